What follows belongs to an exercise in optimizing a design on an open flow for small area, a short achievable clock period and few clock cycles per item; a production flow would make more cautious choices. Where RTL was checked, it was by simulation tests only, not by an equivalence proof against the original. Order is by start time. A run may have started before the one above it ended, and the first run may already hold edits. The series may have gaps, and a smaller design here may also do less where the tests do not look. Function not checked in run 2: the RTL went through the layout flow alone.

### design/flow/run.sh
#!/bin/bash
# synth_recipe.tcl (not shown) runs the flow's synth.tcl, then flattens the netlist and writes it again
# the make line also repeats each setting of config.mk as NAME=value (left out here)
make -C /OpenROAD-flow-scripts/flow DESIGN_CONFIG=/design/flow/config.mk WORK_HOME=/design/flow/orfs CLKGATE_MAP_FILE= SYNTH_SCRIPT=/design/flow/synth_recipe.tcl finish
### design/flow/config.mk
export PLATFORM = sky130hd
export DESIGN_NAME = mdu_iter
export DESIGN_NICKNAME = mdu_iter
export VERILOG_FILES = /design/flow/design.v
export SDC_FILE = /design/flow/constraint.sdc
export NUM_CORES = 4
export LEC_CHECK = 0
export CAP_MARGIN = 20
export CORE_MARGIN = 2
export CORE_UTILIZATION = 40
export SETUP_SLACK_MARGIN = 0.3
export SLEW_MARGIN = 20
### design/flow/constraint.sdc
create_clock -name core_clock -period 9.0 [get_ports {clk}]
set_input_delay 1.8000 -clock core_clock [delete_from_list [all_inputs] [get_ports {clk}]]
set_output_delay 1.8000 -clock core_clock [all_outputs]
set_load 0.01 [all_outputs]
### design/flow/design.v
module mdu_iter #(
  parameter int XLEN     = 64,
  parameter int MUL_STEP = 4,
  parameter int DIV_STEP = 1
) (
  input  logic            clk,
  input  logic            reset,
  input  logic            flush,
  input  logic            in_valid,
  output logic            in_ready,
  input  logic [2:0]      op,
  input  logic            word,
  input  logic [XLEN-1:0] srca,
  input  logic [XLEN-1:0] srcb,
  output logic            out_valid,
  input  logic            out_ready,
  output logic [XLEN-1:0] result,
  output logic            busy
);
  localparam int PW = 2 * XLEN;
  localparam int CW = $clog2(XLEN);
  localparam logic [CW-1:0] MUL_LAST_X = XLEN / MUL_STEP - 1;
  localparam logic [CW-1:0] MUL_LAST_W = 32 / MUL_STEP - 1;
  localparam logic [CW-1:0] DIV_LAST_X = XLEN / DIV_STEP - 1;
  localparam logic [CW-1:0] DIV_LAST_W = 32 / DIV_STEP - 1;
  localparam logic signed [31:0] MIN32 = 32'sh8000_0000;
  localparam logic [XLEN-1:0]     MIN_X = {1'b1, {(XLEN-1){1'b0}}};
  typedef enum logic [1:0] {IDLE, MUL, DIV, DONE} state_t;
  typedef enum logic [2:0] {
    OP_MUL, OP_MULH, OP_MULHSU, OP_MULHU, OP_DIV, OP_DIVU, OP_REM, OP_REMU
  } op_t;
  function automatic logic [XLEN-1:0] wext(input logic [XLEN-1:0] v, input logic w);
    wext = w ? {{(XLEN-32){v[31]}}, v[31:0]} : v;
  endfunction
  function automatic logic [XLEN-1:0] mul_pick(input logic [PW-1:0] p, input logic neg,
                                               input logic hi, input logic w);
    logic [PW-1:0] s;
    s = neg ? -p : p;
    mul_pick = hi ? s[PW-1:XLEN] : wext(s[XLEN-1:0], w);
  endfunction
  state_t state_q, state_d;
  op_t    op_in;
  logic                  is_mul, is_rem, a_signed, b_signed, a_neg, b_neg;
  logic                  div_zero, div_ovf, special;
  logic signed [31:0]    a_lo, b_lo;
  logic [XLEN-1:0]       a_ext, b_ext, a_mag, b_mag, sp_val, min_val;
  logic [CW-1:0]         last_d;
  logic                  word_q, hi_q, neg_q, rneg_q, rem_sel_q;
  logic [CW-1:0]         cnt_q, last_q;
  logic [PW-1:0]         acc_q, mcand_q, mul_part, acc_nx;
  logic [XLEN-1:0]       mplier_q, quo_q, rem_q, dvsr_q, result_q;
  logic [XLEN-1:0]       div_quo, div_rem, quo_fix, rem_fix, mul_res, div_res;
  logic [XLEN:0]         trial;
  assign op_in  = op_t'(op);
  assign result = result_q;
  always_comb begin
    is_mul   = ~op[2];
    is_rem   = op[1];
    a_signed = (op_in == OP_MUL) || (op_in == OP_MULH) || (op_in == OP_MULHSU) ||
               (op_in == OP_DIV) || (op_in == OP_REM) || (word && is_mul);
    b_signed = (op_in == OP_MUL) || (op_in == OP_MULH) ||
               (op_in == OP_DIV) || (op_in == OP_REM) || (word && is_mul);
    a_lo     = srca[31:0];
    b_lo     = srcb[31:0];
    a_ext    = srca;
    b_ext    = srcb;
    min_val  = MIN_X;
    if (word) begin
      min_val = {{(XLEN-32){MIN32[31]}}, MIN32};
      if (a_signed) a_ext = {{(XLEN-32){a_lo[31]}}, a_lo};
      else          a_ext = {{(XLEN-32){1'b0}}, srca[31:0]};
      if (b_signed) b_ext = {{(XLEN-32){b_lo[31]}}, b_lo};
      else          b_ext = {{(XLEN-32){1'b0}}, srcb[31:0]};
    end
    a_neg    = a_signed & a_ext[XLEN-1];
    b_neg    = b_signed & b_ext[XLEN-1];
    a_mag    = a_neg ? -a_ext : a_ext;
    b_mag    = b_neg ? -b_ext : b_ext;
    div_zero = (b_ext == '0);
    div_ovf  = a_signed && (a_ext == min_val) && (b_ext == '1);
    special  = !is_mul && (div_zero || div_ovf);
    sp_val   = div_zero ? (is_rem ? a_ext : '1) : (is_rem ? '0 : a_ext);
    if (is_mul) last_d = word ? MUL_LAST_W : MUL_LAST_X;
    else        last_d = word ? DIV_LAST_W : DIV_LAST_X;
  end
  assign mul_part = mcand_q * {{(PW-MUL_STEP){1'b0}}, mplier_q[MUL_STEP-1:0]};
  assign acc_nx   = acc_q + mul_part;
  assign mul_res  = mul_pick(acc_nx, neg_q, hi_q, word_q);
  always_comb begin
    div_rem = rem_q;
    div_quo = quo_q;
    trial   = '0;
    for (int i = 0; i < DIV_STEP; i++) begin
      trial   = {div_rem, div_quo[XLEN-1]};
      div_quo = div_quo << 1;
      if (trial >= {1'b0, dvsr_q}) begin
        trial      = trial - {1'b0, dvsr_q};
        div_quo[0] = 1'b1;
      end
      div_rem = trial[XLEN-1:0];
    end
  end
  assign quo_fix = neg_q  ? -div_quo : div_quo;
  assign rem_fix = rneg_q ? -div_rem : div_rem;
  assign div_res = wext(rem_sel_q ? rem_fix : quo_fix, word_q);
  always_ff @(posedge clk) begin
    if (!reset) state_q <= IDLE;
    else        state_q <= state_d;
  end
  always_comb begin
    state_d   = state_q;
    in_ready  = (state_q == IDLE);
    out_valid = (state_q == DONE);
    busy      = (state_q != IDLE);
    case (state_q)
      IDLE: if (in_valid) begin
        if (is_mul) begin
          state_d = MUL;
        end else if (special) begin
          state_d = DONE;
        end else begin
          state_d = DIV;
        end
      end
      MUL:     if (cnt_q == last_q) state_d = DONE;
      DIV:     if (cnt_q == last_q) state_d = DONE;
      DONE:    if (out_ready) state_d = IDLE;
      default: state_d = IDLE;
    endcase
    if (flush) state_d = IDLE;
  end
  always_ff @(posedge clk) begin
    if (!reset) begin
      word_q    <= 1'b0;
      hi_q      <= 1'b0;
      neg_q     <= 1'b0;
      rneg_q    <= 1'b0;
      rem_sel_q <= 1'b0;
      cnt_q     <= '0;
      last_q    <= '0;
      acc_q     <= '0;
      mcand_q   <= '0;
      mplier_q  <= '0;
      quo_q     <= '0;
      rem_q     <= '0;
      dvsr_q    <= '0;
      result_q  <= '0;
    end else if (!flush) begin
      case (state_q)
        IDLE: if (in_valid) begin
          word_q    <= word;
          hi_q      <= is_mul && !word && (op_in != OP_MUL);
          neg_q     <= a_neg ^ b_neg;
          rneg_q    <= a_neg;
          rem_sel_q <= is_rem;
          cnt_q     <= '0;
          last_q    <= last_d;
          acc_q     <= '0;
          mcand_q   <= {{XLEN{1'b0}}, a_mag};
          mplier_q  <= b_mag;
          quo_q     <= word ? (a_mag << (XLEN - 32)) : a_mag;
          rem_q     <= '0;
          dvsr_q    <= b_mag;
          if (special) result_q <= wext(sp_val, word);
        end
        MUL: begin
          acc_q    <= acc_nx;
          mcand_q  <= mcand_q << MUL_STEP;
          mplier_q <= mplier_q >> MUL_STEP;
          if (cnt_q == last_q) result_q <= mul_res;
          else                 cnt_q    <= cnt_q + 1'b1;
        end
        DIV: begin
          quo_q <= div_quo;
          rem_q <= div_rem;
          if (cnt_q == last_q) result_q <= div_res;
          else                 cnt_q    <= cnt_q + 1'b1;
        end
        default: ;
      endcase
    end
  end
endmodule
==> flow_summary.yaml, run 1 <==
cts:
  cts_sinks: 593
  cts_root_buffer: "clkbuf_16"
  cts_buffers: 83
  cts_tree: "built"
  clk_latency_ns: 0.80
  path_clk_slew_ns: 0.06
  cts_hold_buf: 0
  htreeDepth: 3
  clockBufferDepth: 3
logic_synthesis:
  ys_seq_area_frac: 0.180
  synth-main-ff-cell: "dfxtp_1"
  ys_types: 102
  synth-edff-count: 0
  synth.avg_cell_area_um2: 7.12
  synth_area_mm2: 0.0660
  syn_nets: 9977
  netlist_instances: 9259
  async_reset_ff_frac: 0
  synth_seq_cells: 593
  yosysWarnings: 1
setup_path:
  cp_slowest_stage_delay_ns: 0.67
  start_kind: "flip-flop"
  path_max_fanout: 21
  crit_arrival_ns: 9.26
  crit_slowest_cell: "or4_1"
  cp.required_ns: 9.65
  endpoint_kind: "flip-flop"
  worstSetupPathType: "reg2reg"
sta:
  fmax_mhz: 116
  period_share: 0.957
  finClkSkew_ns: 0.0781
  maxSlewViolCount: 0
  tns_ns: 0
  worst_slack_ns: 0.390
  slew_headroom: 0.155
  hold_viol: 0
  period_needed_ns: 8.61
  rsz0062_at_grt: "false"
  setup-violations-final: 0
  worst_slew_pin_slew_ns: 1.26
grt:
  grt_max_degree: 173
  track_usage: 0.390
  overflow: 0
  grt_pass1_vias: 67932
  antenna_found_initial: 31
  grt_pass1_wl_mm: 486
layout:
  syn2layout_area_growth_pct: 13.0
  drive_gt1_frac: 0.0709
  fillers: 17070
  stdcell_area_mm2: 0.0745
  most-common-layout-cells: "nand2_1, nor2_1, a21oi_1"
  seqCellArea_mm2: 0.0119
  layout_commonest_cell: "nand2_1"
  fin_nets: 9990
  multiInputGateArea_mm2: 0.0497
floorplanning:
  fp.dieW_um: 410
  initial_core_util: 0.401
  die_area_mm2: 0.168
  io_pins: 204
  row_count: 149
  die_h_um: 410
  core_area_mm2: 0.164
place:
  hpwl_mm: 271
  portBuffers: 203
  dp_slack_ns: 0.128
  dpl_cell_area_mm2: 0.0713
  place_congestion: 1.05
detailed_routing:
  drt-initial-drc-count: 9432
  viasPerCell: 6.39
  wire_per_inst_um: 29.5
  drc: 0
  wirelength_mm: 340
  detail-route-antenna-nets: 0
  dr.pass1.iters: 9
  vias: 73799
flow_run:
  drv_cap: 0
outcome:
  status: "complete, no violations"
worst_hold_path:
  hp-class: "reg2reg"
## kinds of logic (layout without fill, tap and decap cells)
family          after synthesis  count (layout)  share of synthesized area
fa+ha+maj                   614             614                      0.158
buf+inv                    1251            1330                     0.0721
other cells                   0              16                          0
compound gates             2596            2596                      0.249
flops                       593             593                      0.180
simple gates               3693            3693                      0.271
mux                          97              97                     0.0149
xor+xnor                    415             415                     0.0551
## worst paths after layout
kind | from | cells after the start | slack [ns] | to
hold / removal | result_q[4] | 2 | 0.45 | result_q[4]
setup / recovery | mplier_q[2] | 25 | 0.39 | result_q[45]
hold reg to reg | result_q[4] | 2 | 0.45 | result_q[4]
setup reg to reg | mplier_q[2] | 25 | 0.39 | result_q[45]
## critical path: cells and delay by family (launching register included)
kind	cells	cell delay, ns
buffers and inverters	5	0.74
AOI/OAI and AO/OA	8	2.48
DFF	1	0.53
and+or+nand+nor	6	2.16
xor gates and xnor gates	2	0.70
adders and majority gates	4	1.87
## metal layers
layer,track usage,part of all wire,routed length (um),vias up
li1,-,-,-,32720
met1,0.551,0.43,147000,36135
met2,0.548,0.40,136000,4181
met3,0.0985,0.11,38200,745
met4,0.191,0.055,18800,18
met5,0,0.00039,132,-
## per-stage QoR
step	hold slack, ns	std cells	utilization
floorplan	0.427	9259	-
global placement	0.438	11373	0.434
detailed placement	0.438	11375	0.434
CTS	0.446	11526	0.452
global route	0.453	11534	0.453
finish	0.446	11543	0.453
## state kept, by name, indices dropped and copies added, names as in the netlist
name / count
acc_q: 128
cnt_q: 6
dvsr_q: 64
hi_q: 1
last_q: 4
mcand_q: 128
mplier_q: 64
neg_q: 1
quo_q: 64
rem_q: 64
rem_sel_q: 1
result_q: 64
rneg_q: 1
state_q: 2
word_q: 1
## synth_stat cells, drive strengths merged (23+ instances only)
master      n  area [um^2]
a2111oi    28          264
a211o      26          228
a211oi    133          998
a21boi     23          173
a21o       82          616
a21oi     846         4230
a221oi     62          543
a22oi      38          285
a311oi     30          263
a31oi     159          995
and2      516         3230
and3       71          449
and4       25          224
buf        66          312
clkbuf    567         2130
dfxtp     593        11900
fa        375         7510
ha        206         2580
inv       616         2310
maj3       33          330
mux2i      87          871
nand2    1047         3930
nand2b     52          325
nand3     319         1620
nand4     186         1160
nor2      920         3460
nor3      223         1120
nor4       89          603
o211ai    104          781
o21a       41          308
o21ai     594         2980
o21bai     28          210
o31ai      87          658
o41ai      41          359
or2        26          165
or3        79          499
or4        44          334
xnor2     251         2200
xor2      164         1440
## cell type report
class	count	area share
multi-input cells	7415	0.667
repair buffers	561	0.0649
flip-flops and latches	593	0.160
inverters	618	0.0312
clock buffers	108	0.0312
well taps	2189	0.0368
diodes	16	0.000537
clock inverters	43	0.00873
## what timing repair did
action,CTS,global route
setup endpoints to repair,8,48
resized for setup,2,34
setup buffers,0,1
endpoints found under the hold margin,0,0
pin swaps,0,1
Testbench counts, summed over its fixed seeds: cycles 163,600, items 4,800.
Power of run 1 is not shown: the default activity estimate is doubtful for this run.
==> run 2: changes to the inputs <==
==> design/flow/design.v (replaced) <==
module mdu_iter #(
  parameter int XLEN = 64
) (
  input  logic            clk,
  input  logic            reset,
  input  logic            flush,
  input  logic            in_valid,
  output logic            in_ready,
  input  logic [2:0]      op,
  input  logic            word,
  input  logic [XLEN-1:0] srca,
  input  logic [XLEN-1:0] srcb,
  output logic            out_valid,
  input  logic            out_ready,
  output logic [XLEN-1:0] result,
  output logic            busy
);
  localparam int SW = 70;   
  typedef enum logic [2:0] {S_IDLE, S_PRE1, S_PRE2, S_ITER, S_POST} st_t;
  function automatic logic [6:0] clz64(input logic [63:0] x);
    logic [31:0] v1; logic [0:0] c1 [32];
    logic [15:0] v2; logic [1:0] c2 [16];
    logic [7:0]  v3; logic [2:0] c3 [8];
    logic [3:0]  v4; logic [3:0] c4 [4];
    logic [1:0]  v5; logic [4:0] c5 [2];
    logic        v6; logic [5:0] c6;
    for (int i = 0; i < 32; i++) begin
      v1[i] = x[2*i+1] | x[2*i];
      c1[i] = ~x[2*i+1];
    end
    for (int i = 0; i < 16; i++) begin
      v2[i] = v1[2*i+1] | v1[2*i];
      c2[i] = v1[2*i+1] ? {1'b0, c1[2*i+1]} : {1'b1, c1[2*i]};
    end
    for (int i = 0; i < 8; i++) begin
      v3[i] = v2[2*i+1] | v2[2*i];
      c3[i] = v2[2*i+1] ? {1'b0, c2[2*i+1]} : {1'b1, c2[2*i]};
    end
    for (int i = 0; i < 4; i++) begin
      v4[i] = v3[2*i+1] | v3[2*i];
      c4[i] = v3[2*i+1] ? {1'b0, c3[2*i+1]} : {1'b1, c3[2*i]};
    end
    for (int i = 0; i < 2; i++) begin
      v5[i] = v4[2*i+1] | v4[2*i];
      c5[i] = v4[2*i+1] ? {1'b0, c4[2*i+1]} : {1'b1, c4[2*i]};
    end
    v6 = v5[1] | v5[0];
    c6 = v5[1] ? {1'b0, c5[1]} : {1'b1, c5[0]};
    clz64 = v6 ? {1'b0, c6} : 7'd64;
  endfunction
  function automatic logic [2:0] booth(input logic b2, input logic b1, input logic b0);
    booth[0] = b1 ^ b0;                                   
    booth[1] = (b2 & ~b1 & ~b0) | (~b2 & b1 & b0);        
    booth[2] = b2 & ~(b1 & b0);                           
  endfunction
  st_t         state_q;
  logic        res_v_q;
  logic [65:0] m_q;
  logic [63:0] l_q;
  logic [65:0] rq_q;
  logic [6:0]  cnt_q;
  logic        f_mul_q, f_mulh_q, f_div_q, f_rem_q, f_word_q, f_asgn_q, f_munsg_q;
  logic        qneg_q, rneg_q, pb_q;
  logic        d_mulh, d_div, d_usgn_w, d_asgn, d_bsgn;
  logic [63:0] a_in, b_in;
  always_comb begin
    d_div    = op[2];
    d_mulh   = ~op[2] & (op[1:0] != 2'b00) & ~word;
    d_usgn_w = op[2] & op[0];                  
    d_asgn   = word ? ~d_usgn_w : ~((op == 3'd3) | d_usgn_w);
    d_bsgn   = word ? ~d_usgn_w : ~((op == 3'd2) | (op == 3'd3) | d_usgn_w);
    a_in     = word ? {{32{srca[31] & ~d_usgn_w}}, srca[31:0]} : srca;
    b_in     = word ? {{32{srcb[31] & ~d_usgn_w}}, srcb[31:0]} : srcb;
  end
  logic        a_neg, b_neg, bzero;
  logic [6:0]  za, zb;
  logic [7:0]  sh8;
  logic [3:0]  mq;             
  logic [5:0]  sh_amt;
  logic [65:0] shifted;
  assign a_neg = f_asgn_q & l_q[63];
  assign b_neg = m_q[65];
  assign za    = clz64(l_q ^ {64{a_neg}});
  assign zb    = clz64(m_q[63:0] ^ {64{b_neg}});
  assign bzero = (zb == 7'd64) & ~b_neg;
  assign sh8   = {1'b0, (zb == 7'd64) ? 7'd63 : zb} - {1'b0, za} + {7'd0, a_neg};
  assign mq    = 4'((zb - 7'd1) >> 2);
  assign sh_amt  = (state_q == S_PRE1) ? {mq, 2'b00} : cnt_q[5:0];
  assign shifted = m_q << sh_amt;
  logic [2:0]    bd1, bd0;
  logic [SW-1:0] xop, msx, sel1, sel0, pp1, pp0, csa_s, csa_c, sum;
  logic          xinv;
  logic          x_zero, x_acc4, x_h, x_l, x_post;
  logic          in_iter, in_pre1, in_post;
  assign in_iter = (state_q == S_ITER);
  assign in_pre1 = (state_q == S_PRE1);
  assign in_post = (state_q == S_POST);
  always_comb begin
    bd1 = 3'b000;
    bd0 = 3'b000;
    if (f_mul_q) begin
      bd1 = booth(l_q[63], l_q[62], l_q[61]);
      bd0 = booth(l_q[61], l_q[60], l_q[59]);
    end else if (f_mulh_q) begin
      if (in_post) begin
        bd0 = booth(1'b0, 1'b0, pb_q);
      end else begin
        bd1 = booth(l_q[3], l_q[2], l_q[1]);
        bd0 = booth(l_q[1], l_q[0], pb_q & ~in_pre1);
      end
    end else if (in_iter) begin
      bd0 = b_neg ? 3'b001 : 3'b101;
    end
    xinv = 1'b0;
    if (f_mul_q)
      xop = {rq_q[SW-5:0], 4'b0000};
    else if (f_mulh_q)
      xop = in_pre1 ? '0 : {{(SW-66){rq_q[65]}}, rq_q};
    else if (in_pre1) begin
      xop  = {{(SW-64){1'b0}}, l_q};
      xinv = a_neg;
    end else if (in_post) begin
      xop  = {{(SW-64){1'b0}}, f_rem_q ? l_q : rq_q[63:0]};
      xinv = f_rem_q ? rneg_q : qneg_q;
    end else
      xop = {{(SW-64){1'b0}}, l_q};
    msx  = {{(SW-66){m_q[65]}}, m_q};
    sel1 = bd1[0] ? msx : bd1[1] ? {msx[SW-2:0], 1'b0} : '0;
    sel0 = bd0[0] ? msx : bd0[1] ? {msx[SW-2:0], 1'b0} : '0;
    pp1  = {sel1[SW-3:0], 2'b00} ^ {SW{bd1[2]}};
    pp0  = sel0 ^ {SW{bd0[2]}};
    csa_s = (xop ^ {SW{xinv}}) ^ pp1 ^ pp0;
    csa_c = {((xop ^ {SW{xinv}}) & pp1 | (xop ^ {SW{xinv}}) & pp0 | pp1 & pp0), bd1[2]} ;
    sum   = csa_s + csa_c[SW-1:0] + {{(SW-1){1'b0}}, bd0[2] | xinv};
  end
  logic q_bit;
  assign q_bit = ~sum[SW-1];
  function automatic logic [63:0] wext(input logic [63:0] v, input logic w);
    wext = w ? {{32{v[31]}}, v[31:0]} : v;
  endfunction
  logic accept, stall, need_post, last;
  assign in_ready  = (state_q == S_IDLE);
  assign out_valid = res_v_q;
  assign busy      = res_v_q | (state_q != S_IDLE);
  assign result    = rq_q[63:0];
  assign accept    = in_valid & (state_q == S_IDLE) & ~flush;
  assign stall     = res_v_q;                  
  assign last      = (cnt_q == 7'd0);
  assign need_post = f_rem_q | qneg_q | f_word_q;
  st_t  state_d;
  logic done;
  always_comb begin
    state_d = state_q;
    done    = 1'b0;
    case (state_q)
      S_IDLE: if (accept) state_d = S_PRE1;
      S_PRE1: if (!stall) begin
        if (f_mul_q || f_mulh_q) state_d = S_ITER;
        else if (bzero || sh8[7]) begin
          if (f_rem_q) state_d = S_POST;
          else begin state_d = S_IDLE; done = 1'b1; end
        end else state_d = S_PRE2;
      end
      S_PRE2: if (!stall) state_d = S_ITER;
      S_ITER: if (!stall && last) begin
        if (f_div_q ? need_post : f_munsg_q) state_d = S_POST;
        else begin state_d = S_IDLE; done = 1'b1; end
      end
      S_POST: if (!stall) begin state_d = S_IDLE; done = 1'b1; end
      default: state_d = S_IDLE;
    endcase
  end
  always_ff @(posedge clk) begin
    if (!reset || flush) begin
      state_q <= S_IDLE;
      res_v_q <= 1'b0;
    end else begin
      state_q <= state_d;
      res_v_q <= done | (res_v_q & ~out_ready);
    end
  end
  always_ff @(posedge clk) begin
    if (accept) begin
      m_q       <= {{2{b_in[63] & d_bsgn}}, b_in};
      l_q       <= a_in;
      f_mul_q   <= ~op[2] & ~d_mulh;
      f_mulh_q  <= d_mulh;
      f_div_q   <= d_div;
      f_rem_q   <= op[2] & op[1];
      f_word_q  <= word;
      f_asgn_q  <= d_asgn;
      f_munsg_q <= d_mulh & (op[1:0] == 2'b11);
    end else if (!stall) begin
      case (state_q)
        S_PRE1: begin
          if (f_mul_q) begin
            l_q   <= shifted[63:0];
            m_q   <= {{2{l_q[63]}}, l_q};
            rq_q  <= '0;
            cnt_q <= 7'd15 - {3'd0, mq};
          end else if (f_mulh_q) begin
            rq_q  <= sum[69:4];
            l_q   <= {sum[3:0], l_q[63:4]};
            pb_q  <= l_q[3];
            cnt_q <= 7'd14;
          end else begin
            l_q    <= sum[63:0];
            rq_q   <= {66{bzero}};
            cnt_q  <= sh8[6:0];
            qneg_q <= (a_neg ^ b_neg) & ~bzero;
            rneg_q <= a_neg;
            pb_q   <= 1'b0;
          end
        end
        S_PRE2: m_q <= shifted;
        S_ITER: begin
          cnt_q <= cnt_q - 7'd1;
          if (f_mul_q) begin
            rq_q <= {2'b00, wext(sum[63:0], f_word_q)};
            l_q  <= {l_q[59:0], 4'b0000};
          end else if (f_mulh_q) begin
            rq_q <= sum[69:4];
            l_q  <= {sum[3:0], l_q[63:4]};
            pb_q <= l_q[3];
          end else begin
            rq_q <= {rq_q[64:0], q_bit};
            if (q_bit) l_q <= sum[63:0];
            m_q  <= {m_q[65], m_q[65:1]};
          end
        end
        S_POST: rq_q <= {2'b00, wext(sum[63:0], f_word_q)};
        default: ;
      endcase
    end
  end
endmodule
==> run 2 against run 1 <==
Still clean on timing, DRC and antenna. Critical path depth shrank 1. Die area shrank 49%. Fmax grew 3.7%.
==> flow_summary.yaml, run 2 <==
logic_synthesis:
  yosysMostFrequentCell: "nand2_1"
  synth_area_mm2: 0.0335
  async_reset_ff_frac: 0
  synth_compound_area_frac: 0.301
  synth.avg_cell_area_um2: 7.34
  netlist.area_leader.share: 0.191
  ys_seq_area_frac: 0.193
  synth-main-ff-cell: "edfxtp_1"
  synthTopCellsByCount: "nand2_1, a21oi_1, clkbuf_1"
  synth_seq_cells: 217
  synth_area_leaders: "edfxtp_1, a21oi_1, mux2i_1"
  yosysWarnings: 11
  synth_largest_area_cell: "edfxtp_1"
  synthXorXnorAreaFrac: 0.0732
  ys_types: 110
  yosys-mux-area-fraction: 0.0881
  synth_adder_area_share: 0.0755
  syn_nets: 4864
  synth_comb_area_leader: "compound AO/OA/AOI/OAI gates"
  synth-edff-count: 213
  synthSimpleGateAreaFrac: 0.180
  netlist_instances: 4568
setup_path:
  path_max_fanout: 17
  crit_slowest_cell: "fa_1"
  cp_slowest_stage_delay_ns: 0.55
  start_kind: "flip-flop"
  cp-startpoint: "state_q[2]"
  worstSetupPathType: "reg2reg"
  cpLargestDelayFamily: "compound AO/OA/AOI/OAI gates"
  crit_arrival_ns: 8.67
  cp_num_buf_inv: 1
  cp.required_ns: 9.36
  rrSetupSlack_ns: 0.70
  regToRegStartpoint: "state_q[2]"
  reg2reg_to: "rq_q[52]"
  endpoint_kind: "flip-flop"
  worstRegToRegCells: 24
  crit_chain: "or3b_4 -> and2_1 -> ha_1 -> nand2_1 -> a311oi_2 -> a21o_4 -> nand2_1 -> xnor2_1 -> fa_1 -> inv_1 -> fa_1 -> fa_1 -> a21o_1 -> a221oi_1 -> o21ai_0 -> a211o_1 -> a221o_1 -> a31o_2 -> a21oi_1 -> o21ai_1 -> a21oi_1 -> xor2_1 -> a22o_1 -> o21ai_0"
  path_common_cell: "fa_1"
cts:
  path_clk_slew_ns: 0.06
  cts_buffers: 30
  postCtsSetupRepairBufs: 0
  htreeDepth: 1
  clockBufferDepth: 3
  cts_root_buffer: "clkbuf_16"
  cts_tree: "built"
  clk_latency_ns: 0.63
  cts_sinks: 217
layout:
  fin_nets: 4675
  layout_commonest_cell: "nand2_1"
  fillers: 8598
  most-common-layout-cells: "nand2_1, a21oi_1, nor2_1, o21ai_0, mux2i_1"
  syn2layout_area_growth_pct: 8.89
  top_regs: "m_q: 66 flops, rq_q: 66 flops, l_q: 64 flops"
  drive_gt1_frac: 0.0559
  final_core_util: 0.438
  multiInputGateArea_mm2: 0.0243
  seqCellArea_mm2: 0.00648
sta:
  maxSlewViolCount: 0
  period_needed_ns: 8.30
  rsz0062_at_grt: "false"
  finClkSkew_ns: 0.0198
  tns_ns: 0
  worst_slew_pin_slew_ns: 1.32
  fmax_mhz: 120
  period_share: 0.923
  hold_viol: 0
  slew_headroom: 0.111
  setup-violations-final: 0
detailed_routing:
  detail-route-antenna-nets: 0
  vias: 36846
  drc: 0
  drt-initial-drc-count: 5781
  wire_per_inst_um: 30.1
  viasPerCell: 6.72
  dr.pass1.iters: 8
  wirelength_mm: 165
floorplanning:
  die_area_mm2: 0.0861
  fp.dieW_um: 294
  initial_core_util: 0.403
  die_h_um: 294
  core_area_mm2: 0.0833
  row_count: 106
  io_pins: 204
grt:
  track_usage: 0.367
  antenna_found_initial: 9
  grt_pass1_wl_mm: 235
  grt_max_degree: 119
  overflow: 0
  grt_pass1_vias: 33549
flow_run:
  drv_cap: 0
place:
  hpwl_mm: 121
  portBuffers: 203
  place_congestion: 1.04
worst_hold_path:
  hold_depth: 2
  hp-class: "reg2reg"
  hold_path_startpoint: "cnt_q[6]"
  hold_end: "cnt_q[6]"
outcome:
  status: "complete, no violations"
==> run 2: repair_timing <==
action	4_1_cts	5_1_grt
resized for setup	0	4
setup endpoints to repair	0	76
hold buffers	0	0
==> run 2: area by class of cell <==
class,instances,area share
Multi-Input combinational cell,3652,0.666
Sequential cell,217,0.177
Timing Repair Buffer,293,0.0759
Tap cell,1080,0.0370
Clock buffer,42,0.0229
Inverter,185,0.0191
Clock inverter,8,0.00189
Antenna cell,2,0.000137
==> run 2: cell families after synthesis <==
logic type               after synthesis
AO/OA/AOI/OAI                       1561
AND/OR/NAND/NOR                     1371
buffers and inverters                699
XOR/XNOR                             280
multiplexers                         280
flip-flops                           217
adder cells (fa/ha/maj)              159
other                                  1
==> run 2: layer usage <==
layer | GRT usage | share of wire | up-vias
li1 | - | - | 16025
met1 | 0.499 | 0.39 | 17634
met2 | 0.537 | 0.42 | 2712
met3 | 0.0872 | 0.13 | 471
met4 | 0.197 | 0.062 | 4
met5 | 0 | 0.00018 | -
==> run 2: worst max path at each step <==
stage	endpoint	cells past startpoint
final	rq_q[52]	24
after global routing	l_q[48]	24
after CTS	rq_q[64]	25
after detailed placement	rq_q[64]	25
after global placement	rq_q[64]	25
after floorplan	l_q[0]	29
==> run 2: per-stage QoR <==
| step | std cells | cell area (um^2) | hold slack (ns) | worst slack [ns] |
|---|---|---|---|---|
| 2_1_floorplan | 4568 | 33500 | 0.535 | 0.483 |
| 3_3_place_gp | 5427 | 35600 | 0.662 | 0.635 |
| 3_5_place_dp | 5427 | 35600 | 0.646 | 0.559 |
| 4_1_cts | 5477 | 36500 | 0.665 | 0.520 |
| 5_1_grt | 5477 | 36500 | 0.737 | 0.332 |
| 6_report | 5479 | 36500 | 0.665 | 0.695 |
==> run 2: worst register-to-register path: stages, from the launching register on <==
cell and delay (ns):
dfxtp_1 0.45, or3b_4 0.48, and2_1 0.20, ha_1 0.28
nand2_1 0.06, a311oi_2 0.46, a21o_4 0.29, nand2_1 0.11
xnor2_1 0.17, fa_1 0.55, inv_1 0.06, fa_1 0.44
fa_1 0.47, a21o_1 0.23, a221oi_1 0.42, o21ai_0 0.37
a211o_1 0.42, a221o_1 0.38, a31o_2 0.30, a21oi_1 0.45
o21ai_1 0.40, a21oi_1 0.29, xor2_1 0.48, a22o_1 0.23
o21ai_0 0.07
Power of run 2 is not shown: the default activity estimate is doubtful for this run.
==> run 3: changes to the inputs <==
==> design/flow/design.v (replaced) <==
module mdu_iter #(
  parameter int XLEN = 64
) (
  input  logic            clk,
  input  logic            reset,
  input  logic            flush,
  input  logic            in_valid,
  output logic            in_ready,
  input  logic [2:0]      op,
  input  logic            word,
  input  logic [XLEN-1:0] srca,
  input  logic [XLEN-1:0] srcb,
  output logic            out_valid,
  input  logic            out_ready,
  output logic [XLEN-1:0] result,
  output logic            busy
);
  localparam int SW = 70;   
  typedef enum logic [2:0] {S_IDLE, S_PRE1, S_PRE2, S_ITER, S_POST} st_t;
  function automatic logic [6:0] clz64(input logic [63:0] x);
    logic [31:0] v1; logic [0:0] c1 [32];
    logic [15:0] v2; logic [1:0] c2 [16];
    logic [7:0]  v3; logic [2:0] c3 [8];
    logic [3:0]  v4; logic [3:0] c4 [4];
    logic [1:0]  v5; logic [4:0] c5 [2];
    logic        v6; logic [5:0] c6;
    for (int i = 0; i < 32; i++) begin
      v1[i] = x[2*i+1] | x[2*i];
      c1[i] = ~x[2*i+1];
    end
    for (int i = 0; i < 16; i++) begin
      v2[i] = v1[2*i+1] | v1[2*i];
      c2[i] = v1[2*i+1] ? {1'b0, c1[2*i+1]} : {1'b1, c1[2*i]};
    end
    for (int i = 0; i < 8; i++) begin
      v3[i] = v2[2*i+1] | v2[2*i];
      c3[i] = v2[2*i+1] ? {1'b0, c2[2*i+1]} : {1'b1, c2[2*i]};
    end
    for (int i = 0; i < 4; i++) begin
      v4[i] = v3[2*i+1] | v3[2*i];
      c4[i] = v3[2*i+1] ? {1'b0, c3[2*i+1]} : {1'b1, c3[2*i]};
    end
    for (int i = 0; i < 2; i++) begin
      v5[i] = v4[2*i+1] | v4[2*i];
      c5[i] = v4[2*i+1] ? {1'b0, c4[2*i+1]} : {1'b1, c4[2*i]};
    end
    v6 = v5[1] | v5[0];
    c6 = v5[1] ? {1'b0, c5[1]} : {1'b1, c5[0]};
    clz64 = v6 ? {1'b0, c6} : 7'd64;
  endfunction
  function automatic logic [2:0] booth(input logic b2, input logic b1, input logic b0);
    booth[0] = b1 ^ b0;                                   
    booth[1] = (b2 & ~b1 & ~b0) | (~b2 & b1 & b0);        
    booth[2] = b2 & ~(b1 & b0);                           
  endfunction
  st_t         state_q;
  logic        res_v_q;
  logic [65:0] m_q;
  logic [63:0] l_q;
  logic [65:0] rq_q;
  logic [6:0]  cnt_q;
  logic [6:0]  za_q, zb_q;      
  logic [2:0]  bd1_q, bd0_q;    
  logic        f_mul_q, f_mulh_q, f_div_q, f_rem_q, f_word_q, f_asgn_q, f_munsg_q;
  logic        qneg_q, rneg_q, pb_q, first_q, bz_q, skip_q;
  logic        d_mulh, d_div, d_usgn_w, d_asgn, d_bsgn;
  logic [63:0] a_in, b_in;
  always_comb begin
    d_div    = op[2];
    d_mulh   = ~op[2] & (op[1:0] != 2'b00) & ~word;
    d_usgn_w = op[2] & op[0];                  
    d_asgn   = word ? ~d_usgn_w : ~((op == 3'd3) | d_usgn_w);
    d_bsgn   = word ? ~d_usgn_w : ~((op == 3'd2) | (op == 3'd3) | d_usgn_w);
    a_in     = word ? {{32{srca[31] & ~d_usgn_w}}, srca[31:0]} : srca;
    b_in     = word ? {{32{srcb[31] & ~d_usgn_w}}, srcb[31:0]} : srcb;
  end
  logic        in_iter, in_pre1, in_post;
  logic        a_neg, b_neg, bzero, swap;
  logic [6:0]  zm, zbc;
  logic [7:0]  sh8;
  logic [3:0]  mq;             
  logic [5:0]  sh_amt;
  logic [65:0] sh_in, shifted;
  assign in_iter = (state_q == S_ITER);
  assign in_pre1 = (state_q == S_PRE1);
  assign in_post = (state_q == S_POST);
  assign a_neg   = f_asgn_q & l_q[63];
  assign b_neg   = m_q[65];
  assign bzero   = (zb_q == 7'd64) & ~b_neg;
  assign zbc     = (zb_q == 7'd64) ? 7'd63 : zb_q;
  assign sh8     = {1'b0, zbc} - {1'b0, za_q} + {7'd0, a_neg};
  assign swap    = (za_q > zb_q);
  assign zm      = swap ? za_q : zb_q;
  assign mq      = 4'((zm - 7'd1) >> 2);
  assign sh_amt  = f_mul_q ? {mq, 2'b00} : sh8[5:0];
  assign sh_in   = (f_mul_q & swap) ? {{2{l_q[63]}}, l_q} : m_q;
  assign shifted = sh_in << sh_amt;
  logic [SW-1:0] xop, msx, sel1, sel0, pp1, pp0, csa_s, csa_c, sum;
  logic          xinv;
  always_comb begin
    xinv = 1'b0;
    if (f_mul_q)
      xop = first_q ? '0 : {rq_q[SW-5:0], 4'b0000};
    else if (f_mulh_q)
      xop = first_q ? '0 : {{(SW-66){rq_q[65]}}, rq_q};
    else if (in_pre1) begin
      xop  = {{(SW-64){1'b0}}, l_q};
      xinv = a_neg;
    end else if (in_post) begin
      xop  = {{(SW-64){1'b0}}, f_rem_q ? l_q : rq_q[63:0]};
      xinv = f_rem_q ? rneg_q : qneg_q;
    end else
      xop = {{(SW-64){1'b0}}, l_q};
    msx  = {{(SW-66){m_q[65]}}, m_q};
    sel1 = bd1_q[0] ? msx : bd1_q[1] ? {msx[SW-2:0], 1'b0} : '0;
    sel0 = bd0_q[0] ? msx : bd0_q[1] ? {msx[SW-2:0], 1'b0} : '0;
    pp1  = {sel1[SW-3:0], 2'b00} ^ {SW{bd1_q[2]}};
    pp0  = sel0 ^ {SW{bd0_q[2]}};
    csa_s = (xop ^ {SW{xinv}}) ^ pp1 ^ pp0;
    csa_c = {((xop ^ {SW{xinv}}) & pp1 | (xop ^ {SW{xinv}}) & pp0 | pp1 & pp0), bd1_q[2]};
    sum   = csa_s + csa_c[SW-1:0] + {{(SW-1){1'b0}}, bd0_q[2] | xinv};
  end
  logic q_bit;
  assign q_bit = ~sum[SW-1];
  function automatic logic [63:0] wext(input logic [63:0] v, input logic w);
    wext = w ? {{32{v[31]}}, v[31:0]} : v;
  endfunction
  logic accept, stall, need_post, last, fin, writes_rq, skip;
  assign last      = (cnt_q == 7'd0);
  assign need_post = f_div_q ? (f_rem_q | qneg_q | f_word_q) : f_munsg_q;
  assign fin       = (state_q == S_POST) | ((state_q == S_ITER) & last & ~need_post);
  assign writes_rq = (state_q == S_ITER) | (state_q == S_POST);
  assign stall     = res_v_q & writes_rq;     
  assign in_ready  = (state_q == S_IDLE) | (fin & ~res_v_q);
  assign out_valid = res_v_q;
  assign busy      = res_v_q | (state_q != S_IDLE);
  assign result    = rq_q[63:0];
  assign accept    = in_valid & in_ready & ~flush;
  assign skip      = bzero | sh8[7];
  st_t  state_d;
  logic done;
  always_comb begin
    state_d = state_q;
    done    = 1'b0;
    case (state_q)
      S_IDLE: if (accept) state_d = S_PRE1;
      S_PRE1: state_d = (f_div_q && skip) ? S_POST : S_ITER;
      S_ITER: if (!stall && last) state_d = need_post ? S_POST : S_IDLE;
      S_POST: if (!stall) state_d = S_IDLE;
      default: state_d = S_IDLE;
    endcase
    if (fin && !stall) begin
      done = 1'b1;
      if (accept) state_d = S_PRE1;
    end
  end
  always_ff @(posedge clk) begin
    if (!reset || flush) begin
      state_q <= S_IDLE;
      res_v_q <= 1'b0;
    end else begin
      state_q <= state_d;
      res_v_q <= done | (res_v_q & ~out_ready);
    end
  end
  always_ff @(posedge clk) begin
    if (!stall) begin
      case (state_q)
        S_PRE1: begin
          first_q <= 1'b1;
          pb_q    <= 1'b0;
          if (f_mul_q) begin
            l_q   <= shifted[63:0];
            if (!swap) m_q <= {{2{l_q[63]}}, l_q};
            cnt_q <= 7'd15 - {3'd0, mq};
            bd1_q <= booth(shifted[63], shifted[62], shifted[61]);
            bd0_q <= booth(shifted[61], shifted[60], shifted[59]);
          end else if (f_mulh_q) begin
            cnt_q <= 7'd15;
            bd1_q <= booth(l_q[3], l_q[2], l_q[1]);
            bd0_q <= booth(l_q[1], l_q[0], 1'b0);
          end else begin
            l_q    <= sum[63:0];
            m_q    <= shifted;
            cnt_q  <= sh8[6:0];
            qneg_q <= (a_neg ^ b_neg) & ~bzero;
            rneg_q <= a_neg;
            bz_q   <= bzero;
            skip_q <= skip;
            bd1_q  <= 3'b000;
            bd0_q  <= skip ? 3'b000 : b_neg ? 3'b001 : 3'b101;
          end
        end
        S_ITER: begin
          cnt_q   <= cnt_q - 7'd1;
          first_q <= 1'b0;
          if (f_mul_q) begin
            rq_q  <= {2'b00, wext(sum[63:0], f_word_q)};
            l_q   <= {l_q[59:0], 4'b0000};
            bd1_q <= booth(l_q[59], l_q[58], l_q[57]);
            bd0_q <= booth(l_q[57], l_q[56], l_q[55]);
          end else if (f_mulh_q) begin
            rq_q  <= sum[69:4];
            l_q   <= {sum[3:0], l_q[63:4]};
            pb_q  <= l_q[3];
            if (last) begin
              bd1_q <= 3'b000;
              bd0_q <= booth(1'b0, 1'b0, l_q[3]);
            end else begin
              bd1_q <= booth(l_q[7], l_q[6], l_q[5]);
              bd0_q <= booth(l_q[5], l_q[4], l_q[3]);
            end
          end else begin
            rq_q <= {first_q ? 65'd0 : rq_q[64:0], q_bit};
            if (q_bit) l_q <= sum[63:0];
            m_q  <= {m_q[65], m_q[65:1]};
            if (last) bd0_q <= 3'b000;
          end
        end
        S_POST: begin
          if (f_div_q && !f_rem_q && skip_q) rq_q <= {66{bz_q}};
          else                               rq_q <= {2'b00, wext(sum[63:0], f_word_q)};
        end
        default: ;
      endcase
    end
    if (accept) begin
      m_q       <= {{2{b_in[63] & d_bsgn}}, b_in};
      l_q       <= a_in;
      za_q      <= clz64(a_in ^ {64{a_in[63] & d_asgn}});
      zb_q      <= clz64(b_in ^ {64{b_in[63] & d_bsgn}});
      bd1_q     <= 3'b000;
      bd0_q     <= 3'b000;
      f_mul_q   <= ~op[2] & ~d_mulh;
      f_mulh_q  <= d_mulh;
      f_div_q   <= d_div;
      f_rem_q   <= op[2] & op[1];
      f_word_q  <= word;
      f_asgn_q  <= d_asgn;
      f_munsg_q <= d_mulh & (op[1:0] == 2'b11);
    end
  end
endmodule
--- a/design/flow/config.mk
+++ b/design/flow/config.mk
@@ -9,4 +9,4 @@
 export CORE_MARGIN = 2
 export CORE_UTILIZATION = 40
-export SETUP_SLACK_MARGIN = 0.3
+export SETUP_SLACK_MARGIN = 3
 export SLEW_MARGIN = 20
==> run 3 against run 2 <==
Routed wire length is 17% higher. Sequential share of layout area is 0.19 points lower. Die area is 4.8% higher. Global-route usage is 4.5 points higher. Count of clock-buffer cells in the layout is 5 lower. Cell count is 4.7% higher. Critical path depth is 6 lower. Critical path type unchanged. First-iteration DRC count is 5.2% higher. Clock skew is 0.019 ns higher.
==> flow_summary.yaml, run 3 <==
setup_path:
  crit_arrival_ns: 6.29
  crit_chain: "nor2b_2 -> a22oi_1 -> xnor2_1 -> fa_1 -> ha_1 -> o21ai_2 -> nand2b_1 -> a21oi_1 -> o31a_1 -> buf_4 -> o21bai_1 -> a221oi_1 -> o31a_1 -> xor2_1 -> buf_4 -> nor2_1 -> a21o_1 -> a221o_1"
  cpLargestDelayFamily: "compound AO/OA/AOI/OAI gates"
  cp.required_ns: 9.36
  path_max_fanout: 14
  rrSetupSlack_ns: 3.07
  worstSetupPathType: "reg2reg"
  cp_num_buf_inv: 2
  start_kind: "flip-flop"
  crit_slowest_cell: "nor2b_2"
  endpoint_kind: "flip-flop"
  cp_slowest_stage_delay_ns: 0.88
floorplanning:
  fp.dieW_um: 301
  die_h_um: 301
  initial_core_util: 0.405
  core_area_mm2: 0.0869
  io_pins: 204
  die_area_mm2: 0.0903
  row_count: 108
sta:
  period_needed_ns: 5.93
  rsz0062_at_grt: "false"
  tns_ns: 0
  fmax_mhz: 169
  maxSlewViolCount: 0
  setup-violations-final: 0
  worst_slew_pin_slew_ns: 1.12
  finClkSkew_ns: 0.0392
  hold_viol: 0
  holdWs_ns: 0.627
  slew_headroom: 0.250
  period_share: 0.659
cts:
  cts_sinks: 239
  cts_buffers: 30
  path_clk_slew_ns: 0.07
  cts_tree: "built"
  clockBufferDepth: 3
  htreeDepth: 1
  clk_latency_ns: 0.64
  cts_root_buffer: "clkbuf_16"
outcome:
  status: "complete, no violations"
layout:
  most-common-layout-cells: "nand2_1, a21oi_1, nor2_1"
  top_regs: "m_q: 66 flops, rq_q: 66 flops, l_q: 64 flops"
  instances_no_fill: 5734
  drive_gt1_frac: 0.112
  layout_commonest_cell: "nand2_1"
  syn2layout_area_growth_pct: 14.8
  fillers: 8844
  fin_nets: 4857
detailed_routing:
  detail-route-antenna-nets: 0
  wire_per_inst_um: 33.7
  dr.pass1.iters: 6
  vias: 39876
  wirelength_mm: 193
  viasPerCell: 6.95
  drc: 0
  drt-initial-drc-count: 6082
grt:
  grt_pass1_wl_mm: 272
  antenna_found_initial: 10
  overflow: 0
  grt_max_degree: 171
  grt_pass1_vias: 36885
  track_usage: 0.412
logic_synthesis:
  netlist.area_leader.share: 0.196
  ys_seq_area_frac: 0.201
  synth_largest_area_cell: "edfxtp_1"
  async_reset_ff_frac: 0
  synth_area_leaders: "edfxtp_1, a21oi_1, nand2_1"
  netlist_instances: 4628
  synth-main-ff-cell: "edfxtp_1"
  synth_area_mm2: 0.0352
  synthTopCellsByCount: "nand2_1, a21oi_1, nor2_1"
  synth-edff-count: 229
  yosysWarnings: 11
  synth_seq_cells: 239
  syn_nets: 4934
  yosysMostFrequentCell: "nand2_1"
  ys_types: 106
  synth.avg_cell_area_um2: 7.60
place:
  place_congestion: 1.03
  hpwl_mm: 144
  portBuffers: 203
  place_inst: 5602
worst_hold_path:
  hp-class: "reg2reg"
flow_run:
  drv_cap: 0
-- run 3: path summary, 6_finish.rpt --
kind / depth (start not counted) / to / start
min reg2reg: 1 / cnt_q[0] / cnt_q[0]
max: 18 / rq_q[19] / bd0_q[1]
min: 1 / cnt_q[0] / cnt_q[0]
max reg2reg: 18 / rq_q[19] / bd0_q[1]
-- run 3: layer usage --
metal  vias to the layer above  routed length (um)  track usage
met1                     19286               73600        0.533
li1                      16929                   -            -
met3                       632               24400        0.117
met5                         -                  39      0.00159
met2                      3023               79900        0.601
met4                         6               15300        0.263
-- run 3: logic make-up after synthesis --
group | count (synthesis) | synth area share
AO/OA/AOI/OAI | 1660 | 0.306
buffers and inverters | 597 | 0.0758
multiplexers | 247 | 0.0830
XOR/XNOR | 277 | 0.0690
flip-flops | 239 | 0.201
adder cells (fa/ha/maj) | 169 | 0.0755
AND/OR/NAND/NOR | 1439 | 0.189
-- run 3: layout make-up --
cell class,count,area (um^2),area share
multi-input combinational,3798,26700,0.661
sequential,239,7090,0.176
timing repair buffer,375,3710,0.0919
tap,1155,1450,0.0358
clock buffer,37,797,0.0197
inverter,107,420,0.0104
clock inverter,19,215,0.00533
antenna,4,10.0,0.000248
-- run 3: worst reg2reg max path, delay by kind of cell, from the launching register on --
family	cells	cell delay [ns]
AO/OA/AOI/OAI	9	2.33
XOR/XNOR	2	0.49
adder cells (fa/ha/maj)	2	0.81
buffers and inverters	2	0.38
flip-flops	1	0.64
AND/OR/NAND/NOR	3	1.02
-- run 3: per-stage QoR --
stage	cell area (um^2)	utilization	setup WS (ns)
6_report	40400	0.465	3.07
5_1_grt	40400	0.465	2.95
4_1_cts	39600	0.455	2.94
3_5_place_dp	37400	0.431	1.94
3_3_place_gp	37400	0.430	2.08
2_1_floorplan	35400	-	2.37
-- run 3: timing repair --
action,in CTS,in global routing
hold endpoints to repair,0,0
resized for setup,143,120
setup buffers,40,22
pin swaps,28,36
gates cloned,6,4
hold buffers,0,0
setup endpoints to repair,218,187
Testbench counts for the RTL of run 3, summed over its fixed seeds: cycles 49,659, items 4,800.
Power of run 3 is not shown: the default activity estimate is doubtful for this run.
==> run 4: changes to the inputs <==
--- a/design/flow/design.v
+++ b/design/flow/design.v
@@ -62,6 +62,9 @@
   logic [6:0]  za_q, zb_q;      
   logic [2:0]  bd1_q, bd0_q;    
+  logic [3:0]  xs_q;            
+  logic        xinv_q;          
   logic        f_mul_q, f_mulh_q, f_div_q, f_rem_q, f_word_q, f_asgn_q, f_munsg_q;
   logic        qneg_q, rneg_q, pb_q, first_q, bz_q, skip_q;
+  logic        ap2_q;           
   logic        d_mulh, d_div, d_usgn_w, d_asgn, d_bsgn;
   logic [63:0] a_in, b_in;
@@ -89,5 +92,5 @@
   assign bzero   = (zb_q == 7'd64) & ~b_neg;
   assign zbc     = (zb_q == 7'd64) ? 7'd63 : zb_q;
-  assign sh8     = {1'b0, zbc} - {1'b0, za_q} + {7'd0, a_neg};
+  assign sh8     = {1'b0, zbc} - {1'b0, za_q} + {7'd0, ap2_q};
   assign swap    = (za_q > zb_q);
   assign zm      = swap ? za_q : zb_q;
@@ -99,17 +102,9 @@
   logic          xinv;
   always_comb begin
-    xinv = 1'b0;
-    if (f_mul_q)
-      xop = first_q ? '0 : {rq_q[SW-5:0], 4'b0000};
-    else if (f_mulh_q)
-      xop = first_q ? '0 : {{(SW-66){rq_q[65]}}, rq_q};
-    else if (in_pre1) begin
-      xop  = {{(SW-64){1'b0}}, l_q};
-      xinv = a_neg;
-    end else if (in_post) begin
-      xop  = {{(SW-64){1'b0}}, f_rem_q ? l_q : rq_q[63:0]};
-      xinv = f_rem_q ? rneg_q : qneg_q;
-    end else
-      xop = {{(SW-64){1'b0}}, l_q};
+    xop  = ({SW{xs_q[0]}} & {rq_q[SW-5:0], 4'b0000})
+         | ({SW{xs_q[1]}} & {{(SW-66){rq_q[65]}}, rq_q})
+         | ({SW{xs_q[2]}} & {{(SW-64){1'b0}}, l_q})
+         | ({SW{xs_q[3]}} & {{(SW-64){1'b0}}, rq_q[63:0]});
+    xinv = xinv_q;
     msx  = {{(SW-66){m_q[65]}}, m_q};
     sel1 = bd1_q[0] ? msx : bd1_q[1] ? {msx[SW-2:0], 1'b0} : '0;
@@ -128,5 +123,5 @@
   logic accept, stall, need_post, last, fin, writes_rq, skip;
   assign last      = (cnt_q == 7'd0);
-  assign need_post = f_div_q ? (f_rem_q | qneg_q | f_word_q) : f_munsg_q;
+  assign need_post = f_div_q ? (f_rem_q ? rneg_q : qneg_q) : f_munsg_q;
   assign fin       = (state_q == S_POST) | ((state_q == S_ITER) & last & ~need_post);
   assign writes_rq = (state_q == S_ITER) | (state_q == S_POST);
@@ -170,4 +165,6 @@
           first_q <= 1'b1;
           pb_q    <= 1'b0;
+          xs_q    <= 4'b0000;
+          xinv_q  <= 1'b0;
           if (f_mul_q) begin
             l_q   <= shifted[63:0];
@@ -189,4 +186,6 @@
             skip_q <= skip;
             bd1_q  <= 3'b000;
+            xs_q   <= (!skip || f_rem_q) ? 4'b0100 : 4'b0000;
+            xinv_q <= skip & f_rem_q & a_neg;
             bd0_q  <= skip ? 3'b000 : b_neg ? 3'b001 : 3'b101;
           end
@@ -196,4 +195,5 @@
           first_q <= 1'b0;
           if (f_mul_q) begin
+            xs_q  <= 4'b0001;
             rq_q  <= {2'b00, wext(sum[63:0], f_word_q)};
             l_q   <= {l_q[59:0], 4'b0000};
@@ -201,4 +201,5 @@
             bd0_q <= booth(l_q[57], l_q[56], l_q[55]);
           end else if (f_mulh_q) begin
+            xs_q  <= 4'b0010;
             rq_q  <= sum[69:4];
             l_q   <= {sum[3:0], l_q[63:4]};
@@ -212,8 +213,13 @@
             end
           end else begin
-            rq_q <= {first_q ? 65'd0 : rq_q[64:0], q_bit};
+            if (f_rem_q) rq_q <= {2'b00, wext(q_bit ? sum[63:0] : l_q, f_word_q)};
+            else         rq_q <= {2'b00, wext({first_q ? 63'd0 : rq_q[62:0], q_bit}, f_word_q)};
             if (q_bit) l_q <= sum[63:0];
             m_q  <= {m_q[65], m_q[65:1]};
-            if (last) bd0_q <= 3'b000;
+            if (last) begin
+              bd0_q  <= 3'b000;
+              xs_q   <= f_rem_q ? 4'b0100 : 4'b1000;
+              xinv_q <= f_rem_q ? rneg_q : qneg_q;
+            end
           end
         end
@@ -229,7 +235,10 @@
       l_q       <= a_in;
       za_q      <= clz64(a_in ^ {64{a_in[63] & d_asgn}});
+      ap2_q     <= a_in[63] & d_asgn & ~|(~a_in[63:1] & a_in[62:0]);
       zb_q      <= clz64(b_in ^ {64{b_in[63] & d_bsgn}});
       bd1_q     <= 3'b000;
       bd0_q     <= 3'b000;
+      xs_q      <= {1'b0, d_div, 2'b00};
+      xinv_q    <= d_div & d_asgn & a_in[63];
       f_mul_q   <= ~op[2] & ~d_mulh;
       f_mulh_q  <= d_mulh;
--- a/design/flow/config.mk
+++ b/design/flow/config.mk
@@ -6,7 +6,8 @@
 export NUM_CORES = 4
 export LEC_CHECK = 0
+export ABC_AREA = 1
 export CAP_MARGIN = 20
 export CORE_MARGIN = 2
-export CORE_UTILIZATION = 40
-export SETUP_SLACK_MARGIN = 3
+export CORE_UTILIZATION = 65
+export SETUP_SLACK_MARGIN = 4
 export SLEW_MARGIN = 20
==> run 4 against run 3 <==
The flow now stops in global routing (5_1_grt). Synthesized area is 8.8% higher. Synthesized cell count is 32% higher.
==> flow_summary.yaml, run 4 <==
floorplanning:
  initial_core_util: 0.660
  io_pins: 204
  die_h_um: 247
  row_count: 88
  fp.dieW_um: 247
place:
  place_congestion: 1.20
  hpwl_mm: 147
  portBuffers: 203
cts:
  htreeDepth: 1
  cts_root_buffer: "clkbuf_16"
  clockBufferDepth: 3
  cts_sinks: 245
  cts_buffers: 31
logic_synthesis:
  synthTopCellsByCount: "nand2_1, o21ai_0, inv_1"
  synth_area_leaders: "edfxtp_1, nand2_1, o21ai_0"
  yosysWarnings: 11
  synth_seq_cells: 245
  yosysMostFrequentCell: "nand2_1"
  ys_types: 78
  syn_nets: 6398
  ys_seq_area_frac: 0.189
  netlist_instances: 6092
  synth-main-ff-cell: "edfxtp_1"
  async_reset_ff_frac: 0
  synth-edff-count: 232
  netlist.area_leader.share: 0.182
  synth_area_mm2: 0.0383
  synth.avg_cell_area_um2: 6.28
  synth_largest_area_cell: "edfxtp_1"
grt:
  overflow: 3
  grt_pass1_vias: 47443
  grt_pass1_wl_mm: 317
  track_usage: 0.709
  grt_max_degree: 162
outcome:
  first-error: "[ERROR GRT-0116] Global routing finished with congestion. Check the congestion regions in the DRC Viewer."
  stop_stage: "global routing (5_1_grt)"
  status: "stopped before the end"
==> run 4: kinds of logic after synthesis <==
kind of cell,synth area share
AND/OR/NAND/NOR,0.294
AO/OA/AOI/OAI,0.251
buffers and inverters,0.133
XOR/XNOR,0.0639
flip-flops,0.189
adder cells (fa/ha/maj),0.0694
multiplexers,0.000262
==> run 4: routing by layer <==
layer	GRT overflow	track usage
met1	0	0.763
met2	2	0.840
met3	0	0.554
met4	1	0.625
met5	0	0.317
==> run 4: how the worst min path moves through the flow <==
stage               startpoint       end  slack (ns)  cells past startpoint
floorplan             bd1_q[1]  bd1_q[1]        0.47                      2
global placement      bd1_q[1]  bd1_q[1]        0.50                      2
detailed placement    bd1_q[1]  bd1_q[1]        0.50                      2
CTS                   bd1_q[1]  bd1_q[1]        0.51                      2
==> run 4: metrics by stage <==
step,hold slack [ns],instances,setup WS [ns],utilization,cell area [um^2]
after detailed placement,0.499,6675,2.55,0.681,39500
after CTS,0.508,6776,3.94,0.721,41700
after floorplan,0.466,6092,4.03,-,38300
after global placement,0.499,6674,2.68,0.681,39500
==> run 4: timing repair <==
item	CTS
setup buffers	30
hold buffers	0
pin swaps	19
resized for setup	233
cloned	13
setup endpoints to repair	331
Testbench counts for the RTL of run 4, summed over its fixed seeds: cycles 48,793, items 4,800.
==> run 5: changes to the inputs <==
--- a/design/flow/design.v
+++ b/design/flow/design.v
@@ -55,5 +55,5 @@
   endfunction
   st_t         state_q;
-  logic        res_v_q;
+  logic        res_v_q, res_w_q;
   logic [65:0] m_q;
   logic [63:0] l_q;
@@ -62,8 +62,10 @@
   logic [6:0]  za_q, zb_q;      
   logic [2:0]  bd1_q, bd0_q;    
-  logic [3:0]  xs_q;            
+  logic [2:0]  xs_q;            
   logic        xinv_q;          
   logic        f_mul_q, f_mulh_q, f_div_q, f_rem_q, f_word_q, f_asgn_q, f_munsg_q;
   logic        qneg_q, rneg_q, pb_q, first_q, bz_q, skip_q;
+  logic        ff_q, mc_q;      
+  logic [3:0]  ffc_q;           
   logic        ap2_q;           
   logic        d_mulh, d_div, d_usgn_w, d_asgn, d_bsgn;
@@ -104,6 +106,5 @@
     xop  = ({SW{xs_q[0]}} & {rq_q[SW-5:0], 4'b0000})
          | ({SW{xs_q[1]}} & {{(SW-66){rq_q[65]}}, rq_q})
-         | ({SW{xs_q[2]}} & {{(SW-64){1'b0}}, l_q})
-         | ({SW{xs_q[3]}} & {{(SW-64){1'b0}}, rq_q[63:0]});
+         | ({SW{xs_q[2]}} & {{(SW-64){1'b0}}, l_q});
     xinv = xinv_q;
     msx  = {{(SW-66){m_q[65]}}, m_q};
@@ -118,10 +119,7 @@
   logic q_bit;
   assign q_bit = ~sum[SW-1];
-  function automatic logic [63:0] wext(input logic [63:0] v, input logic w);
-    wext = w ? {{32{v[31]}}, v[31:0]} : v;
-  endfunction
   logic accept, stall, need_post, last, fin, writes_rq, skip;
-  assign last      = (cnt_q == 7'd0);
-  assign need_post = f_div_q ? (f_rem_q ? rneg_q : qneg_q) : f_munsg_q;
+  assign last      = ff_q ? (cnt_q == 7'd3) : (cnt_q == 7'd0);
+  assign need_post = f_div_q ? (f_rem_q ? rneg_q : qneg_q) : mc_q;
   assign fin       = (state_q == S_POST) | ((state_q == S_ITER) & last & ~need_post);
   assign writes_rq = (state_q == S_ITER) | (state_q == S_POST);
@@ -130,9 +128,11 @@
   assign out_valid = res_v_q;
   assign busy      = res_v_q | (state_q != S_IDLE);
-  assign result    = rq_q[63:0];
+  assign result    = res_w_q ? {{32{rq_q[31]}}, rq_q[31:0]} : rq_q[63:0];
   assign accept    = in_valid & in_ready & ~flush;
   assign skip      = bzero | sh8[7];
   st_t  state_d;
   logic done;
+  logic [6:0] cnt_nx;
+  assign cnt_nx = cnt_q - (ff_q ? 7'd4 : 7'd1);
   always_comb begin
     state_d = state_q;
@@ -158,4 +158,5 @@
       res_v_q <= done | (res_v_q & ~out_ready);
     end
+    if (done) res_w_q <= f_word_q;
   end
   always_ff @(posedge clk) begin
@@ -165,6 +166,9 @@
           first_q <= 1'b1;
           pb_q    <= 1'b0;
-          xs_q    <= 4'b0000;
+          xs_q    <= 3'b000;
           xinv_q  <= 1'b0;
+          ff_q    <= 1'b0;
+          mc_q    <= f_munsg_q & l_q[63];
+          ffc_q   <= (za_q == 7'd0) ? 4'd0 : 4'((za_q - 7'd1) >> 2);
           if (f_mul_q) begin
             l_q   <= shifted[63:0];
@@ -186,5 +190,5 @@
             skip_q <= skip;
             bd1_q  <= 3'b000;
-            xs_q   <= (!skip || f_rem_q) ? 4'b0100 : 4'b0000;
+            xs_q   <= (!skip || f_rem_q) ? 3'b100 : 3'b000;
             xinv_q <= skip & f_rem_q & a_neg;
             bd0_q  <= skip ? 3'b000 : b_neg ? 3'b001 : 3'b101;
@@ -195,17 +199,26 @@
           first_q <= 1'b0;
           if (f_mul_q) begin
-            xs_q  <= 4'b0001;
-            rq_q  <= {2'b00, wext(sum[63:0], f_word_q)};
+            xs_q  <= 3'b001;
+            rq_q  <= {2'b00, sum[63:0]};
             l_q   <= {l_q[59:0], 4'b0000};
             bd1_q <= booth(l_q[59], l_q[58], l_q[57]);
             bd0_q <= booth(l_q[57], l_q[56], l_q[55]);
           end else if (f_mulh_q) begin
-            xs_q  <= 4'b0010;
-            rq_q  <= sum[69:4];
-            l_q   <= {sum[3:0], l_q[63:4]};
-            pb_q  <= l_q[3];
+            xs_q  <= 3'b010;
+            if (ff_q) begin
+              rq_q  <= {{16{rq_q[65]}}, rq_q[65:16]};
+              cnt_q <= cnt_q - 7'd4;
+            end else begin
+              rq_q  <= sum[69:4];
+              l_q   <= {4'b0000, l_q[63:4]};
+              pb_q  <= l_q[3];
+            end
+            ff_q <= ~last & (cnt_nx < {3'd0, ffc_q}) & (cnt_nx >= 7'd3);
             if (last) begin
               bd1_q <= 3'b000;
-              bd0_q <= booth(1'b0, 1'b0, l_q[3]);
+              bd0_q <= {2'b00, mc_q};
+            end else if (cnt_nx < {3'd0, ffc_q}) begin
+              bd1_q <= 3'b000;
+              bd0_q <= 3'b000;
             end else begin
               bd1_q <= booth(l_q[7], l_q[6], l_q[5]);
@@ -213,11 +226,11 @@
             end
           end else begin
-            if (f_rem_q) rq_q <= {2'b00, wext(q_bit ? sum[63:0] : l_q, f_word_q)};
-            else         rq_q <= {2'b00, wext({first_q ? 63'd0 : rq_q[62:0], q_bit}, f_word_q)};
+            if (f_rem_q) rq_q <= {2'b00, q_bit ? sum[63:0] : l_q};
+            else         rq_q <= {2'b00, first_q ? 63'd0 : rq_q[62:0], q_bit};
             if (q_bit) l_q <= sum[63:0];
             m_q  <= {m_q[65], m_q[65:1]};
             if (last) begin
               bd0_q  <= 3'b000;
-              xs_q   <= f_rem_q ? 4'b0100 : 4'b1000;
+              xs_q   <= f_rem_q ? 3'b100 : 3'b010;
               xinv_q <= f_rem_q ? rneg_q : qneg_q;
             end
@@ -226,5 +239,5 @@
         S_POST: begin
           if (f_div_q && !f_rem_q && skip_q) rq_q <= {66{bz_q}};
-          else                               rq_q <= {2'b00, wext(sum[63:0], f_word_q)};
+          else                               rq_q <= {2'b00, sum[63:0]};
         end
         default: ;
@@ -239,5 +252,5 @@
       bd1_q     <= 3'b000;
       bd0_q     <= 3'b000;
-      xs_q      <= {1'b0, d_div, 2'b00};
+      xs_q      <= {d_div, 2'b00};
       xinv_q    <= d_div & d_asgn & a_in[63];
       f_mul_q   <= ~op[2] & ~d_mulh;
--- a/design/flow/config.mk
+++ b/design/flow/config.mk
@@ -9,5 +9,5 @@
 export CAP_MARGIN = 20
 export CORE_MARGIN = 2
-export CORE_UTILIZATION = 65
+export CORE_UTILIZATION = 40
 export SETUP_SLACK_MARGIN = 4
 export SLEW_MARGIN = 20
==> run 5 against run 4 <==
Now clean on timing, DRC and antenna. Synthesized cell count grew 5.8%. Synthesized area grew 2.7%.
==> flow_summary.yaml, run 5 <==
outcome:
  status: "complete, no violations"
logic_synthesis:
  synth-main-ff-cell: "edfxtp_1"
  ys_seq_area_frac: 0.189
  synth_seq_cells: 251
  synth-edff-count: 239
  syn_nets: 6759
  netlist.area_leader.share: 0.183
  synth_area_mm2: 0.0393
  synth.avg_cell_area_um2: 6.10
  yosysMostFrequentCell: "nand2_1"
  synthTopCellsByCount: "nand2_1, inv_1, nand3_1"
  synth_area_leaders: "edfxtp_1, nand2_1, nand3_1"
  synth_largest_area_cell: "edfxtp_1"
  async_reset_ff_frac: 0
  yosysWarnings: 11
  netlist_instances: 6445
  ys_types: 81
floorplanning:
  fp.dieW_um: 317
  row_count: 114
  core_area_mm2: 0.0970
  io_pins: 204
  die_h_um: 317
  die_area_mm2: 0.101
  initial_core_util: 0.405
cts:
  htreeDepth: 2
  path_clk_slew_ns: 0.07
  clk_latency_ns: 0.61
  cts_hold_buf: 0
  cts_buffers: 35
  cts_root_buffer: "clkbuf_16"
  cts_sinks: 251
  cts_tree: "built"
  clockBufferDepth: 3
detailed_routing:
  wire_per_inst_um: 31.4
  dr.pass1.iters: 9
  detail-route-antenna-nets: 0
  viasPerCell: 6.38
  vias: 49839
  drt-initial-drc-count: 8930
  drc: 0
  wirelength_mm: 245
grt:
  grt_max_degree: 164
  met3_usage: 0.135
  grt_pass1_vias: 44328
  grt_pass1_wl_mm: 333
  antenna_found_initial: 28
  top_usage_layer: "met2"
  track_usage: 0.454
  overflow: 0
  grt_use_met2: 0.652
  grt_use_met1: 0.604
sta:
  period_needed_ns: 5.11
  period_share: 0.568
  tns_ns: 0
  slew_headroom: 0.188
  rsz0062_at_grt: "true"
  fmax_mhz: 196
  maxSlewViolCount: 0
  finClkSkew_ns: 0.0444
  setup-violations-final: 0
  hold_viol: 0
  worst_slew_pin_slew_ns: 1.22
worst_hold_path:
  hp-class: "reg2reg"
  hold_path_startpoint: "f_word_q"
setup_path:
  start_kind: "flip-flop"
  cp_num_buf_inv: 8
  cp_slowest_stage_delay_ns: 0.49
  path_common_cell: "nand2_1"
  crit_arrival_ns: 5.45
  cpLargestDelayFamily: "simple AND/OR/NAND/NOR gates"
  path_max_fanout: 17
  cp-startpoint: "l_q[57]"
  endpoint_kind: "flip-flop"
  cp.required_ns: 9.34
  worstSetupPathType: "reg2reg"
  crit_slowest_cell: "inv_1"
  regToRegStartpoint: "l_q[57]"
layout:
  seqCellArea_mm2: 0.00743
  syn2layout_area_growth_pct: 16.7
  final_core_util: 0.473
  top_regs: "m_q: 66 flops, rq_q: 66 flops, l_q: 64 flops"
  stdcell_area_mm2: 0.0458
  fin_nets: 6812
  drive_gt1_frac: 0.0998
  most-common-layout-cells: "nand2_1, inv_1, nand3_1"
  layout_commonest_cell: "nand2_1"
  fillers: 10478
  multiInputGateArea_mm2: 0.0280
place:
  place_congestion: 1.07
  hpwl_mm: 189
  dpl_cell_area_mm2: 0.0416
  portBuffers: 203
flow_run:
  drv_cap: 0
run 5: cell count changes after synthesis, moves of 78 or more:
| cell | previous run | this run |
|---|---|---|
| o22ai_1 | 38 | 116 |
| inv_1 | 683 | 799 |
| a21oi_1 | 276 | 370 |
| nand2_1 | 1447 | 1619 |
| nand3_1 | 586 | 673 |
| o21ai_0 | 781 | 617 |
run 5: layout make-up:
| cell class | instances | area share |
|---|---|---|
| antenna | 12 | 0.000655 |
| clock buffer | 45 | 0.0208 |
| clock inverter | 15 | 0.00358 |
| inverter | 828 | 0.0716 |
| multi-input combinational | 4953 | 0.611 |
| sequential | 251 | 0.162 |
| tap | 1276 | 0.0348 |
| timing repair buffer | 427 | 0.0953 |
| timing repair inverter | 2 | 0.000382 |
run 5: timing repair:
| item | in CTS | in global routing |
|---|---|---|
| cloned | 4 | 22 |
| setup buffers | 39 | 83 |
| gates resized for setup | 179 | 259 |
| endpoints found under the setup margin | 243 | 157 |
| pin swaps | 9 | 39 |
run 5: final timing paths:
| check | endpoint | slack [ns] | depth (start not counted) |
|---|---|---|---|
| setup / recovery | l_q[45] | 3.89 | 26 |
| hold reg to reg | res_w_q | 0.42 | 0 |
| hold / removal | res_w_q | 0.42 | 0 |
| setup reg to reg | l_q[45] | 3.89 | 26 |
run 5: metal layers:
metal  wire length, um  vias up
met5               235        -
met4             18400       32
met3             35500      767
met2             98000     4079
met1             92900    23258
li1                  -    21703
run 5: stage by stage:
stage / hold slack (ns) / instances / worst slack (ns)
floorplan: 0.400 / 6445 / 4.03
global placement: 0.409 / 7589 / 2.31
detailed placement: 0.427 / 7589 / 2.31
CTS: 0.422 / 7692 / 3.94
global route: 0.437 / 7802 / 3.77
finish: 0.417 / 7809 / 3.89
run 5: cell families (layout without fill, tap and decap cells):
| logic type | after synthesis | in the layout | synth area share |
|---|---|---|---|
| flip-flops | 251 | 251 | 0.189 |
| AO/OA/AOI/OAI | 1516 | 1516 | 0.220 |
| adder cells (fa/ha/maj) | 177 | 177 | 0.0701 |
| other | 0 | 12 | 0 |
| XOR/XNOR | 266 | 266 | 0.0595 |
| buffers and inverters | 1254 | 1317 | 0.133 |
| AND/OR/NAND/NOR | 2979 | 2992 | 0.328 |
| multiplexers | 2 | 2 | 0.000510 |
Testbench counts for the RTL of run 5, summed over its fixed seeds: cycles 46,714, items 4,800.
Power of run 5 is not shown: the default activity estimate is doubtful for this run.
==> run 6: changes to the inputs <==
--- a/design/flow/design.v
+++ b/design/flow/design.v
@@ -71,4 +71,5 @@
   logic        d_mulh, d_div, d_usgn_w, d_asgn, d_bsgn;
   logic [63:0] a_in, b_in;
+  logic [6:0]  za_in;
   always_comb begin
     d_div    = op[2];
@@ -79,4 +80,5 @@
     a_in     = word ? {{32{srca[31] & ~d_usgn_w}}, srca[31:0]} : srca;
     b_in     = word ? {{32{srcb[31] & ~d_usgn_w}}, srcb[31:0]} : srcb;
+    za_in    = clz64(a_in ^ {64{a_in[63] & d_asgn}});
   end
   logic        in_iter, in_pre1, in_post;
@@ -124,5 +126,5 @@
   assign fin       = (state_q == S_POST) | ((state_q == S_ITER) & last & ~need_post);
   assign writes_rq = (state_q == S_ITER) | (state_q == S_POST);
-  assign stall     = res_v_q & writes_rq;     
+  assign stall     = res_v_q & ~out_ready & writes_rq;
   assign in_ready  = (state_q == S_IDLE) | (fin & ~res_v_q);
   assign out_valid = res_v_q;
@@ -139,5 +141,5 @@
     done    = 1'b0;
     case (state_q)
-      S_IDLE: if (accept) state_d = S_PRE1;
+      S_IDLE: if (accept) state_d = d_mulh ? S_ITER : S_PRE1;
       S_PRE1: state_d = (f_div_q && skip) ? S_POST : S_ITER;
       S_ITER: if (!stall && last) state_d = need_post ? S_POST : S_IDLE;
@@ -147,5 +149,5 @@
     if (fin && !stall) begin
       done = 1'b1;
-      if (accept) state_d = S_PRE1;
+      if (accept) state_d = d_mulh ? S_ITER : S_PRE1;
     end
   end
@@ -169,6 +171,4 @@
           xinv_q  <= 1'b0;
           ff_q    <= 1'b0;
-          mc_q    <= f_munsg_q & l_q[63];
-          ffc_q   <= (za_q == 7'd0) ? 4'd0 : 4'((za_q - 7'd1) >> 2);
           if (f_mul_q) begin
             l_q   <= shifted[63:0];
@@ -177,8 +177,4 @@
             bd1_q <= booth(shifted[63], shifted[62], shifted[61]);
             bd0_q <= booth(shifted[61], shifted[60], shifted[59]);
-          end else if (f_mulh_q) begin
-            cnt_q <= 7'd15;
-            bd1_q <= booth(l_q[3], l_q[2], l_q[1]);
-            bd0_q <= booth(l_q[1], l_q[0], 1'b0);
           end else begin
             l_q    <= sum[63:0];
@@ -247,9 +243,14 @@
       m_q       <= {{2{b_in[63] & d_bsgn}}, b_in};
       l_q       <= a_in;
-      za_q      <= clz64(a_in ^ {64{a_in[63] & d_asgn}});
+      za_q      <= za_in;
+      cnt_q     <= 7'd15;
+      pb_q      <= 1'b0;
+      ff_q      <= 1'b0;
+      mc_q      <= d_mulh & (op[1:0] == 2'b11) & a_in[63];
+      ffc_q     <= (za_in == 7'd0) ? 4'd0 : 4'((za_in - 7'd1) >> 2);
       ap2_q     <= a_in[63] & d_asgn & ~|(~a_in[63:1] & a_in[62:0]);
       zb_q      <= clz64(b_in ^ {64{b_in[63] & d_bsgn}});
-      bd1_q     <= 3'b000;
-      bd0_q     <= 3'b000;
+      bd1_q     <= d_mulh ? booth(a_in[3], a_in[2], a_in[1]) : 3'b000;
+      bd0_q     <= d_mulh ? booth(a_in[1], a_in[0], 1'b0) : 3'b000;
       xs_q      <= {d_div, 2'b00};
       xinv_q    <= d_div & d_asgn & a_in[63];
==> design/flow/flow/run.sh (new file) <==
#!/bin/bash
set -euo pipefail
bash standard.sh finish 'BUFFER_PORTS_ARGS=-buffer_cell sky130_fd_sc_hd__buf_1' > flow_make.log 2>&1
==> design/flow/standard.sh (new file) <==
#!/bin/bash
# synth_recipe.tcl (not shown) runs the flow's synth.tcl, then flattens the netlist and writes it again
# the make line also repeats each setting of config.mk as NAME=value (left out here)
make -C /OpenROAD-flow-scripts/flow DESIGN_CONFIG=/design/flow/config.mk WORK_HOME=/design/flow/orfs CLKGATE_MAP_FILE= SYNTH_SCRIPT=/design/flow/synth_recipe.tcl "${@:-finish}"
removed: design/flow/run.sh
==> run 6 against run 5 <==
Sequential share of layout area about the same. Clock skew up 0.020 ns. Highest routed layer unchanged. Core utilization rose by 0.32 points. Via count is 2.4% higher. Final area fell by 1.1%.
==> flow_summary.yaml, run 6 <==
outcome:
  status: "complete, no violations"
layout:
  most-common-layout-cells: "nand2_1, inv_1, nand3_1"
  top_regs: "m_q: 66 flops, rq_q: 66 flops, l_q: 64 flops"
  final_core_util: 0.476
  layout_commonest_cell: "nand2_1"
  fillers: 10140
  fin_nets: 6726
  drive_gt1_frac: 0.110
  syn2layout_area_growth_pct: 17.5
sta:
  rsz0062_at_grt: "true"
  tns_ns: 0
  fmax_mhz: 200
  worst_slew_pin_slew_ns: 1.29
  hold_viol: 0
  finClkSkew_ns: 0.0644
  maxSlewViolCount: 0
  period_share: 0.556
  period_needed_ns: 5.00
  setup-violations-final: 0
  slew_headroom: 0.130
logic_synthesis:
  synth-edff-count: 236
  async_reset_ff_frac: 0
  synth_area_mm2: 0.0386
  netlist_instances: 6371
  yosysMostFrequentCell: "nand2_1"
  synth_area_leaders: "edfxtp_1, nand2_1, o21ai_0"
  synth_largest_area_cell: "edfxtp_1"
  synthXorXnorAreaFrac: 0.0613
  synth.avg_cell_area_um2: 6.06
  synthTopCellsByCount: "nand2_1, inv_1, o21ai_0"
  ys_types: 64
  synth_seq_cells: 250
  netlist.area_leader.share: 0.184
  synth_adder_area_share: 0.0714
  syn_nets: 6685
  synth_compound_area_frac: 0.224
  synth_comb_area_leader: "simple AND/OR/NAND/NOR gates"
  yosys-mux-area-fraction: 0.000551
  synth-main-ff-cell: "edfxtp_1"
  yosysWarnings: 11
  synthSimpleGateAreaFrac: 0.327
  ys_seq_area_frac: 0.191
setup_path:
  worstSetupPathType: "reg2reg"
  endpoint_kind: "flip-flop"
  regToRegStartpoint: "state_q[1]"
  start_kind: "flip-flop"
  path_max_fanout: 52
  cp_slowest_stage_delay_ns: 0.47
  cp-startpoint: "state_q[1]"
  crit_chain: "nor2_1 -> inv_1 -> nor2_2 -> inv_2 -> o21ai_1 -> nand2_1 -> o22ai_2 -> nand3_4 -> nand2_4 -> clkinv_4 -> buf_4 -> buf_4 -> a221oi_1 -> nand2_1"
  rrSetupSlack_ns: 4.00
  reg2reg_to: "m_q[43]"
  crit_arrival_ns: 5.34
  crit_path_end: "m_q[43]"
  worstRegToRegCells: 14
  crit_slowest_cell: "nand2_4"
  cp.required_ns: 9.34
place:
  portBuffers: 203
  hpwl_mm: 184
  place_congestion: 1.09
detailed_routing:
  drc: 0
  wire_per_inst_um: 32.7
  drt-initial-drc-count: 9041
  wirelength_mm: 253
  detail-route-antenna-nets: 0
  viasPerCell: 6.61
  vias: 51018
  dr.pass1.iters: 11
cts:
  cts_tree: "built"
  cts_root_buffer: "clkbuf_16"
  cts_hold_buf: 0
  cts_sinks: 250
  clk_latency_ns: 0.64
  htreeDepth: 2
  clockBufferDepth: 3
  cts_buffers: 37
  path_clk_slew_ns: 0.06
flow_run:
  drv_cap: 0
floorplanning:
  die_area_mm2: 0.0989
  die_h_um: 315
  core_area_mm2: 0.0953
  row_count: 113
  initial_core_util: 0.405
  io_pins: 204
  fp.dieW_um: 315
grt:
  antenna_found_initial: 28
  grt_max_degree: 93
  track_usage: 0.473
  grt_pass1_vias: 45156
  grt_pass1_wl_mm: 335
  overflow: 0
worst_hold_path:
  hp-class: "reg2reg"
[run 6: per-stage QoR]
stage | setup WS (ns) | hold WS [ns] | area [um^2] | std cells
6_report | 4.00 | 0.446 | 45300 | 7723
3_3_place_gp | 2.48 | 0.415 | 39800 | 7502
2_1_floorplan | 4.41 | 0.400 | 38600 | 6371
4_1_cts | 3.95 | 0.445 | 42300 | 7607
5_1_grt | 3.91 | 0.455 | 45300 | 7712
3_5_place_dp | 2.46 | 0.431 | 39800 | 7502
[run 6: kinds of logic after synthesis]
logic type	Yosys count
simple gates	2958
xor+xnor	270
compound gates	1514
fa+ha+maj	177
mux	2
flops	250
buf+inv	1200
[run 6: how the worst min path moves through the flow]
stage	start	endpoint	slack, ns	cells past startpoint
floorplan	f_word_q	res_w_q	0.40	0
global placement	f_word_q	res_w_q	0.42	0
detailed placement	f_word_q	res_w_q	0.43	0
CTS	f_word_q	res_w_q	0.44	0
global route	f_word_q	res_w_q	0.46	0
finish	f_word_q	res_w_q	0.45	0
[run 6: layout make-up]
class / count / area [um^2] / share of cell area
multi-input combinational: 4930 / 28800 / 0.635
sequential: 250 / 7370 / 0.163
timing repair buffer: 398 / 3110 / 0.0686
inverter: 786 / 3100 / 0.0684
tap: 1265 / 1580 / 0.0349
clock buffer: 43 / 948 / 0.0209
clock inverter: 23 / 284 / 0.00626
timing repair inverter: 9 / 80.1 / 0.00177
antenna: 19 / 47.5 / 0.00105
[run 6: critical path, delay by kind of cell, from the launching register on]
kind	cells	cell delay [ns]
AOI/OAI and AO/OA	3	0.76
buffers and inverters	5	1.65
DFF	1	0.42
and+or+nand+nor	6	1.76
[run 6: timing repair]
action | in CTS | in global routing
resized for setup | 231 | 492
setup buffers | 28 | 67
gates cloned | 11 | 30
pin swaps | 11 | 99
endpoints found under the setup margin | 261 | 218
hold endpoints to repair | 0 | 0
[run 6: per-layer routing]
metal  track usage  vias to the layer above  share of wire
li1              -                    21520              -
met1         0.572                    23482           0.34
met2         0.670                     4637           0.39
met3         0.173                     1355           0.16
met4         0.384                       24           0.11
met5      0.000967                        -        0.00069
Testbench counts for the RTL of run 6, summed over its fixed seeds: cycles 46,030, items 4,800.
Power of run 6 is not shown: the default activity estimate is doubtful for this run.
==> run 7: changes to the inputs <==
==> design/flow/run.sh (new file) <==
#!/bin/bash
# synth_recipe.tcl (not shown) runs the flow's synth.tcl, then flattens the netlist and writes it again
# the make line also repeats each setting of config.mk as NAME=value (left out here)
make -C /OpenROAD-flow-scripts/flow DESIGN_CONFIG=/design/flow/config.mk WORK_HOME=/design/flow/orfs CLKGATE_MAP_FILE= SYNTH_SCRIPT=/design/flow/synth_recipe.tcl finish
removed: design/flow/flow/run.sh
removed: design/flow/standard.sh
==> run 7 against run 6 <==
Worst setup slack got worse by 0.11 ns. Core utilization grew 0.80 points. Critical path depth grew 8. Register-to-register slack got worse by 0.11 ns. Via count decreased by 0.80%. Worst hold slack worse by 0.0013 ns. Cell count is 0.27% lower. Count of clock-buffer cells in the layout increased by 3. Sequential share of layout area decreased by 0.27 points. Clock skew shrank 0.0095 ns. Sequential cell count stayed put. Synthesized area did not move. Largest cell class unchanged.
==> flow_summary.yaml, run 7 <==
detailed_routing:
  wire_per_inst_um: 32.3
  wl_met2_mm: 98.0
  dr.pass1.iters: 10
  top_layer_used: "met5"
  drt-initial-drc-count: 8933
  met3_length_mm: 38.0
  vias: 50611
  wirelength_mm: 249
  viasPerCell: 6.57
  detail-route-antenna-nets: 0
  met1Wirelength_mm: 86.2
  drc: 0
sta:
  period_needed_ns: 5.11
  holdWs_ns: 0.444
  finClkSkew_ns: 0.0548
  tns_ns: 0
  worst_slew_pin_slew_ns: 1.21
  setup-violations-final: 0
  fmax_mhz: 196
  slew_headroom: 0.185
  hold_viol: 0
  period_share: 0.568
  worst_slack_ns: 3.89
  maxSlewViolCount: 0
  rsz0062_at_grt: "true"
logic_synthesis:
  ys_types: 64
  netlist.area_leader.share: 0.184
  synth.avg_cell_area_um2: 6.06
  yosysMostFrequentCell: "nand2_1"
  synth_seq_cells: 250
  async_reset_ff_frac: 0
  synth-main-ff-cell: "edfxtp_1"
  ys_seq_area_frac: 0.191
  synthTopCellsByCount: "nand2_1, inv_1, o21ai_0"
  synth_area_leaders: "edfxtp_1, nand2_1, o21ai_0"
  synth_largest_area_cell: "edfxtp_1"
  synth_area_mm2: 0.0386
  synth-edff-count: 236
  yosysWarnings: 11
  netlist_instances: 6371
  syn_nets: 6685
layout:
  syn2layout_area_growth_pct: 19.5
  fin_nets: 6713
  top_regs: "m_q: 66 flops, rq_q: 66 flops, l_q: 64 flops"
  layout_commonest_cell: "nand2_1"
  final_core_util: 0.484
  fillers: 10161
  most-common-layout-cells: "nand2_1, inv_1, nand3_1"
  drive_gt1_frac: 0.102
setup_path:
  path_max_fanout: 5
  crit_slowest_cell: "edfxtp_1"
  worstSetupPathType: "reg2reg"
  cp_slowest_stage_delay_ns: 0.92
  path_common_cell: "nand2_1"
  cpLargestDelayFamily: "compound AO/OA/AOI/OAI gates"
  cp.required_ns: 9.37
  cp_num_buf_inv: 3
  start_kind: "flip-flop"
  crit_arrival_ns: 5.48
  endpoint_kind: "flip-flop"
  crit_chain: "inv_1 -> o221ai_1 -> xor2_1 -> fa_1 -> inv_1 -> ha_4 -> nand2_2 -> o21a_1 -> o21ai_0 -> a21oi_1 -> o21ai_2 -> nand3_1 -> nand2_1 -> xnor2_1 -> buf_4 -> nand2_1 -> o21ai_4 -> nand2_1 -> nand2_1 -> nand2_1 -> nand2_1 -> nand2_1"
flow_run:
  drv_cap: 0
grt:
  grt_max_degree: 80
  antenna_found_initial: 22
  track_usage: 0.468
  grt_pass1_vias: 44987
  overflow: 0
  grt_pass1_wl_mm: 333
floorplanning:
  row_count: 113
  io_pins: 204
  fp.dieW_um: 315
  core_area_mm2: 0.0953
  initial_core_util: 0.405
  die_h_um: 315
  die_area_mm2: 0.0989
cts:
  clk_latency_ns: 0.61
  clockBufferDepth: 3
  cts_root_buffer: "clkbuf_16"
  htreeDepth: 2
  cts_buffers: 36
  cts_sinks: 250
  cts_tree: "built"
  path_clk_slew_ns: 0.06
place:
  place_congestion: 1.08
  hpwl_mm: 184
  portBuffers: 203
  dp_slack_ns: 2.55
outcome:
  status: "complete, no violations"
worst_hold_path:
  hp-class: "reg2reg"
[run 7: cell counts after synthesis]
Identical to the previous run, type by type.
[run 7: final timing paths]
| kind | from | endpoint | slack, ns | depth (start not counted) |
|---|---|---|---|---|
| hold / removal | f_word_q | res_w_q | 0.44 | 0 |
| setup / recovery | l_q[21] | rq_q[59] | 3.89 | 22 |
| hold reg to reg | f_word_q | res_w_q | 0.44 | 0 |
| setup reg to reg | l_q[21] | rq_q[59] | 3.89 | 22 |
[run 7: per-layer routing]
metal	up-vias	global-route usage
met5	-	0
met4	14	0.375
met3	1205	0.164
met2	4373	0.666
met1	23541	0.571
li1	21478	-
[run 7: metrics by stage]
| step | cell area [um^2] | std cells |
|---|---|---|
| 5_1_grt | 46100 | 7688 |
| 2_1_floorplan | 38600 | 6371 |
| 3_3_place_gp | 41100 | 7509 |
| 6_report | 46100 | 7702 |
| 3_5_place_dp | 41100 | 7509 |
| 4_1_cts | 43100 | 7591 |
[run 7: final cells by class]
| cell class | instances | area, um^2 | share of cell area |
|---|---|---|---|
| Multi-Input combinational cell | 4929 | 28600 | 0.621 |
| Sequential cell | 250 | 7370 | 0.160 |
| Timing Repair Buffer | 390 | 4130 | 0.0895 |
| Inverter | 786 | 3100 | 0.0672 |
| Tap cell | 1265 | 1580 | 0.0343 |
| Clock buffer | 46 | 958 | 0.0208 |
| Clock inverter | 16 | 272 | 0.00589 |
| Timing Repair inverter | 6 | 43.8 | 0.000950 |
| Antenna cell | 14 | 35.0 | 0.000760 |
[run 7: cells by family (layout without fill, tap and decap cells)]
family                   Yosys count  in the layout  share of synthesized area
other                              0             14                          0
XOR/XNOR                         270            270                     0.0613
AO/OA/AOI/OAI                   1514           1514                      0.224
adder cells (fa/ha/maj)          177            177                     0.0714
multiplexers                       2              2                   0.000551
AND/OR/NAND/NOR                 2958           2966                      0.327
buffers and inverters           1200           1244                      0.125
flip-flops                       250            250                      0.191
[run 7: timing repair]
| item | in CTS | in global routing |
|---|---|---|
| setup buffers | 15 | 72 |
| cloned | 5 | 25 |
| hold buffers | 0 | 0 |
| endpoints found under the setup margin | 198 | 166 |
| hold endpoints to repair | 0 | 0 |
| pin swaps | 7 | 53 |
| resized for setup | 157 | 462 |
Power of run 7 is not shown: the default activity estimate is doubtful for this run.
==> run 8: changes to the inputs <==
--- a/design/flow/design.v
+++ b/design/flow/design.v
@@ -103,4 +103,23 @@
   assign sh_in   = (f_mul_q & swap) ? {{2{l_q[63]}}, l_q} : m_q;
   assign shifted = sh_in << sh_amt;
+  function automatic logic [SW-1:0] add_sk(input logic [SW-1:0] x, input logic [SW-1:0] y,
+                                           input logic ci);
+    logic [SW:0] g, p, gn, pn;        
+    g = {x & y, ci};
+    p = {x ^ y, 1'b0};
+    for (int k = 0; (1 << k) < SW + 1; k++) begin
+      gn = g;
+      pn = p;
+      for (int i = 0; i < SW + 1; i++) begin
+        if ((i >> k) & 1) begin
+          gn[i] = g[i] | (p[i] & g[((i >> k) << k) - 1]);
+          pn[i] = p[i] & p[((i >> k) << k) - 1];
+        end
+      end
+      g = gn;
+      p = pn;
+    end
+    add_sk = x ^ y ^ g[SW-1:0];
+  endfunction
   logic [SW-1:0] xop, msx, sel1, sel0, pp1, pp0, csa_s, csa_c, sum;
   logic          xinv;
@@ -117,5 +136,5 @@
     csa_s = (xop ^ {SW{xinv}}) ^ pp1 ^ pp0;
     csa_c = {((xop ^ {SW{xinv}}) & pp1 | (xop ^ {SW{xinv}}) & pp0 | pp1 & pp0), bd1_q[2]};
-    sum   = csa_s + csa_c[SW-1:0] + {{(SW-1){1'b0}}, bd0_q[2] | xinv};
+    sum   = add_sk(csa_s, csa_c, bd0_q[2] | xinv);
   end
   logic q_bit;
==> design/flow/flow/run.sh (new file) <==
#!/bin/bash
set -euo pipefail
bash standard.sh finish 'BUFFER_PORTS_ARGS=-buffer_cell sky130_fd_sc_hd__buf_1' > flow_make.log 2>&1
==> design/flow/standard.sh (new file) <==
#!/bin/bash
# synth_recipe.tcl (not shown) runs the flow's synth.tcl, then flattens the netlist and writes it again
# the make line also repeats each setting of config.mk as NAME=value (left out here)
make -C /OpenROAD-flow-scripts/flow DESIGN_CONFIG=/design/flow/config.mk WORK_HOME=/design/flow/orfs CLKGATE_MAP_FILE= SYNTH_SCRIPT=/design/flow/synth_recipe.tcl "${@:-finish}"
removed: design/flow/run.sh
==> run 8 against run 7 <==
Synthesized area rose by 0.32%. Critical path type unchanged. Critical endpoint is now rq_q[31]. First-iteration DRC count increased by 3.2%. Global-route usage down 4.1 points. Via count is 3.2% lower.
==> flow_summary.yaml, run 8 <==
setup_path:
  worstSetupPathType: "reg2reg"
  cp_slowest_stage_delay_ns: 0.65
  path_max_fanout: 5
  cp_num_buf_inv: 8
  endpoint_kind: "flip-flop"
  cpLargestDelayFamily: "adder cells"
  start_kind: "flip-flop"
  crit_arrival_ns: 5.47
  cp.required_ns: 9.36
  crit_slowest_cell: "fa_2"
sta:
  rsz0062_at_grt: "true"
  setup-violations-final: 0
  period_share: 0.568
  worst_slew_pin_slew_ns: 1.18
  maxSlewViolCount: 0
  hold_viol: 0
  period_needed_ns: 5.12
  finClkSkew_ns: 0.0245
  slew_headroom: 0.213
  fmax_mhz: 195
  tns_ns: 0
cts:
  cts_hold_buf: 0
  cts_sinks: 250
  cts_buffers: 35
  cts_root_buffer: "clkbuf_16"
  clockBufferDepth: 3
  htreeDepth: 2
  cts_tree: "built"
  path_clk_slew_ns: 0.06
  clk_latency_ns: 0.61
logic_synthesis:
  netlist_instances: 6437
  async_reset_ff_frac: 0
  synthTopCellsByCount: "nand2_1, inv_1, nand3_1"
  synth_area_mm2: 0.0387
  synth-edff-count: 236
  synth-main-ff-cell: "edfxtp_1"
  syn_nets: 6756
  ys_seq_area_frac: 0.190
  synth_seq_cells: 250
  synth_area_leaders: "edfxtp_1, nand2_1, nand3_1"
  netlist.area_leader.share: 0.183
  yosysWarnings: 11
  yosysMostFrequentCell: "nand2_1"
  ys_types: 68
  synth.avg_cell_area_um2: 6.01
  synth_largest_area_cell: "edfxtp_1"
layout:
  drive_gt1_frac: 0.0795
  most-common-layout-cells: "nand2_1, inv_1, nand3_1"
  syn2layout_area_growth_pct: 12.9
  fillers: 10276
  layout_commonest_cell: "nand2_1"
  top_regs: "m_q: 66 flops, rq_q: 66 flops, l_q: 64 flops"
  fin_nets: 6755
floorplanning:
  die_h_um: 315
  io_pins: 204
  row_count: 114
  die_area_mm2: 0.0993
  initial_core_util: 0.402
  core_area_mm2: 0.0963
  fp.dieW_um: 315
detailed_routing:
  viasPerCell: 6.33
  detail-route-antenna-nets: 0
  wirelength_mm: 225
  dr.pass1.iters: 9
  wire_per_inst_um: 29.1
  vias: 48971
  drc: 0
  drt-initial-drc-count: 9219
grt:
  track_usage: 0.427
  grt_use_met1: 0.583
  overflow: 0
  grt_max_degree: 145
  grt_use_met2: 0.576
  antenna_found_initial: 14
  top_usage_layer: "met1"
  grt_pass1_vias: 42360
  met3_usage: 0.171
  grt_pass1_wl_mm: 308
place:
  hpwl_mm: 166
  portBuffers: 203
  place_congestion: 1.05
flow_run:
  drv_cap: 0
outcome:
  status: "complete, no violations"
worst_hold_path:
  hp-class: "reg2reg"
-- run 8: cell types whose count changed in the layout (fill, tap and decap cells not counted), sizes merged, moves of 126 or more --
cell	change
clkdlybuf4s50	-200
buf	+190
nor2	-182
nand3	+175
nand2	+170
inv	+135
o21ai	-126
-- run 8: worst paths after layout --
check	start	to	slack [ns]	cells after the start
min	f_word_q	res_w_q	0.53	0
max reg2reg	xs_q[2]	rq_q[31]	3.88	25
max	xs_q[2]	rq_q[31]	3.88	25
min reg2reg	f_word_q	res_w_q	0.53	0
-- run 8: metrics by stage --
step | setup slack [ns] | cells | area (um^2) | util | hold WS, ns
2_1_floorplan | 4.09 | 6437 | 38700 | - | 0.400
3_3_place_gp | 2.34 | 7575 | 39900 | 0.414 | 0.514
3_5_place_dp | 2.37 | 7575 | 39900 | 0.414 | 0.515
4_1_cts | 4.00 | 7678 | 42200 | 0.438 | 0.522
5_1_grt | 3.87 | 7738 | 43700 | 0.454 | 0.561
6_report | 3.88 | 7742 | 43700 | 0.454 | 0.527
-- run 8: final cells by class --
class / count / area (um^2) / share of cell area
multi-input cells: 4839 / 27000 / 0.618
flip-flops and latches: 250 / 7370 / 0.169
inverters: 925 / 3640 / 0.0833
repair buffers: 378 / 2840 / 0.0649
well taps: 1276 / 1600 / 0.0365
clock buffers: 42 / 953 / 0.0218
clock inverters: 21 / 209 / 0.00478
repair inverters: 7 / 71.3 / 0.00163
diodes: 4 / 10.0 / 0.000229
-- run 8: routing by layer --
layer	vias to the layer above	part of all wire
met4	20	0.067
met5	-	0.00061
met2	4015	0.38
met1	22836	0.38
met3	716	0.17
li1	21384	-
-- run 8: worst register-to-register path, delay by kind of cell (launching register included) --
kind	cells	cell delay [ns]
AO/OA/AOI/OAI	3	0.60
flip-flops	1	0.56
buffers and inverters	8	0.95
XOR/XNOR	1	0.27
adder cells (fa/ha/maj)	3	1.45
AND/OR/NAND/NOR	10	1.05
-- run 8: kinds of logic (layout without fill, tap and decap cells) --
family | count (synthesis) | after routing | synth area share
multiplexers | 2 | 2 | 0.000550
AO/OA/AOI/OAI | 1333 | 1334 | 0.200
flip-flops | 250 | 250 | 0.190
adder cells (fa/ha/maj) | 182 | 182 | 0.0738
AND/OR/NAND/NOR | 3077 | 3084 | 0.342
buffers and inverters | 1356 | 1373 | 0.140
other | 0 | 4 | 0
XOR/XNOR | 237 | 237 | 0.0536
-- run 8: timing repair --
item | CTS | global route
setup buffers | 27 | 43
pin swaps | 10 | 50
resized for setup | 145 | 205
endpoints found under the setup margin | 245 | 146
gates cloned | 13 | 16
Testbench counts for the RTL of run 8, summed over its fixed seeds: cycles 46,030, items 4,800.
Power of run 8 is not shown: the default activity estimate is doubtful for this run.
==> run 9: changes to the inputs <==
--- a/design/flow/config.mk
+++ b/design/flow/config.mk
@@ -9,5 +9,5 @@
 export CAP_MARGIN = 20
 export CORE_MARGIN = 2
-export CORE_UTILIZATION = 40
+export CORE_UTILIZATION = 45
 export SETUP_SLACK_MARGIN = 4
 export SLEW_MARGIN = 20
==> run 9 against run 8 <==
Final area is 0.47% lower. Fmax is 3.4% higher. Worst setup slack better by 0.17 ns. Cell count is 2.1% lower. Critical path type unchanged. Critical endpoint is now l_q[4].
==> flow_summary.yaml, run 9 <==
logic_synthesis:
  yosys-mux-area-fraction: 0.000550
  yosysWarnings: 11
  synth_largest_area_cell: "edfxtp_1"
  async_reset_ff_frac: 0
  synth_adder_area_share: 0.0738
  synth-edff-count: 236
  ys_seq_area_frac: 0.190
  synthTopCellsByCount: "nand2_1, inv_1, nand3_1"
  yosysMostFrequentCell: "nand2_1"
  synth_compound_area_frac: 0.200
  syn_nets: 6756
  synth-main-ff-cell: "edfxtp_1"
  synth.avg_cell_area_um2: 6.01
  synthSimpleGateAreaFrac: 0.342
  netlist_instances: 6437
  netlist.area_leader.share: 0.183
  synthXorXnorAreaFrac: 0.0536
  synth_area_mm2: 0.0387
  synth_seq_cells: 250
  synth_area_leaders: "edfxtp_1, nand2_1, nand3_1"
  ys_types: 68
  synth_comb_area_leader: "simple AND/OR/NAND/NOR gates"
floorplanning:
  initial_core_util: 0.455
  die_h_um: 297
  io_pins: 204
  die_area_mm2: 0.0884
  core_area_mm2: 0.0851
  fp.dieW_um: 297
  row_count: 107
grt:
  grt_max_degree: 102
  overflow: 0
  antenna_found_initial: 7
  grt_pass1_vias: 41949
  grt_pass1_wl_mm: 300
  track_usage: 0.462
layout:
  drive_gt1_frac: 0.0791
  instances_no_fill: 7583
  syn2layout_area_growth_pct: 12.3
  stdcell_area_mm2: 0.0435
  layout_commonest_cell: "nand2_1"
  most-common-layout-cells: "nand2_1, inv_1, nand3_1"
  final_core_util: 0.511
  fillers: 9043
  top_regs: "m_q: 66 flops, rq_q: 66 flops, l_q: 64 flops"
  fin_nets: 6730
sta:
  rsz0062_at_grt: "true"
  setup-violations-final: 0
  fmax_mhz: 202
  period_share: 0.550
  hold_viol: 0
  period_needed_ns: 4.95
  maxSlewViolCount: 0
  slew_headroom: 0.215
  tns_ns: 0
  finClkSkew_ns: 0.0472
  worst_slew_pin_slew_ns: 1.18
detailed_routing:
  wirelength_mm: 219
  vias: 48949
  top_layer_used: "met5"
  wl_met2_mm: 81.3
  viasPerCell: 6.46
  drc: 0
  detail-route-antenna-nets: 0
  met1Wirelength_mm: 82.8
  drt-initial-drc-count: 8530
  wire_per_inst_um: 28.9
  met3_length_mm: 39.1
  dr.pass1.iters: 11
cts:
  cts_tree: "built"
  cts_root_buffer: "clkbuf_16"
  htreeDepth: 2
  clk_latency_ns: 0.60
  cts_buffers: 34
  path_clk_slew_ns: 0.06
  cts_sinks: 250
  clockBufferDepth: 3
setup_path:
  rrSetupSlack_ns: 4.05
  start_kind: "flip-flop"
  endpoint_kind: "flip-flop"
  worstSetupPathType: "reg2reg"
  crit_slowest_cell: "fa_1"
  cp_slowest_stage_delay_ns: 0.59
  cp.required_ns: 9.31
  worstRegToRegCells: 28
  crit_arrival_ns: 5.25
  path_common_cell: "nand2_8"
  path_max_fanout: 15
place:
  portBuffers: 203
  place_congestion: 1.11
  place_inst: 7436
  dpl_cell_area_mm2: 0.0397
  hpwl_mm: 163
worst_hold_path:
  hp-class: "reg2reg"
  hold_depth: 0
flow_run:
  drv_cap: 0
outcome:
  status: "complete, no violations"
-- run 9: cell count changes in the layout (fill, tap and decap cells not counted), sizes merged, moves of 2 or more --
cell,delta
nand3,-2
clkbuf,-5
inv,-3
clkinv,-3
bufinv,+3
nand2,+2
buf,-17
-- run 9: cell families (layout without fill, tap and decap cells) --
family | after synthesis | after routing
adders and majority gates | 182 | 182
xor gates and xnor gates | 237 | 237
and+or+nand+nor | 3077 | 3084
buffers and inverters | 1356 | 1348
other | 0 | 3
DFF | 250 | 250
AOI/OAI and AO/OA | 1333 | 1333
muxes | 2 | 2
-- run 9: worst max-delay path: cells and delay by family, from the launching register on --
kind | cells | cell delay [ns]
AND/OR/NAND/NOR | 12 | 1.25
flip-flops | 1 | 0.42
adder cells (fa/ha/maj) | 2 | 0.82
XOR/XNOR | 1 | 0.18
AO/OA/AOI/OAI | 6 | 0.97
buffers and inverters | 7 | 0.98
-- run 9: layout make-up --
type                       count  area (um^2)  share of cell area
timing repair inverter         3         28.8            0.000662
clock inverter                23          315             0.00725
tap                         1144         1430              0.0329
timing repair buffer         359         2590              0.0596
sequential                   250         7370               0.170
antenna                        3         7.51            0.000173
inverter                     925         3630              0.0834
clock buffer                  38          887              0.0204
multi-input combinational   4838        27200               0.626
-- run 9: final timing paths --
check	from	to
hold / removal	f_word_q	res_w_q
setup reg to reg	bd0_q[1]	l_q[4]
setup / recovery	bd0_q[1]	l_q[4]
hold reg to reg	f_word_q	res_w_q
-- run 9: metrics by stage --
stage / hold WS [ns] / setup WS, ns
global route: 0.438 / 3.93
floorplan: 0.400 / 4.09
global placement: 0.404 / 2.00
CTS: 0.422 / 3.99
finish: 0.425 / 4.05
detailed placement: 0.409 / 1.82
-- run 9: routing by layer --
layer  track usage  vias to the layer above
met1         0.630                    22634
met3         0.201                      731
met5       0.00595                        -
met4         0.235                       10
li1              -                    21316
met2         0.607                     4258
-- run 9: what timing repair did --
item	in CTS	in global routing
setup endpoints to repair	186	150
setup buffers	24	37
gates resized for setup	145	248
gates cloned	6	16
pin swaps	13	43
hold buffers	0	0
Power of run 9 is not shown: the default activity estimate is doubtful for this run.
==> run 10: changes to the inputs <==
--- a/design/flow/design.v
+++ b/design/flow/design.v
@@ -56,5 +56,5 @@
   st_t         state_q;
   logic        res_v_q, res_w_q;
-  logic [65:0] m_q;
+  logic [66:0] m_q;
   logic [63:0] l_q;
   logic [65:0] rq_q;
@@ -62,4 +62,5 @@
   logic [6:0]  za_q, zb_q;      
   logic [2:0]  bd1_q, bd0_q;    
+  logic        dv_q;            
   logic [2:0]  xs_q;            
   logic        xinv_q;          
@@ -88,10 +89,10 @@
   logic [3:0]  mq;             
   logic [5:0]  sh_amt;
-  logic [65:0] sh_in, shifted;
+  logic [66:0] sh_in, shifted;
   assign in_iter = (state_q == S_ITER);
   assign in_pre1 = (state_q == S_PRE1);
   assign in_post = (state_q == S_POST);
   assign a_neg   = f_asgn_q & l_q[63];
-  assign b_neg   = m_q[65];
+  assign b_neg   = m_q[66];
   assign bzero   = (zb_q == 7'd64) & ~b_neg;
   assign zbc     = (zb_q == 7'd64) ? 7'd63 : zb_q;
@@ -100,6 +101,6 @@
   assign zm      = swap ? za_q : zb_q;
   assign mq      = 4'((zm - 7'd1) >> 2);
-  assign sh_amt  = f_mul_q ? {mq, 2'b00} : sh8[5:0];
-  assign sh_in   = (f_mul_q & swap) ? {{2{l_q[63]}}, l_q} : m_q;
+  assign sh_amt  = f_mul_q ? {mq, 2'b00} : {sh8[5:1], 1'b1};
+  assign sh_in   = (f_mul_q & swap) ? {{3{l_q[63]}}, l_q} : m_q;
   assign shifted = sh_in << sh_amt;
   function automatic logic [SW-1:0] add_sk(input logic [SW-1:0] x, input logic [SW-1:0] y,
@@ -122,4 +123,32 @@
     add_sk = x ^ y ^ g[SW-1:0];
   endfunction
+  localparam int BKL = $clog2(68 + 1) - 1;    
+  function automatic logic [67:0] add_sk68(input logic [67:0] x, input logic [67:0] y,
+                                           input logic ci);
+    logic [68:0] g, p, gn, pn;        
+    g = {x & y, ci};
+    p = {x ^ y, 1'b0};
+    for (int k = 0; k < BKL; k++) begin
+      gn = g;
+      pn = p;
+      for (int i = (2 << k) - 1; i < 69; i += (2 << k)) begin
+        gn[i] = g[i] | (p[i] & g[i - (1 << k)]);
+        pn[i] = p[i] & p[i - (1 << k)];
+      end
+      g = gn;
+      p = pn;
+    end
+    for (int k = BKL - 1; k >= 1; k--) begin
+      gn = g;
+      pn = p;
+      for (int i = (1 << k) + (1 << (k - 1)) - 1; i < 69; i += (1 << k)) begin
+        gn[i] = g[i] | (p[i] & g[i - (1 << (k - 1))]);
+        pn[i] = p[i] & p[i - (1 << (k - 1))];
+      end
+      g = gn;
+      p = pn;
+    end
+    add_sk68 = x ^ y ^ g[67:0];
+  endfunction
   logic [SW-1:0] xop, msx, sel1, sel0, pp1, pp0, csa_s, csa_c, sum;
   logic          xinv;
@@ -129,8 +158,8 @@
          | ({SW{xs_q[2]}} & {{(SW-64){1'b0}}, l_q});
     xinv = xinv_q;
-    msx  = {{(SW-66){m_q[65]}}, m_q};
+    msx  = {{(SW-67){m_q[66]}}, m_q};
     sel1 = bd1_q[0] ? msx : bd1_q[1] ? {msx[SW-2:0], 1'b0} : '0;
     sel0 = bd0_q[0] ? msx : bd0_q[1] ? {msx[SW-2:0], 1'b0} : '0;
-    pp1  = {sel1[SW-3:0], 2'b00} ^ {SW{bd1_q[2]}};
+    pp1  = ({sel1[SW-3:0], 2'b00} | ({SW{dv_q}} & {msx[SW-1], msx[SW-1:1]})) ^ {SW{bd1_q[2]}};
     pp0  = sel0 ^ {SW{bd0_q[2]}};
     csa_s = (xop ^ {SW{xinv}}) ^ pp1 ^ pp0;
@@ -138,6 +167,15 @@
     sum   = add_sk(csa_s, csa_c, bd0_q[2] | xinv);
   end
-  logic q_bit;
-  assign q_bit = ~sum[SW-1];
+  localparam int DW = 68;
+  logic [DW-1:0] mdx, dsum2, dsum1;
+  logic          q3, q2, q1;
+  logic [63:0]   l_nx;
+  assign mdx   = {{(DW-67){m_q[66]}}, m_q} ^ {DW{~b_neg}};
+  assign dsum2 = add_sk68({{(DW-64){1'b0}}, l_q}, mdx, ~b_neg);
+  assign dsum1 = add_sk68({{(DW-64){1'b0}}, l_q}, {mdx[DW-1], mdx[DW-1:1]}, ~b_neg);
+  assign q3    = ~sum[SW-1];
+  assign q2    = ~dsum2[DW-1];
+  assign q1    = ~dsum1[DW-1];
+  assign l_nx  = q3 ? sum[63:0] : q2 ? dsum2[63:0] : q1 ? dsum1[63:0] : l_q;
   logic accept, stall, need_post, last, fin, writes_rq, skip;
   assign last      = ff_q ? (cnt_q == 7'd3) : (cnt_q == 7'd0);
@@ -192,5 +230,5 @@
           if (f_mul_q) begin
             l_q   <= shifted[63:0];
-            if (!swap) m_q <= {{2{l_q[63]}}, l_q};
+            if (!swap) m_q <= {{3{l_q[63]}}, l_q};
             cnt_q <= 7'd15 - {3'd0, mq};
             bd1_q <= booth(shifted[63], shifted[62], shifted[61]);
@@ -199,13 +237,14 @@
             l_q    <= sum[63:0];
             m_q    <= shifted;
-            cnt_q  <= sh8[6:0];
+            cnt_q  <= {2'b00, sh8[5:1]};         
             qneg_q <= (a_neg ^ b_neg) & ~bzero;
             rneg_q <= a_neg;
             bz_q   <= bzero;
             skip_q <= skip;
-            bd1_q  <= 3'b000;
             xs_q   <= (!skip || f_rem_q) ? 3'b100 : 3'b000;
             xinv_q <= skip & f_rem_q & a_neg;
             bd0_q  <= skip ? 3'b000 : b_neg ? 3'b001 : 3'b101;
+            bd1_q  <= skip ? 3'b000 : {~b_neg, 2'b00};
+            dv_q   <= ~skip;
           end
         end
@@ -241,10 +280,12 @@
             end
           end else begin
-            if (f_rem_q) rq_q <= {2'b00, q_bit ? sum[63:0] : l_q};
-            else         rq_q <= {2'b00, first_q ? 63'd0 : rq_q[62:0], q_bit};
-            if (q_bit) l_q <= sum[63:0];
-            m_q  <= {m_q[65], m_q[65:1]};
+            if (f_rem_q) rq_q <= {2'b00, l_nx};
+            else         rq_q <= {2'b00, first_q ? 62'd0 : rq_q[61:0], q3 | q2, q3 | (~q2 & q1)};
+            l_q  <= l_nx;
+            m_q  <= {{2{m_q[66]}}, m_q[66:2]};
             if (last) begin
               bd0_q  <= 3'b000;
+              bd1_q  <= 3'b000;
+              dv_q   <= 1'b0;
               xs_q   <= f_rem_q ? 3'b100 : 3'b010;
               xinv_q <= f_rem_q ? rneg_q : qneg_q;
@@ -260,5 +301,5 @@
     end
     if (accept) begin
-      m_q       <= {{2{b_in[63] & d_bsgn}}, b_in};
+      m_q       <= {{3{b_in[63] & d_bsgn}}, b_in};
       l_q       <= a_in;
       za_q      <= za_in;
@@ -271,4 +312,5 @@
       zb_q      <= clz64(b_in ^ {64{b_in[63] & d_bsgn}});
       bd1_q     <= d_mulh ? booth(a_in[3], a_in[2], a_in[1]) : 3'b000;
+      dv_q      <= 1'b0;
       bd0_q     <= d_mulh ? booth(a_in[1], a_in[0], 1'b0) : 3'b000;
       xs_q      <= {d_div, 2'b00};
--- a/design/flow/config.mk
+++ b/design/flow/config.mk
@@ -9,5 +9,5 @@
 export CAP_MARGIN = 20
 export CORE_MARGIN = 2
-export CORE_UTILIZATION = 45
+export CORE_UTILIZATION = 40
 export SETUP_SLACK_MARGIN = 4
 export SLEW_MARGIN = 20
==> run 10 against run 9 <==
Clock skew up 0.0062 ns. Non-clock buffer count up 204. Worst setup slack worse by 0.36 ns. Fmax down 6.8%. Core utilization down 1.7 points. Global-route usage up 7.9 points. Via count up 22%. Critical path depth up 4. Synthesized area up 18%. Routed wire length up 51%. Critical endpoint is now l_q[20].
==> flow_summary.yaml, run 10 <==
floorplanning:
  fp.dieW_um: 342
  core_area_mm2: 0.113
  row_count: 123
  die_area_mm2: 0.117
  initial_core_util: 0.405
  die_h_um: 342
  io_pins: 204
layout:
  most-common-layout-cells: "nand2_1, inv_1, nand3_1"
  largest-register: "m_q"
  largest_reg_flops: 67
  top_regs: "m_q: 67 flops, rq_q: 66 flops, l_q: 64 flops"
  fin_nets: 7991
  layout_commonest_cell: "nand2_1"
  drive_gt1_frac: 0.150
  syn2layout_area_growth_pct: 22.0
  fillers: 11739
detailed_routing:
  detail-route-antenna-nets: 0
  drc: 0
  drt-initial-drc-count: 10307
  wirelength_mm: 331
  vias: 59764
  wire_per_inst_um: 36.6
  dr.pass1.iters: 10
  viasPerCell: 6.61
setup_path:
  path_max_fanout: 7
  crit_arrival_ns: 5.73
  start_kind: "flip-flop"
  worstSetupPathType: "reg2reg"
  cp_slowest_stage_delay_ns: 0.55
  endpoint_kind: "flip-flop"
  crit_slowest_cell: "fa_1"
  path_common_cell: "nand2_2"
  cp.required_ns: 9.42
cts:
  clk_latency_ns: 0.70
  cts_sinks: 252
  cts_tree: "built"
  cts_root_buffer: "clkbuf_16"
  cts_buffers: 43
  clockBufferDepth: 3
  path_clk_slew_ns: 0.06
  htreeDepth: 2
logic_synthesis:
  yosysMostFrequentCell: "nand2_1"
  netlist_instances: 7339
  ys_types: 76
  synthTopCellsByCount: "nand2_1, inv_1, nand3_1"
  synth_largest_area_cell: "nand2_1"
  syn_nets: 7846
  async_reset_ff_frac: 0
  yosysWarnings: 11
  ys_seq_area_frac: 0.162
  synth_seq_cells: 252
  synth-edff-count: 237
  synth-main-ff-cell: "edfxtp_1"
  netlist.area_leader.share: 0.162
  synth_area_mm2: 0.0457
  synth_area_leaders: "nand2_1, edfxtp_1, nand3_1"
  synth.avg_cell_area_um2: 6.22
grt:
  track_usage: 0.540
  grt_pass1_wl_mm: 439
  antenna_found_initial: 32
  met3_usage: 0.241
  grt_use_met1: 0.595
  grt_pass1_vias: 54134
  top_usage_layer: "met2"
  grt_use_met2: 0.753
  overflow: 0
  grt_max_degree: 91
sta:
  fmax_mhz: 188
  period_needed_ns: 5.31
  hold_viol: 0
  tns_ns: 0
  period_share: 0.590
  slew_headroom: 0.172
  finClkSkew_ns: 0.0534
  maxSlewViolCount: 0
  worst_slew_pin_slew_ns: 1.24
  rsz0062_at_grt: "true"
  setup-violations-final: 0
place:
  place_congestion: 1.12
  hpwl_mm: 240
  portBuffers: 203
worst_hold_path:
  hp-class: "reg2reg"
flow_run:
  drv_cap: 0
outcome:
  status: "complete, no violations"
-- run 10: changes by cell type in the layout (fill, tap and decap cells not counted), moves of 46 or more --
cell	delta
ha_1	+97
nand3_1	-177
fa_1	+61
nand4_1	-46
nand2_4	+56
xnor2_1	+49
o21ai_1	+116
a21oi_1	+115
nand2_2	+81
buf_4	+140
xor2_1	+68
nor2_1	+59
-- run 10: layout make-up --
type,count,area (um^2),area share
inverters,973,3760,0.0676
clock buffers,54,1170,0.0210
repair inverters,1,7.51,0.000135
repair buffers,563,4990,0.0896
clock inverters,24,226,0.00407
flip-flops and latches,252,7420,0.133
multi-input cells,5650,36200,0.650
diodes,24,60.1,0.00108
well taps,1500,1880,0.0337
-- run 10: critical path, delay by kind of cell, from the launching register on --
| kind | cells | cell delay, ns |
|---|---|---|
| buffers and inverters | 8 | 1.12 |
| AO/OA/AOI/OAI | 6 | 0.85 |
| AND/OR/NAND/NOR | 15 | 1.52 |
| flip-flops | 1 | 0.53 |
| adder cells (fa/ha/maj) | 2 | 0.79 |
| XOR/XNOR | 1 | 0.18 |
-- run 10: logic make-up (layout without fill, tap and decap cells) --
logic type / after synthesis / count (layout) / synth area share
AO/OA/AOI/OAI: 1679 / 1679 / 0.210
XOR/XNOR: 407 / 407 / 0.0782
adder cells (fa/ha/maj): 370 / 370 / 0.124
buffers and inverters: 1441 / 1615 / 0.129
flip-flops: 252 / 252 / 0.162
other: 0 / 24 / 0
AND/OR/NAND/NOR: 3190 / 3194 / 0.296
-- run 10: what timing repair did --
item	4_1_cts	5_1_grt
gates resized for setup	536	487
pin swaps	101	249
hold endpoints to repair	0	0
gates cloned	25	9
setup buffers	113	87
hold buffers	0	0
setup endpoints to repair	193	221
-- run 10: through the flow --
stage	instances	utilization	hold WS (ns)	instance area [um^2]	setup WS (ns)
CTS	8921	0.467	0.418	52700	3.84
finish	9041	0.494	0.419	55700	3.69
global placement	8705	0.419	0.401	47200	2.04
detailed placement	8705	0.419	0.405	47300	2.05
global route	9027	0.493	0.421	55700	3.67
floorplan	7339	-	0.400	45700	3.96
-- run 10: worst paths after layout --
| kind | slack, ns | startpoint | depth (start not counted) | end |
|---|---|---|---|---|
| hold reg to reg | 0.42 | f_word_q | 0 | res_w_q |
| setup reg to reg | 3.69 | bd1_q[1] | 32 | l_q[20] |
| hold / removal | 0.42 | f_word_q | 0 | res_w_q |
| setup / recovery | 3.69 | bd1_q[1] | 32 | l_q[20] |
-- run 10: per-layer routing --
metal / wire, um / vias up
li1: - / 24622
met1: 108000 / 27852
met2: 128000 / 5482
met3: 51400 / 1796
met4: 43200 / 12
met5: 456 / -
Testbench counts for the RTL of run 10, summed over its fixed seeds: cycles 37,591, items 4,800.
Power of run 10 is left out: the tool's default activity adds up to more than one toggle a clock period on the data nets, which glitch-free logic cannot reach.
==> run 11: changes to the inputs <==
--- a/design/flow/config.mk
+++ b/design/flow/config.mk
@@ -9,5 +9,5 @@
 export CAP_MARGIN = 20
 export CORE_MARGIN = 2
-export CORE_UTILIZATION = 40
+export CORE_UTILIZATION = 45
 export SETUP_SLACK_MARGIN = 4
 export SLEW_MARGIN = 20
==> run 11 against run 10 <==
Cell count fell by 1.8%. Core utilization up 4.5 points. Routed wire length is 7.1% lower. Highest routed layer unchanged.
==> flow_summary.yaml, run 11 <==
detailed_routing:
  wirelength_mm: 308
  dr.pass1.iters: 20
  drt-initial-drc-count: 12006
  wire_per_inst_um: 34.7
  detail-route-antenna-nets: 0
  viasPerCell: 6.78
  drc: 0
  vias: 60156
logic_synthesis:
  synth_comb_area_leader: "simple AND/OR/NAND/NOR gates"
  synth_compound_area_frac: 0.210
  synth-main-ff-cell: "edfxtp_1"
  ys_types: 76
  yosys-mux-area-fraction: 0
  netlist_instances: 7339
  netlist.area_leader.share: 0.162
  synthTopCellsByCount: "nand2_1, inv_1, nand3_1"
  async_reset_ff_frac: 0
  synthSimpleGateAreaFrac: 0.296
  synth_area_mm2: 0.0457
  ys_seq_area_frac: 0.162
  yosysMostFrequentCell: "nand2_1"
  synth_largest_area_cell: "nand2_1"
  syn_nets: 7846
  synth.avg_cell_area_um2: 6.22
  synth_seq_cells: 252
  synth-edff-count: 237
  yosysWarnings: 11
  synth_adder_area_share: 0.124
  synth_area_leaders: "nand2_1, edfxtp_1, nand3_1"
  synthXorXnorAreaFrac: 0.0782
flow_run:
  drv_cap: 0
grt:
  grt_max_degree: 85
  antenna_found_initial: 44
  track_usage: 0.561
  grt_pass1_vias: 53533
  grt_pass1_wl_mm: 409
  overflow: 0
sta:
  worst_slack_ns: 3.63
  period_needed_ns: 5.37
  period_share: 0.597
  setup-violations-final: 0
  rsz0062_at_grt: "true"
  fmax_mhz: 186
  worst_slew_pin_slew_ns: 1.37
  maxSlewViolCount: 0
  hold_viol: 0
  slew_headroom: 0.0765
  finClkSkew_ns: 0.0393
  tns_ns: 0
layout:
  layout_commonest_cell: "nand2_1"
  top_regs: "m_q: 67 flops, rq_q: 66 flops, l_q: 64 flops"
  most-common-layout-cells: "nand2_1, inv_1, nand3_1"
  fin_nets: 7970
  drive_gt1_frac: 0.121
  syn2layout_area_growth_pct: 18.3
  largest_reg_flops: 67
  largest-register: "m_q"
cts:
  cts_buffers: 39
  clockBufferDepth: 3
  cts_root_buffer: "clkbuf_16"
  path_clk_slew_ns: 0.06
  htreeDepth: 2
  cts_tree: "built"
  clk_latency_ns: 0.69
  cts_sinks: 252
setup_path:
  worstSetupPathType: "reg2reg"
  path_max_fanout: 23
  start_kind: "flip-flop"
  crit_arrival_ns: 5.79
  endpoint_kind: "flip-flop"
  cp.required_ns: 9.42
outcome:
  status: "complete, no violations"
place:
  portBuffers: 203
  dp_slack_ns: 2.41
  place_congestion: 1.15
  hpwl_mm: 215
floorplanning:
  initial_core_util: 0.455
  fp.dieW_um: 323
  io_pins: 204
  die_h_um: 323
  die_area_mm2: 0.104
  row_count: 116
  core_area_mm2: 0.100
worst_hold_path:
  hp-class: "reg2reg"
## run 11: worst max-delay path: stages, from the launching register on
cell,delay [ns]
edfxtp_1,0.40
buf_6,0.26
clkbuf_16,0.30
buf_4,0.33
xor2_1,0.32
inv_1,0.15
ha_1,0.21
a21o_1,0.20
nand3_1,0.08
nand2_1,0.07
a21oi_1,0.45
nand2_1,0.21
a21oi_1,0.21
nand2_1,0.16
a21boi_4,0.29
buf_4,0.40
nand3_1,0.42
nand3_1,0.26
nand3_1,0.10
nand2_1,0.08
nand2_1,0.05
nand2_1,0.05
nand2_1,0.07
## run 11: cell type report
class / count / area, um^2
clock inverter: 14 / 149
clock buffer: 55 / 1110
antenna: 26 / 65.1
sequential: 252 / 7420
tap: 1357 / 1700
multi-input combinational: 5656 / 35200
inverter: 973 / 3790
timing repair buffer: 540 / 4570
timing repair inverter: 1 / 8.76
fill: 10268 / 46300
## run 11: per-layer routing
layer	up-vias	GRT usage	wire length, um
met5	-	0.0218	682
met4	34	0.561	41300
met3	2081	0.314	55500
met2	5834	0.747	113000
met1	27616	0.609	97200
li1	24591	-	-
## run 11: cells by family (layout without fill, tap and decap cells)
group	count (synthesis)	in the layout
xor gates and xnor gates	407	407
adders and majority gates	370	370
buffers and inverters	1441	1583
AOI/OAI and AO/OA	1679	1679
and+or+nand+nor	3190	3200
other	0	26
DFF	252	252
## run 11: what timing repair did
| item | in CTS | in global routing |
|---|---|---|
| setup buffers | 51 | 150 |
| resized for setup | 279 | 436 |
| endpoints found under the setup margin | 270 | 212 |
| cloned | 14 | 25 |
| pin swaps | 33 | 135 |
| hold buffers | 0 | 0 |
## run 11: worst paths after layout
path,from,cells after the start,to,slack [ns]
setup / recovery,m_q[66],22,rq_q[28],3.63
hold / removal,f_word_q,0,res_w_q,0.42
setup reg to reg,m_q[66],22,rq_q[28],3.63
hold reg to reg,f_word_q,0,res_w_q,0.42
## run 11: metrics by stage
| step | utilization | hold slack [ns] | cell area [um^2] | std cells |
|---|---|---|---|---|
| finish | 0.538 | 0.423 | 54000 | 8874 |
| CTS | 0.500 | 0.426 | 50100 | 8673 |
| global route | 0.538 | 0.448 | 53900 | 8853 |
| detailed placement | 0.467 | 0.414 | 46900 | 8539 |
| global placement | 0.467 | 0.406 | 46900 | 8539 |
| floorplan | - | 0.400 | 45700 | 7339 |
Power of run 11 is not shown: the default activity estimate is doubtful for this run.

-- re-timing with driven ports --
How much do the figures lean on ideal ports? The routed layouts below were timed once more, with nothing changed but the port constraints. Step 1: set_driving_cell puts a clkbuf_16 on clk and a buf_2 on each other input, an assumption about the parent block. Step 2 moves the port delays by t, midway between the first and last clock arrival at a register: inputs arrive t later, outputs are due t later. That takes back most of the time a late clock gives input paths. Slacks: ideal ports / drivers / drivers and shift; pairs: ideal ports / drivers.
run | t, ns | setup WS [ns] | latest minus earliest clock arrival (ns) | worst data-port slew with drivers (ns)
run 1 | 0.852 | 0.390 / 0.390 / 0.390 | 0.078 / 0.078 | 0.13
run 2 | 0.693 | 0.695 / 0.695 / 0.695 | 0.020 / 0.020 | 0.05
run 3 | 0.692 | 3.072 / 3.072 / 2.490 | 0.039 / 0.039 | 0.06
run 5 | 0.661 | 3.888 / 3.888 / 3.524 | 0.044 / 0.044 | 0.11
run 6 | 0.680 | 3.999 / 3.999 / 3.613 | 0.065 / 0.064 | 0.09
run 7 | 0.662 | 3.891 / 3.891 / 3.514 | 0.055 / 0.054 | 0.07
run 8 | 0.666 | 3.885 / 3.885 / 3.578 | 0.024 / 0.024 | 0.10
run 9 | 0.642 | 4.052 / 4.052 / 3.542 | 0.048 / 0.048 | 0.07
run 10 | 0.756 | 3.690 / 3.690 / 3.383 | 0.053 / 0.053 | 0.11
run 11 | 0.748 | 3.627 / 3.627 / 3.367 | 0.040 / 0.040 | 0.08
After both steps every run listed still meets setup and hold. The setup slack of run 3, which loses most, moves by 0.000 ns with the drivers and by -0.582 ns with both steps.
